Background: an optimization exercise with open tools, aiming at small area, a short achievable clock period and few clock cycles per item. Do not read the settings as production practice. Where RTL was checked, it was by simulation tests only, not by an equivalence proof against the original. Order is by start time. A run may have started before the one above it ended, and the first run may already hold edits. The series may have gaps, and a smaller design here may also do less where the tests do not look. No functional check of the RTL was part of run 1. Power figures rest on the tool's default switching activity, not on a simulated workload.

$ cat flow/constraint.sdc
create_clock -name core_clock -period 5.7 [get_ports {i_clk}]
set_input_delay 1.1400 -clock core_clock [delete_from_list [all_inputs] [get_ports {i_clk}]]
set_output_delay 1.1400 -clock core_clock [all_outputs]
set_load 0.01 [all_outputs]
$ cat flow/design.v
package bgm_pkg;
    localparam int BUTTONS_DEF = 4;
    localparam int ENTRIES_DEF = 8;
    localparam int PIN_W    = 4;
    localparam int MODES_W  = 8;
    localparam int IDX_W    = 3;
    localparam int TIME_W   = 32;
    localparam int MS_W     = 16;
    localparam int COUNT_W  = 4;
    localparam int TABLE_W  = 64;
    localparam int CFG_W    = 64;
    localparam int CFG_IDX_W = 2;
    localparam logic [CFG_IDX_W-1:0] REG_DEBOUNCE = 2'd0;
    localparam logic [CFG_IDX_W-1:0] REG_LONG_MS  = 2'd1;
    localparam logic [CFG_IDX_W-1:0] REG_COUNT    = 2'd2;
    localparam logic [CFG_IDX_W-1:0] REG_TABLE    = 2'd3;
    localparam logic [MS_W-1:0]    DEBOUNCE_RST = 16'd50;
    localparam logic [MS_W-1:0]    LONG_MS_RST  = 16'd700;
    localparam logic [COUNT_W-1:0] COUNT_RST    = 4'd0;
    localparam logic [TABLE_W-1:0] TABLE_RST    = 64'd0;
    localparam logic [1:0] MODE_RELEASED = 2'd0;
    localparam logic [1:0] MODE_HELD     = 2'd1;
    localparam logic [1:0] MODE_RISING   = 2'd2;
    localparam logic [1:0] MODE_FALLING  = 2'd3;
    localparam logic [1:0] CODE_IGNORE     = 2'd0;
    localparam logic [1:0] CODE_CLICK      = 2'd1;
    localparam logic [1:0] CODE_HOLD_CLICK = 2'd2;
    localparam logic [1:0] CODE_HOLD       = 2'd3;
    typedef struct packed {
        logic [TIME_W-1:0] now_ms;
        logic [PIN_W-1:0]  pin_levels;
    } t_in_item;
    typedef struct packed {
        logic [MODES_W-1:0] button_modes;
        logic               matched;
        logic [IDX_W-1:0]   match_index;
    } t_out_item;
    typedef struct packed {
        logic [1:0] mode;
        logic       long_press;
    } t_lane_out;
endpackage
module bgm_lane (
    input  logic                        i_clk,
    input  logic                        i_step,       
    input  logic                        i_rising,     
    input  logic [bgm_pkg::TIME_W-1:0]  i_now,
    input  logic [bgm_pkg::MS_W-1:0]    i_long_ms,
    input  logic                        i_long_zero,  
    output logic                        o_long
);
    logic [bgm_pkg::TIME_W-1:0] r_stamp;
    logic [bgm_pkg::TIME_W-1:0] w_ptime;
    assign w_ptime = i_now - r_stamp;
    assign o_long = i_long_zero ||
                    (!i_rising && (r_stamp != '0) &&
                     (w_ptime >= {{(bgm_pkg::TIME_W-bgm_pkg::MS_W){1'b0}}, i_long_ms}));
    always_ff @(posedge i_clk) begin
        if (i_step && i_rising) r_stamp <= i_now;
    end
endmodule
module bgm_merge (
    input  logic [3:0]                     i_fall,     
    input  logic [3:0]                     i_held,     
    input  logic [3:0]                     i_long,
    input  logic [bgm_pkg::TABLE_W-1:0]    i_table,
    input  logic [7:0]                     i_scan,     
    output logic                           o_matched,
    output logic [bgm_pkg::IDX_W-1:0]      o_index
);
    logic [7:0] w_hit;
    for (genvar e = 0; e < 8; e++) begin : g_entry
        logic [3:0] w_btn_hit;
        for (genvar b = 0; b < 4; b++) begin : g_btn
            logic [1:0] w_code;
            assign w_code = i_table[8*e + 2*b +: 2];
            always_comb begin
                case (w_code)
                    bgm_pkg::CODE_CLICK:      w_btn_hit[b] = i_fall[b] && !i_long[b];
                    bgm_pkg::CODE_HOLD_CLICK: w_btn_hit[b] = i_fall[b] &&  i_long[b];
                    bgm_pkg::CODE_HOLD:       w_btn_hit[b] = i_held[b] &&  i_long[b];
                    default:                  w_btn_hit[b] = 1'b0;
                endcase
            end
        end
        assign w_hit[e] = (|w_btn_hit) && i_scan[e];
    end
    assign o_matched = |w_hit;
    always_comb begin
        o_index = '0;
        for (int e = 7; e >= 0; e--) begin
            if (w_hit[e]) o_index = bgm_pkg::IDX_W'(e);
        end
    end
endmodule
module button_gesture_matcher (
    input  logic                            i_clk,
    input  logic                            i_rst_n,
    input  logic                            i_in_valid,
    output logic                            o_in_stall,
    input  logic [35:0]                     i_in_item,
    output logic                            o_out_valid,
    input  logic                            i_out_stall,
    output logic [11:0]                     o_out_item,
    input  logic                            i_cfg_we,
    input  logic [bgm_pkg::CFG_IDX_W-1:0]   i_cfg_index,
    input  logic [bgm_pkg::CFG_W-1:0]       i_cfg_data
);
    logic [bgm_pkg::MS_W-1:0]    r_debounce;
    logic [bgm_pkg::MS_W-1:0]    r_long_ms;
    logic [bgm_pkg::COUNT_W-1:0] r_count;
    logic [bgm_pkg::TABLE_W-1:0] r_table;
    logic                        r_table_set;
    logic [bgm_pkg::TIME_W-1:0]  r_sample_time;
    logic [3:0]                  r_sampled;
    logic [3:0]                  r_prev;
    logic [3:0]                  r_long;
    logic                        r_s_valid;
    logic [11:0]                 r_head;
    logic [11:0]                 r_tail;
    logic                        r_head_valid;
    logic                        r_tail_valid;
    logic [bgm_pkg::TIME_W-1:0]  w_now;
    logic [3:0]                  w_pins;
    logic                        w_accept;
    logic                        w_take;
    logic                        w_push;
    logic                        w_resample;
    logic [3:0]                  w_sampled;
    logic [3:0]                  w_rising;
    logic [3:0]                  w_long;
    logic                        w_long_zero;
    logic [7:0]                  w_scan;
    logic [7:0]                  w_modes;
    logic                        w_matched;
    logic [bgm_pkg::IDX_W-1:0]   w_index;
    logic [11:0]                 w_result;
    assign w_now  = i_in_item[35:4];
    assign w_pins = i_in_item[3:0];
    assign o_in_stall  = r_s_valid && r_head_valid && r_tail_valid;
    assign w_accept    = i_in_valid && !o_in_stall;
    assign w_take      = r_head_valid && !i_out_stall;
    assign w_push      = r_s_valid && (!r_tail_valid || w_take);
    assign o_out_valid = r_head_valid;
    assign o_out_item  = r_head;
    assign w_resample  = (w_now - r_sample_time) >
                         {{(bgm_pkg::TIME_W-bgm_pkg::MS_W){1'b0}}, r_debounce};
    assign w_sampled   = w_resample ? w_pins : r_sampled;
    assign w_rising    = r_sampled & ~r_prev;
    assign w_long_zero = (r_long_ms == '0);
    for (genvar b = 0; b < 4; b++) begin : g_lane
        bgm_lane u_lane (
            .i_clk       (i_clk),
            .i_step      (w_accept),
            .i_rising    (w_rising[b]),
            .i_now       (w_now),
            .i_long_ms   (r_long_ms),
            .i_long_zero (w_long_zero),
            .o_long      (w_long[b])
        );
    end
    always_ff @(posedge i_clk) begin
        if (!i_rst_n) begin
            r_sample_time <= '0;
            r_sampled     <= '0;
            r_prev        <= '0;
        end else if (w_accept) begin
            if (w_resample) r_sample_time <= w_now;
            r_sampled <= w_sampled;
            r_prev    <= r_sampled;
        end
    end
    always_ff @(posedge i_clk) begin
        if (w_accept) r_long <= w_long;
    end
    always_ff @(posedge i_clk) begin
        if (!i_rst_n) r_s_valid <= 1'b0;
        else          r_s_valid <= w_accept || (r_s_valid && !w_push);
    end
    for (genvar e = 0; e < 8; e++) begin : g_scan
        assign w_scan[e] = r_table_set &&
                           (r_count[3] || (bgm_pkg::COUNT_W'(e) < r_count));
    end
    for (genvar b = 0; b < 4; b++) begin : g_mode
        assign w_modes[2*b +: 2] = {r_sampled[b] ^ r_prev[b], r_prev[b]};
    end
    bgm_merge u_merge (
        .i_fall    (r_prev & ~r_sampled),
        .i_held    (r_prev &  r_sampled),
        .i_long    (r_long),
        .i_table   (r_table),
        .i_scan    (w_scan),
        .o_matched (w_matched),
        .o_index   (w_index)
    );
    assign w_result = {w_modes, w_matched, w_index};
    logic w_head_free;
    assign w_head_free = !r_head_valid || (w_take && !r_tail_valid);
    always_ff @(posedge i_clk) begin
        if (!i_rst_n) begin
            r_head_valid <= 1'b0;
            r_tail_valid <= 1'b0;
        end else begin
            r_head_valid <= w_push || !w_head_free;
            if (w_take && r_tail_valid) r_tail_valid <= w_push;
            else if (w_head_free)      r_tail_valid <= 1'b0;
            else if (w_push)           r_tail_valid <= 1'b1;
        end
    end
    always_ff @(posedge i_clk) begin
        if (w_take && r_tail_valid) r_head <= r_tail;
        else if (w_head_free && w_push) r_head <= w_result;
        if (w_push && !w_head_free) r_tail <= w_result;
    end
    always_ff @(posedge i_clk) begin
        if (!i_rst_n) begin
            r_debounce  <= bgm_pkg::DEBOUNCE_RST;
            r_long_ms   <= bgm_pkg::LONG_MS_RST;
            r_count     <= bgm_pkg::COUNT_RST;
            r_table_set <= 1'b0;
        end else if (i_cfg_we) begin
            case (i_cfg_index)
                bgm_pkg::REG_DEBOUNCE: r_debounce  <= i_cfg_data[bgm_pkg::MS_W-1:0];
                bgm_pkg::REG_LONG_MS:  r_long_ms   <= i_cfg_data[bgm_pkg::MS_W-1:0];
                bgm_pkg::REG_COUNT:    r_count     <= i_cfg_data[bgm_pkg::COUNT_W-1:0];
                default:               r_table_set <= 1'b1;
            endcase
        end
    end
    always_ff @(posedge i_clk) begin
        if (i_cfg_we && i_cfg_index == bgm_pkg::REG_TABLE) r_table <= i_cfg_data;
    end
endmodule
$ cat flow/config.mk
export PLATFORM = sky130hd
export DESIGN_NAME = button_gesture_matcher
export DESIGN_NICKNAME = button_gesture_matcher
export VERILOG_FILES = /design/flow/design.v
export SDC_FILE = /design/flow/constraint.sdc
export NUM_CORES = 4
export LEC_CHECK = 0
export CAP_MARGIN = 20
export CORE_MARGIN = 2
export CORE_UTILIZATION = 40
export SLEW_MARGIN = 20
$ cat flow/run.sh
#!/bin/bash
# synth_recipe.tcl (not shown) runs the flow's synth.tcl, then flattens the netlist and writes it again
# the make line also repeats each setting of config.mk as NAME=value (left out here)
make -C /OpenROAD-flow-scripts/flow DESIGN_CONFIG=/design/flow/config.mk WORK_HOME=/design/flow/orfs CLKGATE_MAP_FILE= SYNTH_SCRIPT=/design/flow/synth_recipe.tcl finish
==> impl_results.md, run 1 <==
* Outcome: timing/DRC/antenna clean
* Clk slew on worst S/H paths at 0.05 ns
* Flop-to-flop setup slack at about 0.95 ns
* Cell Area, Synth at ~22000 sq um
* DR iter-0 viols at roughly 1700
* Hold Startpoint: r_sample_time[30]$_SDFFE_PN0P_
* Max_cap viols at 0
* VDD IR max at 232.7 uV
* Yosys Warn Count at 3
* Routed vias/inst at 5.610
* Post-synthesis adder-cell area fraction at between 10% and 20%
* Post-DRT Antenna Nets at 0
* Initial Util at between 40 and 50%
* Synthesis-to-layout area growth at 23.55%
* Synth cell types at 83
* Clock Latency Late Sink at between 0.5 and 0.6 ns
* Reg2reg end: r_sample_time[21]$_SDFFE_PN0P_
* Hold path depth at 2
* Cells after Synth at 2499
* Vias in the first global route at ~20000
* Period Utilization, post-route at a little over nine tenths
* IO buf count at 120
* Simple-Gate Fraction of Synth Area at 17.13%
* Clock root cell: clkbuf_16
* Die H at between 200 and 250 um
* Crit end category: flop
* 1st-pass router iterations at 5
* Async set-or-reset flop fraction in the synthesized netlist at 0%
* Startpoint Class: primary input
* Number of H-tree levels at 2
* First-pass GRT wire length at 112.3 mm
* Final setup margin at 0.2579 ns
* Die Footprint at roughly 58000 sq um
* Die X at about 240 um
* RSZ-0062 raised after global routing: no
* Pwr/cell area at about 240 nW/um^2
* Clk buf depth at 3
* Post-synth top flop: edfxtp_1
* Xor and xnor area share after synthesis at 4.109%
* Core Util, Final at between 50% and 60%
* GP Congestion at 0.9465
* Initial antenna violation count at 4
* Mux share of post-synthesis cell area at under 10%
* Total number of vias at 20290
* Largest family of logic cells by synthesized area: compound AO/OA/AOI/OAI gates
* Clock sink total at 300
* Syn Area/Cell at between 8 and 9 sq um
* DP Wirelength at around 57 mm
* CTS tree: done
* Worst reg-to-reg path cell count at 22
* #FFs+latches synth at 300
* Pin slew with the least headroom to its limit at ~1.0 ns
* Slew Viols, Final at 0
* Power, Total at ~6.6 mW
* DP Worst Slack at -0.7182 ns
* GRT Util Overall at about a quarter
* Final hold viol count at 0
* Arrival @ worst endpoint at roughly 5.9 ns
* Final setup fails at 0
* Compound-Gate Fraction of Synth Area at 19.47%
* Layout cell share with drive strength beyond 1 at a little over an eighth
* Largest net degree at the start of global routing at 83
* Final nets at approximately 3200
* Worst R2R Start: r_sample_time[0]$_SDFFE_PN0P_
* WHS Endpoint: r_sample_time[30]$_SDFFE_PN0P_
* Syn Nets at between 2000 and 3000
* Seq/Total Area, Yosys at 36.68%
* Final wirelength at roughly 74 mm
* WS Path Type: in2reg
* Drt wl/cell at 20.34 um
* Num ports at ~120
* Post-synth EDFFs at 220
* Min-delay worst type: reg2reg
* Slew headroom at 33.62%
* TritonCTS buffer count at 37
* DR DRC count at 0
* Final min period at approximately 5.4 ns
* Critical Path RT at slightly above 6 ns
* Max Freq at between 0.15 and 0.2 GHz
* Max Clock Skew at ~0.034 ns
* Row count at 86
* GRT overflow at 0
* Lkg Pwr at around 12 nW
* Maximum fanout along the worst path at 18
* Core area at about 55000 sq um
## worst max-delay path, stage by stage
cell,delay [ns]
clkdlybuf4s50_1,0.46
buf_4,0.19
fa_1,0.45
a21o_1,0.19
a221oi_1,0.27
buf_4,0.17
o31ai_1,0.08
o21ai_0,0.18
nand2b_1,0.07
a21oi_1,0.17
xnor2_1,0.08
ha_1,0.27
nand4_1,0.10
or4_4,0.52
a221o_1,0.35
a221oi_1,0.22
nand4_1,0.14
nor4_2,0.19
buf_4,0.17
a31oi_4,0.11
buf_12,0.21
mux2i_1,0.13
## what timing repair did
action	CTS	global route
pin swaps	0	8
hold buffers	0	0
setup endpoints to repair	36	40
setup buffers	1	0
gates resized for setup	3	30
## cell type report
| class | instances | area (sq um) |
|---|---|---|
| clock inverters | 21 | 196.4 |
| diodes | 2 | 5.005 |
| flip-flops and latches | 300 | 8208 |
| fillers | 5146 | 27550 |
| clock buffers | 47 | 1077 |
| repair buffers | 374 | 3241 |
| inverters | 242 | 908.4 |
| well taps | 748 | 935.9 |
| multi-input cells | 1882 | 13080 |
## routing by layer
layer / routed length, um / part of all wire [%] / vias to the layer above / GRT usage (%)
met2: 33140 / 45 / 645 / 41.22
met4: 2761 / 3.8 / 0 / 9.787
li1: - / - / 9809 / -
met3: 4876 / 6.6 / 124 / 4.209
met5: 0 / 0 / - / 0
met1: 32780 / 45 / 9707 / 34.11
## sequential cells by signal, summed over array words and instances (netlist names)
| name | cells |
|---|---|
| r_debounce | 16 |
| r_count | 4 |
| r_prev | 4 |
| r_long_ms | 16 |
| r_long | 4 |
| r_sampled | 4 |
| r_table | 64 |
| r_tail | 12 |
| r_head_valid | 1 |
| r_s_valid | 1 |
| r_table_set | 1 |
| g_lane.u_lane.r_stamp | 128 |
| r_head | 12 |
| r_sample_time | 32 |
| r_tail_valid | 1 |
## cell usage after synthesis (all sizes together), types with 29 or more instances
master | number | area share (%)
mux2i | 50 | 2.2
o21ai | 123 | 2.8
dfxtp | 80 | 7.2
nand2 | 303 | 5.1
xor2 | 38 | 1.5
clkbuf | 64 | 1.1
edfxtp | 220 | 30
nor3 | 31 | 0.72
nor4 | 44 | 1.2
nor2 | 154 | 2.6
nand3 | 73 | 1.6
a21o | 83 | 2.8
xnor2 | 67 | 2.6
ha | 247 | 14
a21oi | 195 | 4.4
nand4 | 45 | 1.3
inv | 241 | 4.0
and3 | 30 | 0.84
nand2b | 29 | 0.81
## where the power goes
group | switching (mW) | leakage [nW] | internal (mW)
Clock | 1.05 | 0.626 | 1.38
Combinational | 0.907 | 8.47 | 0.752
Sequential | 0.0610 | 2.67 | 2.43
## worst max path at each step
stage                      start                             end  slack (ns)  depth (start not counted)
finish              i_in_item[5]  r_sample_time[21]$_SDFFE_PN0P_        0.26                         22
global route        i_in_item[5]             r_long[1]$_DFFE_PP_       0.004                         20
CTS                 i_in_item[4]   r_sample_time[6]$_SDFFE_PN0P_        0.02                         24
detailed placement  i_in_item[4]   r_sample_time[2]$_SDFFE_PN0P_       -0.72                         24
global placement    i_in_item[4]       r_sampled[0]$_SDFFE_PN0P_       -0.61                         24
floorplan           i_in_item[4]  r_sample_time[10]$_SDFFE_PN0P_        0.35                         22
## cell usage in the layout (no fill, tap or decap), drive strengths merged, types with 10 or more instances in the layout
cell type	n
nand2	303
buf	255
inv	249
ha	247
edfxtp	220
a21oi	195
nor2	154
o21ai	123
clkdlybuf4s50	117
a21o	83
dfxtp	80
nand3	73
xnor2	67
mux2i	50
clkbuf	47
nand4	45
nor4	44
xor2	38
nor3	31
and3	30
nand2b	29
o21a	26
o211ai	26
nor2b	22
a31oi	21
o21bai	20
a211oi	20
and2	19
mux2	13
o31ai	12
o2111ai	12
clkinv	12
a211o	10
## cell families (layout without fill, tap and decap cells)
family / Yosys count / count (layout)
buffers and inverters: 317 / 684
xor gates and xnor gates: 105 / 105
AOI/OAI and AO/OA: 660 / 660
DFF: 300 / 300
adders and majority gates: 252 / 252
other: 0 / 2
and+or+nand+nor: 802 / 802
muxes: 63 / 63
## metrics by stage
stage	TNS (ns)	std cells	hold WS [ns]	cell area, sq um
detailed placement	-27.36	3544	0.4511	26230
finish	0	3616	0.4596	27650
global placement	-23.36	3544	0.4433	26220
CTS	0	3613	0.4582	27520
global route	0	3614	0.4793	27640
floorplan	0	2499	0.4347	22380
==> run 2, diff against run 1 <==
--- a/flow/design.v
+++ b/flow/design.v
@@ -26,6 +26,35 @@
     localparam logic [1:0] CODE_CLICK      = 2'd1;
     localparam logic [1:0] CODE_HOLD_CLICK = 2'd2;
     localparam logic [1:0] CODE_HOLD       = 2'd3;
+    function automatic logic cout16(input logic [15:0] g, input logic [15:0] t,
+                                    input logic cin);
+        logic [7:0] g1, t1;
+        logic [3:0] g2, t2;
+        logic [1:0] g3, t3;
+        for (int i = 0; i < 8; i++) begin
+            g1[i] = g[2*i+1] | (t[2*i+1] & g[2*i]);
+            t1[i] = t[2*i+1] & t[2*i];
+        end
+        for (int i = 0; i < 4; i++) begin
+            g2[i] = g1[2*i+1] | (t1[2*i+1] & g1[2*i]);
+            t2[i] = t1[2*i+1] & t1[2*i];
+        end
+        for (int i = 0; i < 2; i++) begin
+            g3[i] = g2[2*i+1] | (t2[2*i+1] & g2[2*i]);
+            t3[i] = t2[2*i+1] & t2[2*i];
+        end
+        cout16 = g3[1] | (t3[1] & g3[0]) | (t3[1] & t3[0] & cin);
+    endfunction
+    function automatic logic ge16(input logic [15:0] a, input logic [15:0] b);
+        ge16 = cout16(a & ~b, a | ~b, 1'b1);
+    endfunction
+    function automatic logic eqp1_16(input logic [15:0] a, input logic [15:0] b);
+        logic [15:0] nb, s, c;
+        nb = ~b;
+        s  = a ^ nb;
+        c  = {a[14:0] | nb[14:0], 1'b0};
+        eqp1_16 = &(~(s ^ c));
+    endfunction
     typedef struct packed {
         logic [TIME_W-1:0] now_ms;
         logic [PIN_W-1:0]  pin_levels;
@@ -35,10 +64,6 @@
         logic               matched;
         logic [IDX_W-1:0]   match_index;
     } t_out_item;
-    typedef struct packed {
-        logic [1:0] mode;
-        logic       long_press;
-    } t_lane_out;
 endpackage
 module bgm_lane (
     input  logic                        i_clk,
@@ -46,15 +71,26 @@
     input  logic                        i_rising,     
     input  logic [bgm_pkg::TIME_W-1:0]  i_now,
     input  logic [bgm_pkg::MS_W-1:0]    i_long_ms,
-    input  logic                        i_long_zero,  
-    output logic                        o_long
+    output logic                        o_en,         
+    output logic                        o_hi_zero,    
+    output logic                        o_lo_ge       
 );
     logic [bgm_pkg::TIME_W-1:0] r_stamp;
-    logic [bgm_pkg::TIME_W-1:0] w_ptime;
-    assign w_ptime = i_now - r_stamp;
-    assign o_long = i_long_zero ||
-                    (!i_rising && (r_stamp != '0) &&
-                     (w_ptime >= {{(bgm_pkg::TIME_W-bgm_pkg::MS_W){1'b0}}, i_long_ms}));
+    logic [15:0] w_x, w_y, w_z, w_p, w_q;
+    logic        w_borrow, w_eq0, w_eq1, w_c16;
+    assign w_x = i_now[15:0];
+    assign w_y = ~r_stamp[15:0];
+    assign w_z = ~i_long_ms;
+    assign w_p = w_x ^ w_y ^ w_z;
+    assign w_q = (w_x & w_y) | (w_x & w_z) | (w_y & w_z);
+    assign w_c16 = bgm_pkg::cout16({w_p[15:1] & w_q[14:0], 1'b1},
+                                   {w_p[15:1] | w_q[14:0], 1'b1}, 1'b0);
+    assign w_borrow = !bgm_pkg::ge16(i_now[15:0], r_stamp[15:0]);
+    assign w_eq0    = (i_now[31:16] == r_stamp[31:16]);
+    assign w_eq1    = bgm_pkg::eqp1_16(i_now[31:16], r_stamp[31:16]);
+    assign o_hi_zero = w_borrow ? w_eq1 : w_eq0;
+    assign o_lo_ge   = w_borrow ? (w_q[15] | w_c16) : (w_q[15] & w_c16);
+    assign o_en      = !i_rising && (r_stamp != '0);
     always_ff @(posedge i_clk) begin
         if (i_step && i_rising) r_stamp <= i_now;
     end
@@ -111,72 +147,103 @@
     logic [bgm_pkg::COUNT_W-1:0] r_count;
     logic [bgm_pkg::TABLE_W-1:0] r_table;
     logic                        r_table_set;
+    logic                        r_long_zero;
     logic [bgm_pkg::TIME_W-1:0]  r_sample_time;
+    logic [16:0]                 r_limit;
+    logic                        r_fix;
     logic [3:0]                  r_sampled;
     logic [3:0]                  r_prev;
-    logic [3:0]                  r_long;
+    logic [3:0]                  r_en;
+    logic [3:0]                  r_hi_zero;
+    logic [3:0]                  r_lo_ge;
     logic                        r_s_valid;
     logic [11:0]                 r_head;
     logic [11:0]                 r_tail;
     logic                        r_head_valid;
     logic                        r_tail_valid;
+    logic                        r_stall;
     logic [bgm_pkg::TIME_W-1:0]  w_now;
     logic [3:0]                  w_pins;
     logic                        w_accept;
     logic                        w_take;
     logic                        w_push;
+    logic                        w_head_free;
+    logic                        w_borrow;
+    logic                        w_hi_zero;
+    logic                        w_c2;
+    logic                        w_lo_gt;
     logic                        w_resample;
-    logic [3:0]                  w_sampled;
     logic [3:0]                  w_rising;
+    logic [3:0]                  w_en;
+    logic [3:0]                  w_hi_zero_l;
+    logic [3:0]                  w_lo_ge_l;
     logic [3:0]                  w_long;
-    logic                        w_long_zero;
     logic [7:0]                  w_scan;
     logic [7:0]                  w_modes;
     logic                        w_matched;
     logic [bgm_pkg::IDX_W-1:0]   w_index;
     logic [11:0]                 w_result;
+    logic                        w_deb_write;
+    logic                        n_s_valid;
+    logic                        n_head_valid;
+    logic                        n_tail_valid;
+    logic [15:0]                 w_limit_a;
+    logic [15:0]                 w_limit_b;
     assign w_now  = i_in_item[35:4];
     assign w_pins = i_in_item[3:0];
-    assign o_in_stall  = r_s_valid && r_head_valid && r_tail_valid;
-    assign w_accept    = i_in_valid && !o_in_stall;
+    assign o_in_stall  = r_stall;
+    assign w_accept    = i_in_valid && !r_stall;
     assign w_take      = r_head_valid && !i_out_stall;
     assign w_push      = r_s_valid && (!r_tail_valid || w_take);
+    assign w_head_free = !r_head_valid || (w_take && !r_tail_valid);
     assign o_out_valid = r_head_valid;
     assign o_out_item  = r_head;
-    assign w_resample  = (w_now - r_sample_time) >
-                         {{(bgm_pkg::TIME_W-bgm_pkg::MS_W){1'b0}}, r_debounce};
-    assign w_sampled   = w_resample ? w_pins : r_sampled;
-    assign w_rising    = r_sampled & ~r_prev;
-    assign w_long_zero = (r_long_ms == '0);
+    assign w_borrow   = !bgm_pkg::ge16(w_now[15:0], r_sample_time[15:0]);
+    assign w_hi_zero  = w_borrow ? bgm_pkg::eqp1_16(w_now[31:16], r_sample_time[31:16])
+                                 : (w_now[31:16] == r_sample_time[31:16]);
+    assign w_c2       = bgm_pkg::ge16(w_now[15:0], r_limit[15:0]);
+    assign w_lo_gt    = w_borrow ? (!r_limit[16] || w_c2) : (!r_limit[16] && w_c2);
+    assign w_resample = !w_hi_zero || w_lo_gt;
+    assign w_limit_a  = r_fix ? r_sample_time[15:0] : w_now[15:0];
+    assign w_limit_b  = r_debounce;
+    assign w_deb_write = i_cfg_we && (i_cfg_index == bgm_pkg::REG_DEBOUNCE);
+    always_ff @(posedge i_clk) begin
+        if (!i_rst_n) begin
+            r_sample_time <= '0;
+            r_limit       <= 17'(bgm_pkg::DEBOUNCE_RST) + 17'd1;
+            r_sampled     <= '0;
+            r_prev        <= '0;
+        end else begin
+            if (w_accept && w_resample) r_sample_time <= w_now;
+            if ((w_accept && w_resample) || r_fix)
+                r_limit <= {1'b0, w_limit_a} + {1'b0, w_limit_b} + 17'd1;
+            if (w_accept) begin
+                r_sampled <= w_resample ? w_pins : r_sampled;
+                r_prev    <= r_sampled;
+            end
+        end
+    end
+    assign w_rising = r_sampled & ~r_prev;
     for (genvar b = 0; b < 4; b++) begin : g_lane
         bgm_lane u_lane (
-            .i_clk       (i_clk),
-            .i_step      (w_accept),
-            .i_rising    (w_rising[b]),
-            .i_now       (w_now),
-            .i_long_ms   (r_long_ms),
-            .i_long_zero (w_long_zero),
-            .o_long      (w_long[b])
+            .i_clk     (i_clk),
+            .i_step    (w_accept),
+            .i_rising  (w_rising[b]),
+            .i_now     (w_now),
+            .i_long_ms (r_long_ms),
+            .o_en      (w_en[b]),
+            .o_hi_zero (w_hi_zero_l[b]),
+            .o_lo_ge   (w_lo_ge_l[b])
         );
     end
     always_ff @(posedge i_clk) begin
-        if (!i_rst_n) begin
-            r_sample_time <= '0;
-            r_sampled     <= '0;
-            r_prev        <= '0;
-        end else if (w_accept) begin
-            if (w_resample) r_sample_time <= w_now;
-            r_sampled <= w_sampled;
-            r_prev    <= r_sampled;
-        end
-    end
-    always_ff @(posedge i_clk) begin
-        if (w_accept) r_long <= w_long;
-    end
-    always_ff @(posedge i_clk) begin
-        if (!i_rst_n) r_s_valid <= 1'b0;
-        else          r_s_valid <= w_accept || (r_s_valid && !w_push);
-    end
+        if (w_accept) begin
+            r_en      <= w_en;
+            r_hi_zero <= w_hi_zero_l;
+            r_lo_ge   <= w_lo_ge_l;
+        end
+    end
+    assign w_long = {4{r_long_zero}} | (r_en & (~r_hi_zero | r_lo_ge));
     for (genvar e = 0; e < 8; e++) begin : g_scan
         assign w_scan[e] = r_table_set &&
                            (r_count[3] || (bgm_pkg::COUNT_W'(e) < r_count));
@@ -187,24 +254,30 @@
     bgm_merge u_merge (
         .i_fall    (r_prev & ~r_sampled),
         .i_held    (r_prev &  r_sampled),
-        .i_long    (r_long),
+        .i_long    (w_long),
         .i_table   (r_table),
         .i_scan    (w_scan),
         .o_matched (w_matched),
         .o_index   (w_index)
     );
     assign w_result = {w_modes, w_matched, w_index};
-    logic w_head_free;
-    assign w_head_free = !r_head_valid || (w_take && !r_tail_valid);
+    assign n_s_valid    = w_accept || (r_s_valid && !w_push);
+    assign n_head_valid = w_push || !w_head_free;
+    assign n_tail_valid = (w_take && r_tail_valid) ? w_push :
+                          (w_head_free ? 1'b0 : (r_tail_valid || w_push));
     always_ff @(posedge i_clk) begin
         if (!i_rst_n) begin
+            r_s_valid    <= 1'b0;
             r_head_valid <= 1'b0;
             r_tail_valid <= 1'b0;
+            r_fix        <= 1'b0;
+            r_stall      <= 1'b0;
         end else begin
-            r_head_valid <= w_push || !w_head_free;
-            if (w_take && r_tail_valid) r_tail_valid <= w_push;
-            else if (w_head_free)      r_tail_valid <= 1'b0;
-            else if (w_push)           r_tail_valid <= 1'b1;
+            r_s_valid    <= n_s_valid;
+            r_head_valid <= n_head_valid;
+            r_tail_valid <= n_tail_valid;
+            r_fix        <= w_deb_write;
+            r_stall      <= (n_s_valid && n_head_valid && n_tail_valid) || w_deb_write;
         end
     end
     always_ff @(posedge i_clk) begin
@@ -216,12 +289,16 @@
         if (!i_rst_n) begin
             r_debounce  <= bgm_pkg::DEBOUNCE_RST;
             r_long_ms   <= bgm_pkg::LONG_MS_RST;
+            r_long_zero <= 1'b0;
             r_count     <= bgm_pkg::COUNT_RST;
             r_table_set <= 1'b0;
         end else if (i_cfg_we) begin
             case (i_cfg_index)
-                bgm_pkg::REG_DEBOUNCE: r_debounce  <= i_cfg_data[bgm_pkg::MS_W-1:0];
-                bgm_pkg::REG_LONG_MS:  r_long_ms   <= i_cfg_data[bgm_pkg::MS_W-1:0];
+                bgm_pkg::REG_DEBOUNCE: r_debounce <= i_cfg_data[bgm_pkg::MS_W-1:0];
+                bgm_pkg::REG_LONG_MS: begin
+                    r_long_ms   <= i_cfg_data[bgm_pkg::MS_W-1:0];
+                    r_long_zero <= (i_cfg_data[bgm_pkg::MS_W-1:0] == '0);
+                end
                 bgm_pkg::REG_COUNT:    r_count     <= i_cfg_data[bgm_pkg::COUNT_W-1:0];
                 default:               r_table_set <= 1'b1;
             endcase
--- a/flow/config.mk
+++ b/flow/config.mk
@@ -8,4 +8,5 @@
 export CAP_MARGIN = 20
 export CORE_MARGIN = 2
 export CORE_UTILIZATION = 40
+export SETUP_SLACK_MARGIN = 3.2
 export SLEW_MARGIN = 20
==> run 2 against run 1 <==
Still clean. First-iteration DRC count fell by 6.3%. Critical path depth is 11 lower. Clock power up 13%. Clock-buffer cell count rose by 11. Sequential share of layout area grew 1.8 points. Synthesized cell count is 23% lower. Core utilization up 5.0 points. Largest cell class unchanged. Highest routed layer unchanged.
==> impl_results.md, run 2 <==
* Period Utilization, post-route at around 63%
* Cell Area, Placed at about 23000 sq um
* Synthesis-to-layout area growth at 36.49%
* Final min period at between 3 and 4 ns
* Largest net degree at the start of global routing at 76
* Hold_buf cts at 0
* Arrival @ worst endpoint at slightly below 4 ns
* Clock root cell: clkbuf_16
* Seq/Total Area, Yosys at between 40% and 50%
* Routed wl met3 at approximately 5.4 mm
* Max_cap viols at 0
* Post-synth EDFFs at roughly 230
* Cell Area, Synth at 20620 sq um
* Simple-Gate Fraction of Synth Area at between 10% and 20%
* Crit end category: flop
* TritonCTS buffer count at between 40 and 50
* VDD IR max at about 220 uV
* Initial antenna violation count at 0
* Final nets at between 2000 and 3000
* Final setup fails at 0
* Routed vias/inst at around 5.7
* Synth cell count leaders: edfxtp_1, ha_1, inv_1
* Main area contributors after synthesis: edfxtp_1, ha_1, dfxtp_1
* Num ports at between 100 and 150
* Xor and xnor area share after synthesis at 3.950%
* Number of H-tree levels at 2
* Biggest register: g_lane.u_lane.r_stamp
* IO buf count at 120
* Outcome: timing/DRC/antenna clean
* RSZ-0062 raised after global routing: yes
* Clock sink total at 328
* Die H at roughly 230 um
* Die X at between 200 and 250 um
* GRT overflow at 0
* Async set-or-reset flop fraction in the synthesized netlist at 0%
* Die Footprint at 53380 sq um
* Commonest cells after routing, fill and taps aside: edfxtp_1, ha_1, inv_1
* First-pass GRT wire length at 107.8 mm
* GRT Util Overall at 27.16%
* Most frequent cell after synthesis: edfxtp_1
* Drt wl/cell at 25.03 um
* Synth cell types at 81
* Total number of vias at approximately 17000
* DR top layer: met4
* Final hold viol count at 0
* Slew Viols, Final at 0
* Post-synth top area share at between 30% and 40%
* Initial Util at between 40% and 50%
* Clock Latency Late Sink at ~0.58 ns
* Lkg Pwr at 10.86 nW
* Antenna diodes at 0
* Post-DRT Antenna Nets at 0
* Cells after Synth at about 1900
* Post-synth top flop: edfxtp_1
* Syn Area/Cell at about 11 sq um
* Post-synthesis adder-cell area fraction at a little over a fifth
* Startpoint Class: primary input
* Slew headroom at between 20% and 30%
* #FFs+latches synth at about 330
* Clk slew on worst S/H paths at 0.06 ns
* Yosys top cell by area: edfxtp_1
* Compound-Gate Fraction of Synth Area at ~11%
* Largest family of logic cells by synthesized area: adder cells
* Wire length on met1 at 31.29 mm
* Most common cell after layout, fill and taps aside: edfxtp_1
* Core area at about 50000 sq um
* Critical Path RT at around 6.0 ns
* Largest register FFs at around 130
* Yosys Warn Count at 3
* Pwr/cell area at 237.6 nW/um^2
* Clk buf depth at 3
* Final wirelength at 73.98 mm
* WS Path Type: in2reg
* Leading registers by flop count: g_lane.u_lane.r_stamp: 128 flops, r_table: 64 flops, r_sample_time: 32 flops
* Syn Nets at ~2300
* Max Freq at 0.2785 GHz
* Layout cell share with drive strength beyond 1 at 27.82%
* CTS tree: done
* Row count at 83
* Max Clock Skew at around 0.019 ns
* Mux share of post-synthesis cell area at under 10%
* Post-Route Setup TNS at 0 ns
* DP Wirelength at 48.35 mm
* Vias in the first global route at about 17000
* Min-delay worst type: reg2reg
* GP Congestion at ~0.93
* DR DRC count at 0
* Met2 WL at 33.78 mm
* Final Instance Area at roughly 28000 sq um
* Pin slew with the least headroom to its limit at roughly 1.1 ns
* DR iter-0 viols at 1558
* Maximum fanout along the worst path at 10
* 1st-pass router iterations at 6
run 2: cell types whose count changed after synthesis, moves of 58 or more:
cell / delta
a21o_1: -72
a21oi_1: -70
inv_1: -58
nand2_1: -168
nor2_1: -76
o21ai_0: -68
run 2: kinds of logic after synthesis:
group                      count (synthesis)
and+or+nand+nor                          517
AOI/OAI and AO/OA                        367
DFF                                      328
adders and majority gates                323
buffers and inverters                    237
xor gates and xnor gates                  93
muxes                                     55
run 2: critical path, stage by stage:
cell     delay, ns
buf_8         0.13
fa_1          0.44
a21o_1        0.16
o32a_1        0.29
maj3_2        0.35
a21oi_4       0.15
o21ai_2       0.10
maj3_2        0.31
maj3_2        0.31
a22o_1        0.21
maj3_2        0.30
run 2: power breakdown:
group	leakage, nW	switching, mW	internal, mW	total, mW
clock	0.674	1.11	1.63	2.74
combinational	7.29	0.654	0.552	1.21
sequential	2.90	0.0920	2.65	2.74
total	10.9	1.85	4.83	6.69
run 2: timing repair:
item / CTS / global route
cloned: 27 / 0
pin swaps: 154 / 117
gates resized for setup: 442 / 144
setup endpoints to repair: 243 / 192
setup buffers: 100 / 46
run 2: metrics by stage:
| stage | power [mW] | utilization, % | hold WS [ns] | setup WS (ns) | std cells |
|---|---|---|---|---|---|
| 2_1_floorplan | 3.329 | - | 0.4363 | 1.835 | 1920 |
| 3_3_place_gp | 3.702 | 45.29 | 0.4467 | 0.7120 | 2707 |
| 3_5_place_dp | 3.716 | 45.29 | 0.4504 | 0.6843 | 2707 |
| 4_1_cts | 6.608 | 52.80 | 0.4623 | 2.070 | 2909 |
| 5_1_grt | 6.902 | 55.08 | 0.4812 | 2.041 | 2955 |
| 6_report | 6.686 | 55.08 | 0.4662 | 2.110 | 2955 |
run 2: cell type report:
class / instances / area [sq um]
inverters: 184 / 753.2
clock buffers: 58 / 1172
clock inverters: 17 / 224.0
well taps: 680 / 850.8
repair buffers: 326 / 3692
fillers: 4259 / 22950
multi-input cells: 1362 / 12590
flip-flops and latches: 328 / 8862
run 2: worst paths after layout:
kind | to | startpoint | slack, ns | cells past startpoint
worst max register to register | r_lo_ge[1]$_DFFE_PP_ | r_long_ms[2]$_SDFFE_PN1P_ | 2.20 | 11
worst min register to register | r_long_ms[14]$_SDFFE_PN0P_ | r_long_ms[14]$_SDFFE_PN0P_ | 0.47 | 2
worst max-delay path | r_lo_ge[1]$_DFFE_PP_ | i_in_item[5] | 2.11 | 11
worst min-delay path | r_long_ms[14]$_SDFFE_PN0P_ | r_long_ms[14]$_SDFFE_PN0P_ | 0.47 | 2
run 2: routing by layer:
| metal | global-route usage [%] | up-vias |
|---|---|---|
| li1 | - | 7581 |
| met1 | 35.99 | 8306 |
| met2 | 43.52 | 704 |
| met3 | 4.441 | 173 |
| met4 | 12.60 | 0 |
| met5 | 0 | - |
Testbench counts for the RTL of run 2, summed over its fixed seeds: cycles 24,016, items 24,000.
==> run 3, diff against run 2 <==
--- a/flow/design.v
+++ b/flow/design.v
@@ -48,12 +48,13 @@
     function automatic logic ge16(input logic [15:0] a, input logic [15:0] b);
         ge16 = cout16(a & ~b, a | ~b, 1'b1);
     endfunction
-    function automatic logic eqp1_16(input logic [15:0] a, input logic [15:0] b);
-        logic [15:0] nb, s, c;
+    function automatic logic hz16(input logic [15:0] a, input logic [15:0] b,
+                                  input logic borrow);
+        logic [15:0] nb, x, c;
         nb = ~b;
-        s  = a ^ nb;
-        c  = {a[14:0] | nb[14:0], 1'b0};
-        eqp1_16 = &(~(s ^ c));
+        x  = a ^ nb;
+        c  = {a[14:0] | nb[14:0], !borrow};
+        hz16 = &(~(x ^ c));
     endfunction
     typedef struct packed {
         logic [TIME_W-1:0] now_ms;
@@ -77,7 +78,7 @@
 );
     logic [bgm_pkg::TIME_W-1:0] r_stamp;
     logic [15:0] w_x, w_y, w_z, w_p, w_q;
-    logic        w_borrow, w_eq0, w_eq1, w_c16;
+    logic        w_borrow, w_c16;
     assign w_x = i_now[15:0];
     assign w_y = ~r_stamp[15:0];
     assign w_z = ~i_long_ms;
@@ -86,9 +87,7 @@
     assign w_c16 = bgm_pkg::cout16({w_p[15:1] & w_q[14:0], 1'b1},
                                    {w_p[15:1] | w_q[14:0], 1'b1}, 1'b0);
     assign w_borrow = !bgm_pkg::ge16(i_now[15:0], r_stamp[15:0]);
-    assign w_eq0    = (i_now[31:16] == r_stamp[31:16]);
-    assign w_eq1    = bgm_pkg::eqp1_16(i_now[31:16], r_stamp[31:16]);
-    assign o_hi_zero = w_borrow ? w_eq1 : w_eq0;
+    assign o_hi_zero = bgm_pkg::hz16(i_now[31:16], r_stamp[31:16], w_borrow);
     assign o_lo_ge   = w_borrow ? (w_q[15] | w_c16) : (w_q[15] & w_c16);
     assign o_en      = !i_rising && (r_stamp != '0);
     always_ff @(posedge i_clk) begin
@@ -199,8 +198,7 @@
     assign o_out_valid = r_head_valid;
     assign o_out_item  = r_head;
     assign w_borrow   = !bgm_pkg::ge16(w_now[15:0], r_sample_time[15:0]);
-    assign w_hi_zero  = w_borrow ? bgm_pkg::eqp1_16(w_now[31:16], r_sample_time[31:16])
-                                 : (w_now[31:16] == r_sample_time[31:16]);
+    assign w_hi_zero  = bgm_pkg::hz16(w_now[31:16], r_sample_time[31:16], w_borrow);
     assign w_c2       = bgm_pkg::ge16(w_now[15:0], r_limit[15:0]);
     assign w_lo_gt    = w_borrow ? (!r_limit[16] || w_c2) : (!r_limit[16] && w_c2);
     assign w_resample = !w_hi_zero || w_lo_gt;
==> flow/flow/run.sh (new file) <==
#!/bin/bash
# Layout flow: the standard flow's own layout (standard.sh) with two changes:
#  - no full/half adder cells in synthesis (ADDER_MAP_FILE empty), so abc
#    maps the carry logic as plain gates;
#  - port buffers are buf_2 cells instead of the default delay buffers.
# Everything else (synthesis script, floorplan, power grid, placement, CTS,
# routing) is the standard flow. make's full output goes to flow_make.log.
set -euo pipefail
bash standard.sh ADDER_MAP_FILE= "BUFFER_PORTS_ARGS=-buffer_cell sky130_fd_sc_hd__buf_2" finish > flow_make.log 2>&1
==> flow/standard.sh (new file) <==
#!/bin/bash
# synth_recipe.tcl (not shown) runs the flow's synth.tcl, then flattens the netlist and writes it again
# the make line also repeats each setting of config.mk as NAME=value (left out here)
make -C /OpenROAD-flow-scripts/flow DESIGN_CONFIG=/design/flow/config.mk WORK_HOME=/design/flow/orfs CLKGATE_MAP_FILE= SYNTH_SCRIPT=/design/flow/synth_recipe.tcl "${@:-finish}"
--- a/flow/config.mk
+++ b/flow/config.mk
@@ -5,8 +5,12 @@
 export SDC_FILE = /design/flow/constraint.sdc
 export NUM_CORES = 4
 export LEC_CHECK = 0
+export ABC_AREA = 1
 export CAP_MARGIN = 20
 export CORE_MARGIN = 2
-export CORE_UTILIZATION = 40
-export SETUP_SLACK_MARGIN = 3.2
+export CORE_UTILIZATION = 60
+export CTS_BUF_LIST = sky130_fd_sc_hd__clkbuf_8
+export CTS_CLUSTER_DIAMETER = 60
+export CTS_CLUSTER_SIZE = 15
+export SETUP_SLACK_MARGIN = 3.3
 export SLEW_MARGIN = 20
removed: flow/run.sh
==> run 3 against run 2 <==
Clock power fell by 38%. Sequential cell count stayed put. Non-clock buffer count down 141. Via count increased by 18%. Final cell count is 13% higher. Combinational power decreased by 9%. Power is 17% lower. Clock skew rose by 0.011 ns. Setup slack improved by 1.0 ns. Still clean on timing, DRC and antenna. Synthesized cell count rose by 41%. Cell area down 15%. First-iteration DRC count is 31% higher.
==> impl_results.md, run 3 <==
* Min-delay worst type: reg2reg
* Critical Path RT at between 6 and 7 ns
* Worst hold slack at 0.4862 ns
* Routed vias/inst at about 5.9
* Die X at approximately 190 um
* GRT Util Overall at 35.92%
* Initial antenna violation count at 2
* Slew headroom at between 40% and 50%
* GRT met3 Usage at approximately 5.5%
* Worst R2R Start: r_sample_time[19]$_SDFFE_PN0P_
* Row count at 66
* Initial Util at 60.96%
* Slew Viols, Final at 0
* Commonest cells after routing, fill and taps aside: nand2_1, inv_1, nor2_1
* Most crowded layer after global routing: met2
* Pin slew with the least headroom to its limit at 0.8838 ns
* Max Freq at ~0.39 GHz
* Die H at ~190 um
* Synth cell types at 57
* Final setup fails at 0
* Largest register FFs at roughly 130
* Fillers at approximately 2600
* Yosys top cell by area: edfxtp_1
* Main area contributors after synthesis: edfxtp_1, nand2_1, dfxtp_1
* VDD IR max at approximately 240 uV
* Syn Area/Cell at about 7.3 sq um
* Async set-or-reset flop fraction in the synthesized netlist at 0%
* Hold path depth at 2
* Post-synth top area share at 34.52%
* Total number of vias at approximately 20000
* #FFs+latches synth at about 330
* Post-DRT Antenna Nets at 0
* Most frequent cell after synthesis: nand2_1
* Post-Route Setup TNS at 0 ns
* Clock root cell: clkbuf_8
* Power, Total at approximately 5.5 mW
* Syn Nets at around 2800
* Startpoint Class: primary input
* Core area at about 33000 sq um
* GRT overflow at 0
* WS Path Type: in2reg
* Arrival @ worst endpoint at 3.11 ns
* Hold Startpoint: r_sample_time[14]$_SDFFE_PN0P_
* Die Footprint at around 35000 sq um
* 1st-pass router iterations at 6
* DP Wirelength at around 45 mm
* Seq/Total Area, Yosys at roughly 45%
* Yosys Warn Count at 3
* Setup crit start: i_in_item[11]
* Most common cell after layout, fill and taps aside: nand2_1
* First-pass GRT wire length at 94.54 mm
* DR DRC count at 0
* TritonCTS buffer count at 35
* Outcome: timing/DRC/antenna clean
* Pwr/cell area at around 230 nW/um^2
* Post-synth top flop: edfxtp_1
* Clock sink total at ~330
* Cell Area, Synth at ~20000 sq um
* Final hold viol count at 0
* Clk buf depth at 3
* Final Instance Area at approximately 24000 sq um
* Number of H-tree levels at 2
* Max_cap viols at 0
* Synth cell count leaders: nand2_1, inv_1, nor2_1
* Vias in the first global route at around 18000
* Period Utilization, post-route at 44.93%
* Maximum fanout along the worst path at 11
* Final wirelength at roughly 64 mm
* CTS tree: done
* Cell Area, Placed at roughly 21000 sq um
* Met2 Use GR at between 50 and 60%
* Crit end category: flop
* Clk slew on worst S/H paths at 0.09 ns
* Drt wl/cell at roughly 19 um
* DR iter-0 viols at a little over 2000
* GP Congestion at about 0.95
* Cells after Synth at about 2700
* M1 GR Usage at between 40% and 50%
* Largest net degree at the start of global routing at 66
* Final min period at between 2 and 3 ns
* Worst reg-to-reg path cell count at 19
* Lkg Pwr at between 10 and 15 nW
* Clock Latency Late Sink at between 0.6 and 0.7 ns
* Post-synth EDFFs at between 200 and 250
* RSZ-0062 raised after global routing: yes
* IO buf count at 120
* Layout cell share with drive strength beyond 1 at around 19%
* Leading registers by flop count: g_lane.u_lane.r_stamp: 128 flops, r_table: 64 flops, r_sample_time: 32 flops
* Final nets at 2984
* Synthesis-to-layout area growth at 20.08%
* Max Clock Skew at slightly above 0.03 ns
* Biggest register: g_lane.u_lane.r_stamp
* Num ports at roughly 120
[run 3: cell types whose count changed in the layout (fill, tap and decap cells not counted), moves of 56 or more]
cell	previous run	this run
nand2_1	135	620
nand3_1	15	152
buf_4	109	53
buf_2	4	88
nor2_1	77	266
inv_1	153	359
fa_1	59	0
clkdlybuf4s50_1	76	0
o21ai_0	32	156
ha_1	202	0
[run 3: worst paths after layout]
path	to	slack [ns]
setup / recovery	r_limit[10]$_SDFFE_PN0P_	3.14
setup reg to reg	r_limit[10]$_SDFFE_PN0P_	3.35
hold reg to reg	r_sample_time[14]$_SDFFE_PN0P_	0.49
hold / removal	r_sample_time[14]$_SDFFE_PN0P_	0.49
[run 3: report_power, final]
group,total (mW),switching (mW),internal [mW]
combinational,1.10,0.710,0.392
sequential,2.74,0.0838,2.65
clock,1.69,0.961,0.730
[run 3: cell families after synthesis]
group	share of synthesized area, %
compound gates	14.33
simple gates	28.56
flops	44.61
xor+xnor	3.179
fa+ha+maj	0.05047
buf+inv	9.273
[run 3: cell type report]
| cell class | count | area (sq um) | share of cell area [%] |
|---|---|---|---|
| inverters | 409 | 1684 | 7.070 |
| clock buffers | 37 | 509.2 | 2.138 |
| multi-input cells | 1918 | 10390 | 43.60 |
| well taps | 442 | 553.0 | 2.322 |
| clock inverters | 26 | 221.5 | 0.9298 |
| flip-flops and latches | 328 | 8852 | 37.16 |
| diodes | 1 | 2.502 | 0.01051 |
| repair buffers | 185 | 1612 | 6.766 |
[run 3: routing by layer]
metal  up-vias  part of all wire [%]
li1       9349                     -
met2      1051                    45
met5         -                 0.030
met4         2                   3.9
met3       173                    10
met1      9156                    40
[run 3: what timing repair did]
| action | CTS | global route |
|---|---|---|
| hold endpoints to repair | 0 | 0 |
| gates cloned | 6 | 5 |
| setup endpoints to repair | 72 | 73 |
| resized for setup | 158 | 193 |
| pin swaps | 31 | 59 |
| hold buffers | 0 | 0 |
| setup buffers | 27 | 21 |
[run 3: per-stage QoR]
| stage | util (%) | worst slack, ns | cells |
|---|---|---|---|
| after CTS | 70.13 | 3.223 | 3316 |
| final | 73.21 | 3.139 | 3346 |
| after floorplan | - | 2.521 | 2707 |
| after global routing | 73.21 | 3.065 | 3346 |
| after detailed placement | 65.15 | 1.368 | 3220 |
| after global placement | 65.09 | 1.404 | 3219 |
[run 3: worst max-delay path: stages]
cell	delay, ns
buf_12	0.13
clkinv_8	0.08
nand2_1	0.08
nand3_1	0.08
o21ai_0	0.10
nor2_1	0.13
nand2_2	0.09
nand2_4	0.09
nand4_1	0.11
nand2_2	0.12
clkinv_4	0.06
nand3_4	0.17
nand2_8	0.13
buf_12	0.19
buf_16	0.13
nand3_4	0.06
nand2_2	0.06
nor2_2	0.13
Testbench counts for the RTL of run 3, summed over its fixed seeds: cycles 24,016, items 24,000.
==> run 4, diff against run 3 <==
--- a/flow/design.v
+++ b/flow/design.v
@@ -68,7 +68,6 @@
 endpackage
 module bgm_lane (
     input  logic                        i_clk,
-    input  logic                        i_step,       
     input  logic                        i_rising,     
     input  logic [bgm_pkg::TIME_W-1:0]  i_now,
     input  logic [bgm_pkg::MS_W-1:0]    i_long_ms,
@@ -82,8 +81,8 @@
     assign w_x = i_now[15:0];
     assign w_y = ~r_stamp[15:0];
     assign w_z = ~i_long_ms;
-    assign w_p = w_x ^ w_y ^ w_z;
-    assign w_q = (w_x & w_y) | (w_x & w_z) | (w_y & w_z);
+    assign w_p = (w_x ^ w_z) ^ w_y;
+    assign w_q = (w_x & w_z) | ((w_x | w_z) & w_y);
     assign w_c16 = bgm_pkg::cout16({w_p[15:1] & w_q[14:0], 1'b1},
                                    {w_p[15:1] | w_q[14:0], 1'b1}, 1'b0);
     assign w_borrow = !bgm_pkg::ge16(i_now[15:0], r_stamp[15:0]);
@@ -91,7 +90,7 @@
     assign o_lo_ge   = w_borrow ? (w_q[15] | w_c16) : (w_q[15] & w_c16);
     assign o_en      = !i_rising && (r_stamp != '0);
     always_ff @(posedge i_clk) begin
-        if (i_step && i_rising) r_stamp <= i_now;
+        if (i_rising) r_stamp <= i_now;
     end
 endmodule
 module bgm_merge (
@@ -206,26 +205,25 @@
     assign w_limit_b  = r_debounce;
     assign w_deb_write = i_cfg_we && (i_cfg_index == bgm_pkg::REG_DEBOUNCE);
     always_ff @(posedge i_clk) begin
+        if (!i_rst_n || (w_accept && w_resample))
+            r_sample_time <= i_rst_n ? w_now : '0;
+        if (!i_rst_n || (w_accept && w_resample) || r_fix)
+            r_limit <= i_rst_n ? ({1'b0, w_limit_a} + {1'b0, w_limit_b} + 17'd1)
+                               : 17'(bgm_pkg::DEBOUNCE_RST) + 17'd1;
+    end
+    always_ff @(posedge i_clk) begin
         if (!i_rst_n) begin
-            r_sample_time <= '0;
-            r_limit       <= 17'(bgm_pkg::DEBOUNCE_RST) + 17'd1;
             r_sampled     <= '0;
             r_prev        <= '0;
-        end else begin
-            if (w_accept && w_resample) r_sample_time <= w_now;
-            if ((w_accept && w_resample) || r_fix)
-                r_limit <= {1'b0, w_limit_a} + {1'b0, w_limit_b} + 17'd1;
-            if (w_accept) begin
-                r_sampled <= w_resample ? w_pins : r_sampled;
-                r_prev    <= r_sampled;
-            end
+        end else if (w_accept) begin
+            r_sampled <= w_resample ? w_pins : r_sampled;
+            r_prev    <= r_sampled;
         end
     end
     assign w_rising = r_sampled & ~r_prev;
     for (genvar b = 0; b < 4; b++) begin : g_lane
         bgm_lane u_lane (
             .i_clk     (i_clk),
-            .i_step    (w_accept),
             .i_rising  (w_rising[b]),
             .i_now     (w_now),
             .i_long_ms (r_long_ms),
--- a/flow/config.mk
+++ b/flow/config.mk
@@ -8,9 +8,10 @@
 export ABC_AREA = 1
 export CAP_MARGIN = 20
 export CORE_MARGIN = 2
-export CORE_UTILIZATION = 60
+export CORE_UTILIZATION = 70
 export CTS_BUF_LIST = sky130_fd_sc_hd__clkbuf_8
 export CTS_CLUSTER_DIAMETER = 60
 export CTS_CLUSTER_SIZE = 15
+export PLACE_DENSITY = 0.8
 export SETUP_SLACK_MARGIN = 3.3
 export SLEW_MARGIN = 20
==> run 4 against run 3 <==
Still clean on timing, DRC and antenna. Synthesized cell count is 11% lower. Sequential power is 5% higher. Via count is 0.80% higher. Global-route usage is 7.0 points higher. Core utilization is 9.4 points higher. Register-to-register slack worse by 0.44 ns. Power is 2.2% higher. Area after synthesis is 2.6% lower. Critical path type is now reg2reg. Largest cell class is now sequential cells. Largest power group unchanged.
==> impl_results.md, run 4 <==
* GRT Util Overall at between 40% and 50%
* Pwr/cell area at roughly 250 nW/um^2
* DP Wirelength at 44.61 mm
* Total number of vias at 19890
* WS Path Type: reg2reg
* Lkg Pwr at ~9.7 nW
* Final setup margin at approximately 2.9 ns
* Worst hold slack at between 0.4 and 0.5 ns
* DR iter-0 viols at approximately 4300
* Fillers at 1555
* Core area at 27030 sq um
* CTS tree: done
* Clk buf depth at 3
* Hold_buf cts at 0
* Syn Area/Cell at about 8.0 sq um
* DP Worst Slack at 2.236 ns
* Post-DRT Antenna Nets at 0
* Most common cell after layout, fill and taps aside: nand2_1
* Maximum fanout along the worst path at 9
* Max Clock Skew at 0.04516 ns
* Flop-to-flop setup slack at between 2 and 3 ns
* Clock root cell: clkbuf_8
* Critical Path RT at between 6 and 7 ns
* Commonest cells after routing, fill and taps aside: nand2_1, inv_1, edfxtp_1
* Vias in the first global route at 17490
* Layout cell share with drive strength beyond 1 at 17.13%
* Pin slew with the least headroom to its limit at approximately 1.1 ns
* Power, Total at 5.651 mW
* Largest register FFs at between 100 and 150
* Clock sink total at 328
* Die H at 170.2 um
* Most frequent cell after synthesis: nand2_1
* Drt wl/cell at 23.68 um
* Seq/Total Area, Yosys at about half
* RSZ-0062 raised after global routing: yes
* Synth cell count leaders: nand2_1, inv_1, edfxtp_1
* Cells after Synth at ~2400
* Synthesis-to-layout area growth at 15.50%
* Initial antenna violation count at 4
* Slew headroom at a little over a quarter
* Final nets at 2660
* VDD IR max at approximately 250 uV
* GP Congestion at 0.9875
* Post-synth EDFFs at 277
* Cell Area, Placed at slightly above 20000 sq um
* Biggest register: g_lane.u_lane.r_stamp
* Period Utilization, post-route at 48.86%
* 1st-pass router iterations at 12
* Cell Area, Synth at 19330 sq um
* Multi-input gate area at 9296 sq um
* Routed vias/inst at a little under 7
* Leading registers by flop count: g_lane.u_lane.r_stamp: 128 flops, r_table: 64 flops, r_sample_time: 32 flops
* Num ports at approximately 120
* Post-synth top area share at 43.03%
* Die X at roughly 170 um
* Storage cell area at a little over 9000 sq um
* Max_cap viols at 0
* Final min period at ~2.8 ns
* Largest net degree at the start of global routing at 66
* Clk slew on worst S/H paths at 0.11 ns
* Initial Util at 71.52%
* Min-delay worst type: reg2reg
* Arrival @ worst endpoint at about 3.3 ns
* Post-Route Setup TNS at 0 ns
* Main area contributors after synthesis: edfxtp_1, nand2_1, inv_1
* Die Footprint at between 20000 and 30000 sq um
* Clock Latency Late Sink at ~0.67 ns
* Final Instance Area at around 22000 sq um
* Row count at 60
* DR DRC count at 0
* Yosys Warn Count at 3
* Slew Viols, Final at 0
* IO buf count at 120
* Startpoint Class: flop
* Final setup fails at 0
* Max Freq at about 0.36 GHz
* Final wirelength at 69.12 mm
* Yosys top cell by area: edfxtp_1
* GRT overflow at 0
* #FFs+latches synth at around 330
* Synth cell types at slightly below 60
* Outcome: timing/DRC/antenna clean
* Post-synth top flop: edfxtp_1
* Number of H-tree levels at 1
* Async set-or-reset flop fraction in the synthesized netlist at 0%
* Final hold viol count at 0
* Syn Nets at around 2500
* TritonCTS buffer count at 30
* Crit end category: flop
* First-pass GRT wire length at between 90 and 100 mm
-- run 4: changes by cell type after synthesis, moves of 17 or more --
cell      before  now
a21oi_1      163  146
dfxtp_1      100   51
edfxtp_1     228  277
nand2_1      676  499
nand3_1      175  143
nor2_1       319  256
o22ai_1       25   44
xor2_1        60   77
-- run 4: stage by stage --
step,instances,utilization (%)
3_3_place_gp,2841,75.94
4_1_cts,2902,79.42
6_report,2919,82.60
3_5_place_dp,2841,75.94
2_1_floorplan,2420,-
5_1_grt,2916,82.57
-- run 4: per-layer routing --
metal	up-vias	track usage, %	share of wire (%)
met5	-	0	0.012
met4	2	17.43	7.5
met3	537	10.30	16
met2	1971	67.11	42
met1	8918	57.98	34
li1	8461	-	-
-- run 4: cell type report --
class                   count  share of cell area (%)
flip-flops and latches    328                   41.87
multi-input cells        1661                   41.64
inverters                 388                   7.051
repair buffers            142                   4.630
clock buffers              32                   1.973
well taps                 341                   1.911
clock inverters            22                  0.8239
repair inverters            2                 0.06165
diodes                      3                 0.03363
-- run 4: report_power, final --
| part | total (mW) | switching, mW | internal [mW] |
|---|---|---|---|
| combinational | 1.23 | 0.848 | 0.383 |
| clock | 1.54 | 0.911 | 0.633 |
| sequential | 2.88 | 0.115 | 2.76 |
| total | 5.65 | 1.87 | 3.78 |
-- run 4: final timing paths --
kind | start | end | cells past startpoint
max | r_prev[3]$_SDFFE_PN0P_ | r_head[3]$_DFFE_PP_ | 14
min | r_prev[2]$_SDFFE_PN0P_ | r_tail[8]$_DFFE_PP_ | 0
max reg2reg | r_prev[3]$_SDFFE_PN0P_ | r_head[3]$_DFFE_PP_ | 14
min reg2reg | r_prev[2]$_SDFFE_PN0P_ | r_tail[8]$_DFFE_PP_ | 0
-- run 4: critical path: stages (launching register included) --
cell	delay, ns
dfxtp_1	0.41
inv_1	0.16
nor2_4	0.26
inv_1	0.22
nor2_2	0.24
o21ai_1	0.10
a21oi_1	0.48
a21oi_2	0.09
nand2_1	0.11
nand2_2	0.08
nand2_2	0.13
nor2_2	0.08
nand2_1	0.11
nand2_1	0.10
nand2_1	0.09
-- run 4: kinds of logic after synthesis --
| group | count (synthesis) | share of synthesized area, % |
|---|---|---|
| buffers and inverters | 436 | 8.862 |
| AND/OR/NAND/NOR | 1063 | 23.83 |
| AO/OA/AOI/OAI | 505 | 14.99 |
| multiplexers | 2 | 0.1036 |
| XOR/XNOR | 86 | 3.897 |
| flip-flops | 328 | 48.32 |
-- run 4: timing repair --
action / 4_1_cts / 5_1_grt
endpoints found under the hold margin: 0 / 0
pin swaps: 4 / 40
gates resized for setup: 67 / 193
setup endpoints to repair: 103 / 98
cloned: 4 / 3
setup buffers: 3 / 11
Testbench counts for the RTL of run 4, summed over its fixed seeds: cycles 24,016, items 24,000.
==> run 5, diff against run 4 <==
--- a/flow/config.mk
+++ b/flow/config.mk
@@ -8,10 +8,10 @@
 export ABC_AREA = 1
 export CAP_MARGIN = 20
 export CORE_MARGIN = 2
-export CORE_UTILIZATION = 70
+export CORE_UTILIZATION = 65
 export CTS_BUF_LIST = sky130_fd_sc_hd__clkbuf_8
 export CTS_CLUSTER_DIAMETER = 60
 export CTS_CLUSTER_SIZE = 15
-export PLACE_DENSITY = 0.8
+export PLACE_DENSITY = 0.7
 export SETUP_SLACK_MARGIN = 3.3
 export SLEW_MARGIN = 20
==> run 5 against run 4 <==
Setup slack improved by 0.27 ns. Clock skew fell by 0.0037 ns. Power grew 3.2%. Critical path depth shrank 2. Sequential share of layout area down 1.5 points. Die area increased by 7.5%. Combinational power hardly changed. Critical path type is now in2reg. Final cell count up 2.9%.
==> impl_results.md, run 5 <==
* Outcome: timing/DRC/antenna clean
* Reg2reg end: r_lo_ge[2]$_DFFE_PP_
* First-pass GRT wire length at 92.73 mm
* Die Footprint at between 30000 and 40000 sq um
* Final setup fails at 0
* Final setup margin at about 3.2 ns
* Most frequent cell after synthesis: nand2_1
* Synthesis-to-layout area growth at 19.80%
* Vias in the first global route at 16810
* Fillers at between 2000 and 2500
* Max_cap viols at 0
* Biggest register: g_lane.u_lane.r_stamp
* Maximum fanout along the worst path at 13
* Slew headroom at roughly 28%
* Lkg Pwr at slightly above 10 nW
* Final min period at 2.513 ns
* Clock root cell: clkbuf_8
* Synth cell count leaders: nand2_1, inv_1, edfxtp_1
* Post-Route Setup TNS at 0 ns
* Num ports at 121
* DP Worst Slack at roughly 2.3 ns
* Yosys top cell by area: edfxtp_1
* Critical Path RT at between 5 and 6 ns
* Flop-to-flop setup slack at roughly 3.4 ns
* Async set-or-reset flop fraction in the synthesized netlist at 0%
* Leading registers by flop count: g_lane.u_lane.r_stamp: 128 flops, r_table: 64 flops, r_sample_time: 32 flops
* Clock Latency Late Sink at ~0.57 ns
* Power, Total at approximately 5.8 mW
* DP Wirelength at 44.98 mm
* CTS tree: done
* DR DRC count at 0
* CP max-delay cell: o22ai_1
* Core area at around 30000 sq um
* Cell Area, Synth at roughly 19000 sq um
* Critical-path cell list: buf_6 > inv_2 > nand2_1 > o22ai_1 > o21ai_2 > nor2_1 > nand2_1 > nor2_4 > nand4_4 > nand2_8 > buf_6 > nand3_4
* Post-synth top area share at 43.03%
* Multi-input gate area at between 9000 and 10000 sq um
* Min-delay worst type: reg2reg
* Storage cell area at around 9300 sq um
* Arrival @ worst endpoint at around 2.8 ns
* Worst reg-to-reg path cell count at 13
* 1st-pass router iterations at 6
* Initial Util at 65.56%
* Pwr/cell area at roughly 250 nW/um^2
* Crit end category: flop
* TritonCTS buffer count at 35
* IO buf count at 120
* Pin slew with the least headroom to its limit at 1.075 ns
* Startpoint Class: primary input
* Period Utilization, post-route at 44.09%
* Antenna diodes at 0
* Worst R2R Start: r_long_ms[6]$_SDFFE_PN0P_
* GRT Util Overall at between 30% and 40%
* Hold path depth at 0
* Die H at 176.4 um
* Post-synth top flop: edfxtp_1
* Post-synth EDFFs at roughly 280
* Cells after Synth at 2420
* #FFs+latches synth at 328
* Number of H-tree levels at 2
* Hold_buf cts at 0
* Yosys Warn Count at 3
* Largest net degree at the start of global routing at 72
* GRT overflow at 0
* Syn Area/Cell at approximately 8.0 sq um
* Slew Viols, Final at 0
* CP max stage delay at roughly 0.24 ns
* Row count at between 60 and 70
* WHS Endpoint: r_tail[10]$_DFFE_PP_
* Final wirelength at roughly 63 mm
* Clock sink total at ~330
* Layout cell share with drive strength beyond 1 at about a fifth
* Largest register FFs at between 100 and 150
* Main area contributors after synthesis: edfxtp_1, nand2_1, inv_1
* Routed vias/inst at 6.217
* Post-DRT Antenna Nets at 0
* Hold Startpoint: r_prev[3]$_SDFFE_PN0P_
* Final hold viol count at 0
* Die X at between 150 and 200 um
* Initial antenna violation count at 1
* Clk slew on worst S/H paths at 0.10 ns
* DR iter-0 viols at around 2800
* Drt wl/cell at ~21 um
* Synth cell types at slightly below 60
* Commonest cells after routing, fill and taps aside: nand2_1, inv_1, edfxtp_1
* Clk buf depth at 3
* Total number of vias at between 15000 and 20000
* GP Congestion at between 1 and 1.5
* Seq/Total Area, Yosys at about 48%
* RSZ-0062 raised after global routing: yes
* VDD IR max at approximately 230 uV
* Max Freq at about 0.4 GHz
* Syn Nets at 2527
* Final nets at about 2700
* WS Path Type: in2reg
* Max Clock Skew at ~0.041 ns
* Most common cell after layout, fill and taps aside: nand2_1
==> run 5: cell counts after synthesis <==
No cell type changed its count.
==> run 5: worst max-delay path: cells and delay by family <==
kind                   cells  cell delay [ns]
AOI/OAI and AO/OA          2             0.35
buffers and inverters      3             0.34
and+or+nand+nor            7             0.94
==> run 5: how the worst max path moves through the flow <==
stage / from / end / slack [ns] / depth (start not counted)
final: i_in_item[23] / r_limit[6]$_SDFFCE_PN0P_ / 3.19 / 12
after global routing: i_in_item[13] / r_limit[13]$_SDFFCE_PN0P_ / 3.12 / 14
after CTS: i_in_item[6] / r_limit[13]$_SDFFCE_PN0P_ / 3.28 / 13
after detailed placement: i_in_item[29] / r_limit[3]$_SDFFCE_PN0P_ / 2.26 / 14
after global placement: i_in_item[33] / r_limit[4]$_SDFFCE_PN1P_ / 2.31 / 14
after floorplan: i_cfg_we / r_table[0]$_DFFE_PP_ / 2.52 / 2
==> run 5: layer usage <==
metal | share of wire, % | track usage [%]
met1 | 38 | 54.67
met3 | 14 | 9.281
met4 | 3.7 | 12.67
met2 | 44 | 59.84
met5 | 0.021 | 0
==> run 5: what timing repair did <==
| item | in CTS | in global routing |
|---|---|---|
| gates resized for setup | 137 | 193 |
| hold endpoints to repair | 0 | 0 |
| setup buffers | 10 | 32 |
| endpoints found under the setup margin | 89 | 91 |
| pin swaps | 16 | 75 |
| gates cloned | 3 | 7 |
==> run 5: cells by family (layout without fill, tap and decap cells) <==
| kind of cell | count (synthesis) | count (layout) | share of synthesized area [%] |
|---|---|---|---|
| AO/OA/AOI/OAI | 505 | 505 | 14.99 |
| XOR/XNOR | 86 | 86 | 3.897 |
| buffers and inverters | 436 | 625 | 8.862 |
| flip-flops | 328 | 328 | 48.32 |
| multiplexers | 2 | 2 | 0.1036 |
| AND/OR/NAND/NOR | 1063 | 1068 | 23.83 |
==> run 5: metrics by stage <==
step / hold slack [ns] / instance area, sq um / instances / utilization, %
after floorplan: 0.4300 / 19760 / 2420 / -
after global placement: 0.4344 / 20590 / 2891 / 69.85
after detailed placement: 0.4400 / 20590 / 2891 / 69.85
after CTS: 0.4627 / 21960 / 2965 / 74.49
after global routing: 0.4831 / 23160 / 3004 / 78.55
final: 0.4663 / 23160 / 3004 / 78.55
==> run 5: power by group <==
part / internal (mW) / total [mW] / switching [mW]
logic: 0.427 / 1.26 / 0.835
clock network: 0.740 / 1.70 / 0.956
registers: 2.76 / 2.87 / 0.110
==> run 5: area by class of cell <==
cell class              count  share of cell area (%)
repair inverters            3                  0.1135
multi-input cells        1661                   41.30
clock buffers              37                   2.199
repair buffers            173                   6.084
well taps                 390                   2.107
flip-flops and latches    328                   40.35
inverters                 388                   6.830
clock inverters            24                   1.016
==> run 6, diff against run 5 <==
--- a/flow/config.mk
+++ b/flow/config.mk
@@ -8,10 +8,9 @@
 export ABC_AREA = 1
 export CAP_MARGIN = 20
 export CORE_MARGIN = 2
-export CORE_UTILIZATION = 65
+export CORE_UTILIZATION = 60
 export CTS_BUF_LIST = sky130_fd_sc_hd__clkbuf_8
 export CTS_CLUSTER_DIAMETER = 60
 export CTS_CLUSTER_SIZE = 15
-export PLACE_DENSITY = 0.7
 export SETUP_SLACK_MARGIN = 3.3
 export SLEW_MARGIN = 20
==> run 6 against run 5 <==
Global-route usage fell by 3.0 points. Clock-buffer cell count fell by 5. Combinational power fell by 3%. Clock skew fell by 0.0065 ns. Critical endpoint is now r_sample_time[4]$_SDFFCE_PN0P_. Critical path type unchanged. Wire length fell by 1.0%. Sequential share of layout area rose by 0.88 points. Core utilization fell by 6.9 points. Synthesized cell count did not move. Worst hold slack improved by 0.0066 ns. Sequential power barely moved.
==> impl_results.md, run 6 <==
* GRT Util Overall at between 30 and 40%
* Initial Util at 61.10%
* Yosys top cell by area: edfxtp_1
* Largest net degree at the start of global routing at just under 70
* Die X at 183.5 um
* IO buf count at 120
* Reg2reg end: r_sample_time[4]$_SDFFCE_PN0P_
* Pin slew with the least headroom to its limit at about 1.0 ns
* Cell Area, Placed at around 21000 sq um
* First-pass GRT wire length at 92.40 mm
* Startpoint Class: primary input
* Routed vias/inst at ~6.1
* Slew Viols, Final at 0
* Hold Startpoint: r_prev[2]$_SDFFE_PN0P_
* Post-synth top area share at between 40% and 50%
* Post-DRT Antenna Nets at 0
* GP Congestion at between 1 and 1.5
* Antenna diodes at 0
* Yosys Warn Count at 3
* Most common cell after layout, fill and taps aside: nand2_1
* Largest register FFs at ~130
* Seq/Total Area, Yosys at between 40% and 50%
* Cell Area, Synth at approximately 19000 sq um
* DR DRC count at 0
* Max Freq at 0.4019 GHz
* Syn Nets at between 2000 and 3000
* Post-synth EDFFs at 277
* Async set-or-reset flop fraction in the synthesized netlist at 0%
* Worst R2R Start: r_sample_time[19]$_SDFFCE_PN0P_
* CP max stage delay at about 0.20 ns
* Maximum fanout along the worst path at 14
* RSZ-0062 raised after global routing: yes
* Post-synth top flop: edfxtp_1
* WHS Endpoint: r_tail[8]$_DFFE_PP_
* Row count at 65
* CP max-delay cell: a21oi_2
* Main area contributors after synthesis: edfxtp_1, nand2_1, inv_1
* Total number of vias at 18330
* Critical-path cell list: buf_12 > inv_12 > nand2_2 > o21ai_2 > nor2_4 > nand3b_1 > a21oi_2 > nand2_2 > nand3_2 > nand2_2 > nand2_2 > nand4_4 > nand2_8 > buf_12 > nand2_8
* Worst reg-to-reg path cell count at 11
* Biggest register: g_lane.u_lane.r_stamp
* Final Instance Area at about 23000 sq um
* Layout cell share with drive strength beyond 1 at a little under a fifth
* TritonCTS buffer count at 31
* Clock Latency Late Sink at around 0.64 ns
* GRT overflow at 0
* Die H at 183.5 um
* Flop-to-flop setup slack at ~3.4 ns
* Slew headroom at 31.14%
* DP Wirelength at 45.80 mm
* Die Footprint at 33670 sq um
* Pwr/cell area at ~250 nW/um^2
* Synthesis-to-layout area growth at 17.27%
* Commonest cells after routing, fill and taps aside: nand2_1, inv_1, edfxtp_1
* Hold_buf cts at 0
* Clk buf depth at 3
* Min-delay worst type: reg2reg
* Initial antenna violation count at 2
* Hold path depth at 0
* Leading registers by flop count: g_lane.u_lane.r_stamp: 128 flops, r_table: 64 flops, r_sample_time: 32 flops
* Max_cap viols at 0
* Synth cell types at just under 60
* Outcome: timing/DRC/antenna clean
* Clk slew on worst S/H paths at about 0.10 ns
* Num ports at 121
* Max Clock Skew at about 0.035 ns
* Final nets at about 2700
* Most frequent cell after synthesis: nand2_1
* WP depth at 15
* Cell Count, Final, Fillers Out at between 2000 and 3000
* Lkg Pwr at slightly below 10 nW
* Crit end category: flop
* Synth cell count leaders: nand2_1, inv_1, edfxtp_1
* VDD IR max at 205.7 uV
* WS Path Type: in2reg
* Period Utilization, post-route at between 40 and 50%
* Final wirelength at approximately 63 mm
* Arrival @ worst endpoint at 2.80 ns
* Cells after Synth at about 2400
* Clock sink total at 328
* Syn Area/Cell at 7.987 sq um
* 1st-pass router iterations at 6
* #FFs+latches synth at about 330
* Worst hold slack at 0.4729 ns
* Vias in the first global route at around 17000
* Setup crit start: i_in_item[19]
* Placed Cells at slightly below 3000
* Most frequent CP cell: nand2_2
* Core area at 31640 sq um
* Critical Path RT at approximately 6 ns
* Final hold viol count at 0
* Final min period at 2.488 ns
* Power, Total at around 5.6 mW
* CTS tree: done
* Buffers and inverters on the worst path at 3
* DR iter-0 viols at roughly 2500
* Drt wl/cell at 20.88 um
* Final setup fails at 0
* Number of H-tree levels at 1
* Largest delay share family, worst path: simple AND/OR/NAND/NOR gates
* Post-Route Setup TNS at 0 ns
* Clock root cell: clkbuf_8
## run 6: cell counts after synthesis
No cell type changed its count.
## run 6: cell families after synthesis
logic type	synth area share, %
AND/OR/NAND/NOR	23.83
XOR/XNOR	3.897
buffers and inverters	8.862
flip-flops	48.32
multiplexers	0.1036
AO/OA/AOI/OAI	14.99
## run 6: worst reg2reg max path: stages, from the launching register on
cell	delay [ns]
edfxtp_1	0.52
xor2_4	0.22
a21oi_2	0.05
o21ai_1	0.15
nand2_1	0.09
nor2_2	0.13
nand2_2	0.07
nor2_4	0.20
nand4_4	0.17
nand2_8	0.18
buf_12	0.12
nand2_8	0.09
## run 6: worst max-delay path by stage
stage	endpoint	slack, ns
after floorplan	r_table[0]$_DFFE_PP_	2.52
after global placement	r_sample_time[19]$_SDFFCE_PN0P_	2.27
after detailed placement	r_sample_time[20]$_SDFFCE_PN0P_	2.16
after CTS	r_limit[15]$_SDFFCE_PN0P_	3.23
after global routing	r_sample_time[4]$_SDFFCE_PN0P_	3.16
final	r_sample_time[4]$_SDFFCE_PN0P_	3.21
## run 6: per-stage QoR
| stage | setup slack (ns) | util [%] |
|---|---|---|
| 6_report | 3.212 | 71.65 |
| 5_1_grt | 3.164 | 71.65 |
| 4_1_cts | 3.235 | 68.38 |
| 3_5_place_dp | 2.164 | 65.09 |
| 3_3_place_gp | 2.272 | 65.09 |
| 2_1_floorplan | 2.521 | - |
## run 6: layer usage
metal / vias to the layer above / global-route usage [%] / wire length, um
li1: 8471 / - / -
met3: 166 / 6.240 / 7056
met5: - / 1.333 / 69
met2: 1112 / 55.40 / 27840
met4: 4 / 11.65 / 2238
met1: 8573 / 51.65 / 25360
## run 6: power breakdown
group / internal (mW) / switching [mW]
clock network: 0.639 / 0.880
logic: 0.403 / 0.819
registers: 2.76 / 0.111
total: 3.80 / 1.81
## run 6: what timing repair did
action,in CTS,in global routing
resized for setup,84,199
endpoints found under the setup margin,112,88
pin swaps,8,66
setup buffers,5,26
cloned,3,4
## run 6: cell type report
class	count	area, sq um
Tap cell	402	503.0
Inverter	388	1585
Sequential cell	328	9345
Multi-Input combinational cell	1659	9363
Clock inverter	26	206.4
Fill cell	2402	8970
Clock buffer	32	440.4
Timing Repair Buffer	160	1211
Timing Repair inverter	2	12.51
==> run 7, diff against run 6 <==
--- a/flow/design.v
+++ b/flow/design.v
@@ -156,16 +156,12 @@
     logic [3:0]                  r_lo_ge;
     logic                        r_s_valid;
     logic [11:0]                 r_head;
-    logic [11:0]                 r_tail;
     logic                        r_head_valid;
-    logic                        r_tail_valid;
-    logic                        r_stall;
     logic [bgm_pkg::TIME_W-1:0]  w_now;
     logic [3:0]                  w_pins;
     logic                        w_accept;
     logic                        w_take;
     logic                        w_push;
-    logic                        w_head_free;
     logic                        w_borrow;
     logic                        w_hi_zero;
     logic                        w_c2;
@@ -184,16 +180,14 @@
     logic                        w_deb_write;
     logic                        n_s_valid;
     logic                        n_head_valid;
-    logic                        n_tail_valid;
     logic [15:0]                 w_limit_a;
     logic [15:0]                 w_limit_b;
     assign w_now  = i_in_item[35:4];
     assign w_pins = i_in_item[3:0];
-    assign o_in_stall  = r_stall;
-    assign w_accept    = i_in_valid && !r_stall;
     assign w_take      = r_head_valid && !i_out_stall;
-    assign w_push      = r_s_valid && (!r_tail_valid || w_take);
-    assign w_head_free = !r_head_valid || (w_take && !r_tail_valid);
+    assign w_push      = r_s_valid && (!r_head_valid || w_take);
+    assign o_in_stall  = (r_s_valid && r_head_valid && i_out_stall) || r_fix;
+    assign w_accept    = i_in_valid && !o_in_stall;
     assign o_out_valid = r_head_valid;
     assign o_out_item  = r_head;
     assign w_borrow   = !bgm_pkg::ge16(w_now[15:0], r_sample_time[15:0]);
@@ -258,28 +252,20 @@
     );
     assign w_result = {w_modes, w_matched, w_index};
     assign n_s_valid    = w_accept || (r_s_valid && !w_push);
-    assign n_head_valid = w_push || !w_head_free;
-    assign n_tail_valid = (w_take && r_tail_valid) ? w_push :
-                          (w_head_free ? 1'b0 : (r_tail_valid || w_push));
+    assign n_head_valid = w_push || (r_head_valid && !w_take);
     always_ff @(posedge i_clk) begin
         if (!i_rst_n) begin
             r_s_valid    <= 1'b0;
             r_head_valid <= 1'b0;
-            r_tail_valid <= 1'b0;
             r_fix        <= 1'b0;
-            r_stall      <= 1'b0;
         end else begin
             r_s_valid    <= n_s_valid;
             r_head_valid <= n_head_valid;
-            r_tail_valid <= n_tail_valid;
             r_fix        <= w_deb_write;
-            r_stall      <= (n_s_valid && n_head_valid && n_tail_valid) || w_deb_write;
-        end
-    end
-    always_ff @(posedge i_clk) begin
-        if (w_take && r_tail_valid) r_head <= r_tail;
-        else if (w_head_free && w_push) r_head <= w_result;
-        if (w_push && !w_head_free) r_tail <= w_result;
+        end
+    end
+    always_ff @(posedge i_clk) begin
+        if (w_push) r_head <= w_result;
     end
     always_ff @(posedge i_clk) begin
         if (!i_rst_n) begin
--- a/flow/config.mk
+++ b/flow/config.mk
@@ -8,9 +8,10 @@
 export ABC_AREA = 1
 export CAP_MARGIN = 20
 export CORE_MARGIN = 2
-export CORE_UTILIZATION = 60
+export CORE_UTILIZATION = 65
 export CTS_BUF_LIST = sky130_fd_sc_hd__clkbuf_8
 export CTS_CLUSTER_DIAMETER = 60
 export CTS_CLUSTER_SIZE = 15
+export PLACE_DENSITY = 0.7
 export SETUP_SLACK_MARGIN = 3.3
 export SLEW_MARGIN = 20
==> run 7 against run 6 <==
Critical path depth is 9 lower. Core utilization increased by 5.1 points. Clock power decreased by 4%. Clock-buffer cell count decreased by 1.
==> impl_results.md, run 7 <==
* Outcome: timing/DRC/antenna clean
* Cell Area, Synth at between 15000 and 20000 sq um
* Die X at roughly 170 um
* Largest register FFs at approximately 130
* Crit end category: output port
* Startpoint Class: primary input
* First-pass GRT wire length at a little under 90 mm
* Synth cell count leaders: nand2_1, inv_1, nor2_1
* Post-synthesis adder-cell area fraction at less than 1%
* Initial Util at between 60 and 70%
* DP Wirelength at roughly 42 mm
* Hold path depth at 2
* Clock sink total at about 310
* Arrival @ worst endpoint at 1.58 ns
* Cell Area, Placed at 20190 sq um
* Final nets at roughly 2700
* Vias in the first global route at about 16000
* Synth cell types at 62
* Routed vias/inst at 6.005
* Simple-Gate Fraction of Synth Area at between 20% and 30%
* Slew Viols, Final at 0
* Core area at 28630 sq um
* Post-synth top flop: edfxtp_1
* #FFs+latches synth at roughly 310
* Period Utilization, post-route at between 40 and 50%
* Maximum fanout along the worst path at 2
* VDD IR max at 250.8 uV
* Xor and xnor area share after synthesis at about 4.6%
* Final setup fails at 0
* Layout cell share with drive strength beyond 1 at 18.32%
* Post-synth top area share at a little over two fifths
* CTS tree: done
* Final hold viol count at 0
* Final setup margin at 2.979 ns
* Min-delay worst type: reg2reg
* Clock root cell: clkbuf_8
* Synthesis-to-layout area growth at 16.23%
* Lkg Pwr at roughly 9.7 nW
* 1st-pass router iterations at 6
* Power, Total at 5.411 mW
* Number of H-tree levels at 1
* DR iter-0 viols at around 2300
* Die H at about 170 um
* Total number of vias at 17780
* GRT overflow at 0
* Antenna diodes at 0
* Slew headroom at between 40% and 50%
* TritonCTS buffer count at 29
* DP Worst Slack at approximately 2.2 ns
* DR DRC count at 0
* IO buf count at 120
* Yosys Warn Count at 3
* Async set-or-reset flop fraction in the synthesized netlist at 0%
* Seq/Total Area, Yosys at between 40% and 50%
* Pin slew with the least headroom to its limit at 0.8797 ns
* Compound-Gate Fraction of Synth Area at around 14%
* WS Path Type: in2out
* Clk slew on worst S/H paths at ~0.090 ns
* Post-synth EDFFs at ~270
* GRT Util Overall at a little under two fifths
* Worst reg-to-reg path cell count at 10
* Clock Latency Late Sink at around 0.64 ns
* Main area contributors after synthesis: edfxtp_1, nand2_1, inv_1
* RSZ-0062 raised after global routing: yes
* Max Clock Skew at between 0.03 and 0.04 ns
* Yosys top cell by area: edfxtp_1
* Leading registers by flop count: g_lane.u_lane.r_stamp: 128 flops, r_table: 64 flops, r_sample_time: 32 flops
* Pwr/cell area at 246.4 nW/um^2
* Num ports at 121
* Syn Area/Cell at 7.905 sq um
* GP Congestion at between 1 and 1.5
* Syn Nets at approximately 2500
* Mux share of post-synthesis cell area at 0.1060%
* Cells after Synth at 2390
* Biggest register: g_lane.u_lane.r_stamp
* Most frequent cell after synthesis: nand2_1
* Critical Path RT at roughly 4.6 ns
* Largest family of logic cells by synthesized area: simple AND/OR/NAND/NOR gates
* Final Instance Area at about 22000 sq um
* Initial antenna violation count at 0
* Most common cell after layout, fill and taps aside: nand2_1
* Max Freq at 0.3675 GHz
* Post-Route Setup TNS at 0 ns
* Clk buf depth at 3
* Drt wl/cell at between 20 and 25 um
* Commonest cells after routing, fill and taps aside: nand2_1, inv_1, edfxtp_1
* Row count at between 60 and 70
* Post-DRT Antenna Nets at 0
* Final min period at roughly 2.7 ns
* Final wirelength at between 50 and 60 mm
* Die Footprint at approximately 30000 sq um
* Largest net degree at the start of global routing at 66
* Max_cap viols at 0
[run 7: changes by cell type in the layout (fill, tap and decap cells not counted), sizes merged, moves of 6 or more]
cell / previous run / this run
a211oi: 3 / 9
a21oi: 149 / 155
a22o: 8 / 2
buf: 157 / 165
edfxtp: 277 / 265
inv: 397 / 405
nand3: 148 / 136
nand4: 42 / 50
nor2: 265 / 278
nor3: 29 / 19
o21ai: 209 / 169
o21bai: 1 / 7
xnor2: 9 / 21
[run 7: path summary, 6_finish.rpt]
kind,start,end,slack [ns]
worst max-delay path,i_out_stall,o_in_stall,2.98
worst min-delay path,r_debounce[12]$_SDFFE_PN0P_,r_debounce[12]$_SDFFE_PN0P_,0.49
worst max register to register,r_sample_time[29]$_SDFFCE_PN0P_,r_limit[0]$_SDFFCE_PN1P_,3.40
worst min register to register,r_debounce[12]$_SDFFE_PN0P_,r_debounce[12]$_SDFFE_PN0P_,0.49
[run 7: what timing repair did]
item,4_1_cts,5_1_grt
endpoints found under the setup margin,91,78
resized for setup,49,158
hold buffers,0,0
setup buffers,16,24
pin swaps,6,44
gates cloned,2,4
[run 7: per-layer routing]
layer	wire length (um)	vias to the layer above	GRT usage, %	share of wire, %
met5	0	-	0	0
met4	3022	0	14.44	5.1
met3	6248	212	6.824	11
met2	27620	1059	60.53	46
met1	22530	8162	49.29	38
li1	-	8342	-	-
[run 7: layout make-up]
cell class / count / area, sq um
Tap cell: 384 / 480.5
Multi-Input combinational cell: 1639 / 9066
Sequential cell: 314 / 8944
Clock inverter: 22 / 183.9
Timing Repair Buffer: 171 / 1265
Timing Repair inverter: 1 / 5.005
Inverter: 398 / 1589
Clock buffer: 31 / 426.7
Fill cell: 2059 / 6665
[run 7: worst max-delay path, cell delays in order]
cell and delay, ns:
buf_8 0.09, nand2_8 0.05, nor2_4 0.10, inv_2 0.05, nand2_2 0.06, buf_6 0.10
[run 7: cells by family after synthesis]
group                      Yosys count
and+or+nand+nor                   1072
adders and majority gates            1
DFF                                314
muxes                                2
AOI/OAI and AO/OA                  463
xor gates and xnor gates            98
buffers and inverters              440
[run 7: through the flow]
| stage | util, % | std cells | hold slack (ns) |
|---|---|---|---|
| 2_1_floorplan | - | 2390 | 0.4424 |
| 3_3_place_gp | 70.52 | 2861 | 0.4686 |
| 3_5_place_dp | 70.52 | 2861 | 0.4748 |
| 4_1_cts | 73.82 | 2932 | 0.4893 |
| 5_1_grt | 76.72 | 2960 | 0.5140 |
| 6_report | 76.72 | 2960 | 0.4888 |
[run 7: power breakdown]
part / switching [mW] / internal (mW) / total, mW
sequential: 0.101 / 2.65 / 2.75
clock: 0.843 / 0.618 / 1.46
combinational: 0.796 / 0.402 / 1.20
Testbench counts for the RTL of run 7, summed over its fixed seeds: cycles 24,016, items 24,000.
==> run 8, diff against run 7 <==
--- a/flow/design.v
+++ b/flow/design.v
@@ -45,13 +45,12 @@
         end
         cout16 = g3[1] | (t3[1] & g3[0]) | (t3[1] & t3[0] & cin);
     endfunction
-    function automatic logic ge16(input logic [15:0] a, input logic [15:0] b);
-        ge16 = cout16(a & ~b, a | ~b, 1'b1);
+    function automatic logic ge16n(input logic [15:0] a, input logic [15:0] nb);
+        ge16n = cout16(a & nb, a | nb, 1'b1);
     endfunction
-    function automatic logic hz16(input logic [15:0] a, input logic [15:0] b,
+    function automatic logic hz16(input logic [15:0] a, input logic [15:0] nb,
                                   input logic borrow);
-        logic [15:0] nb, x, c;
-        nb = ~b;
+        logic [15:0] x, c;
         x  = a ^ nb;
         c  = {a[14:0] | nb[14:0], !borrow};
         hz16 = &(~(x ^ c));
@@ -70,27 +69,27 @@
     input  logic                        i_clk,
     input  logic                        i_rising,     
     input  logic [bgm_pkg::TIME_W-1:0]  i_now,
-    input  logic [bgm_pkg::MS_W-1:0]    i_long_ms,
+    input  logic [bgm_pkg::MS_W-1:0]    i_long_ms_n,  
     output logic                        o_en,         
     output logic                        o_hi_zero,    
     output logic                        o_lo_ge       
 );
-    logic [bgm_pkg::TIME_W-1:0] r_stamp;
+    logic [bgm_pkg::TIME_W-1:0] r_stamp_n;
     logic [15:0] w_x, w_y, w_z, w_p, w_q;
     logic        w_borrow, w_c16;
     assign w_x = i_now[15:0];
-    assign w_y = ~r_stamp[15:0];
-    assign w_z = ~i_long_ms;
+    assign w_y = r_stamp_n[15:0];
+    assign w_z = i_long_ms_n;
     assign w_p = (w_x ^ w_z) ^ w_y;
     assign w_q = (w_x & w_z) | ((w_x | w_z) & w_y);
     assign w_c16 = bgm_pkg::cout16({w_p[15:1] & w_q[14:0], 1'b1},
                                    {w_p[15:1] | w_q[14:0], 1'b1}, 1'b0);
-    assign w_borrow = !bgm_pkg::ge16(i_now[15:0], r_stamp[15:0]);
-    assign o_hi_zero = bgm_pkg::hz16(i_now[31:16], r_stamp[31:16], w_borrow);
+    assign w_borrow = !bgm_pkg::ge16n(i_now[15:0], r_stamp_n[15:0]);
+    assign o_hi_zero = bgm_pkg::hz16(i_now[31:16], r_stamp_n[31:16], w_borrow);
     assign o_lo_ge   = w_borrow ? (w_q[15] | w_c16) : (w_q[15] & w_c16);
-    assign o_en      = !i_rising && (r_stamp != '0);
-    always_ff @(posedge i_clk) begin
-        if (i_rising) r_stamp <= i_now;
+    assign o_en      = !i_rising && (r_stamp_n != '1);
+    always_ff @(posedge i_clk) begin
+        if (i_rising) r_stamp_n <= ~i_now;
     end
 endmodule
 module bgm_merge (
@@ -141,13 +140,13 @@
     input  logic [bgm_pkg::CFG_W-1:0]       i_cfg_data
 );
     logic [bgm_pkg::MS_W-1:0]    r_debounce;
-    logic [bgm_pkg::MS_W-1:0]    r_long_ms;
+    logic [bgm_pkg::MS_W-1:0]    r_long_ms_n;      
     logic [bgm_pkg::COUNT_W-1:0] r_count;
     logic [bgm_pkg::TABLE_W-1:0] r_table;
     logic                        r_table_set;
     logic                        r_long_zero;
-    logic [bgm_pkg::TIME_W-1:0]  r_sample_time;
-    logic [16:0]                 r_limit;
+    logic [bgm_pkg::TIME_W-1:0]  r_sample_time_n;  
+    logic [16:0]                 r_limit_n;        
     logic                        r_fix;
     logic [3:0]                  r_sampled;
     logic [3:0]                  r_prev;
@@ -156,12 +155,16 @@
     logic [3:0]                  r_lo_ge;
     logic                        r_s_valid;
     logic [11:0]                 r_head;
+    logic [11:0]                 r_tail;
     logic                        r_head_valid;
+    logic                        r_tail_valid;
+    logic                        r_stall;
     logic [bgm_pkg::TIME_W-1:0]  w_now;
     logic [3:0]                  w_pins;
     logic                        w_accept;
     logic                        w_take;
     logic                        w_push;
+    logic                        w_head_free;
     logic                        w_borrow;
     logic                        w_hi_zero;
     logic                        w_c2;
@@ -180,30 +183,32 @@
     logic                        w_deb_write;
     logic                        n_s_valid;
     logic                        n_head_valid;
+    logic                        n_tail_valid;
     logic [15:0]                 w_limit_a;
     logic [15:0]                 w_limit_b;
     assign w_now  = i_in_item[35:4];
     assign w_pins = i_in_item[3:0];
+    assign o_in_stall  = r_stall;
+    assign w_accept    = i_in_valid && !r_stall;
     assign w_take      = r_head_valid && !i_out_stall;
-    assign w_push      = r_s_valid && (!r_head_valid || w_take);
-    assign o_in_stall  = (r_s_valid && r_head_valid && i_out_stall) || r_fix;
-    assign w_accept    = i_in_valid && !o_in_stall;
+    assign w_push      = r_s_valid && (!r_tail_valid || w_take);
+    assign w_head_free = !r_head_valid || (w_take && !r_tail_valid);
     assign o_out_valid = r_head_valid;
     assign o_out_item  = r_head;
-    assign w_borrow   = !bgm_pkg::ge16(w_now[15:0], r_sample_time[15:0]);
-    assign w_hi_zero  = bgm_pkg::hz16(w_now[31:16], r_sample_time[31:16], w_borrow);
-    assign w_c2       = bgm_pkg::ge16(w_now[15:0], r_limit[15:0]);
-    assign w_lo_gt    = w_borrow ? (!r_limit[16] || w_c2) : (!r_limit[16] && w_c2);
+    assign w_borrow   = !bgm_pkg::ge16n(w_now[15:0], r_sample_time_n[15:0]);
+    assign w_hi_zero  = bgm_pkg::hz16(w_now[31:16], r_sample_time_n[31:16], w_borrow);
+    assign w_c2       = bgm_pkg::ge16n(w_now[15:0], r_limit_n[15:0]);
+    assign w_lo_gt    = w_borrow ? (r_limit_n[16] || w_c2) : (r_limit_n[16] && w_c2);
     assign w_resample = !w_hi_zero || w_lo_gt;
-    assign w_limit_a  = r_fix ? r_sample_time[15:0] : w_now[15:0];
+    assign w_limit_a  = r_fix ? ~r_sample_time_n[15:0] : w_now[15:0];
     assign w_limit_b  = r_debounce;
     assign w_deb_write = i_cfg_we && (i_cfg_index == bgm_pkg::REG_DEBOUNCE);
     always_ff @(posedge i_clk) begin
         if (!i_rst_n || (w_accept && w_resample))
-            r_sample_time <= i_rst_n ? w_now : '0;
+            r_sample_time_n <= i_rst_n ? ~w_now : '1;
         if (!i_rst_n || (w_accept && w_resample) || r_fix)
-            r_limit <= i_rst_n ? ({1'b0, w_limit_a} + {1'b0, w_limit_b} + 17'd1)
-                               : 17'(bgm_pkg::DEBOUNCE_RST) + 17'd1;
+            r_limit_n <= i_rst_n ? ~({1'b0, w_limit_a} + {1'b0, w_limit_b} + 17'd1)
+                                 : ~(17'(bgm_pkg::DEBOUNCE_RST) + 17'd1);
     end
     always_ff @(posedge i_clk) begin
         if (!i_rst_n) begin
@@ -220,7 +225,7 @@
             .i_clk     (i_clk),
             .i_rising  (w_rising[b]),
             .i_now     (w_now),
-            .i_long_ms (r_long_ms),
+            .i_long_ms_n (r_long_ms_n),
             .o_en      (w_en[b]),
             .o_hi_zero (w_hi_zero_l[b]),
             .o_lo_ge   (w_lo_ge_l[b])
@@ -252,25 +257,33 @@
     );
     assign w_result = {w_modes, w_matched, w_index};
     assign n_s_valid    = w_accept || (r_s_valid && !w_push);
-    assign n_head_valid = w_push || (r_head_valid && !w_take);
+    assign n_head_valid = w_push || !w_head_free;
+    assign n_tail_valid = (w_take && r_tail_valid) ? w_push :
+                          (w_head_free ? 1'b0 : (r_tail_valid || w_push));
     always_ff @(posedge i_clk) begin
         if (!i_rst_n) begin
             r_s_valid    <= 1'b0;
             r_head_valid <= 1'b0;
+            r_tail_valid <= 1'b0;
             r_fix        <= 1'b0;
+            r_stall      <= 1'b0;
         end else begin
             r_s_valid    <= n_s_valid;
             r_head_valid <= n_head_valid;
+            r_tail_valid <= n_tail_valid;
             r_fix        <= w_deb_write;
-        end
-    end
-    always_ff @(posedge i_clk) begin
-        if (w_push) r_head <= w_result;
+            r_stall      <= (n_s_valid && n_head_valid && n_tail_valid) || w_deb_write;
+        end
+    end
+    always_ff @(posedge i_clk) begin
+        if (w_take && r_tail_valid) r_head <= r_tail;
+        else if (w_head_free && w_push) r_head <= w_result;
+        if (w_push && !w_head_free) r_tail <= w_result;
     end
     always_ff @(posedge i_clk) begin
         if (!i_rst_n) begin
             r_debounce  <= bgm_pkg::DEBOUNCE_RST;
-            r_long_ms   <= bgm_pkg::LONG_MS_RST;
+            r_long_ms_n <= ~bgm_pkg::LONG_MS_RST;
             r_long_zero <= 1'b0;
             r_count     <= bgm_pkg::COUNT_RST;
             r_table_set <= 1'b0;
@@ -278,7 +291,7 @@
             case (i_cfg_index)
                 bgm_pkg::REG_DEBOUNCE: r_debounce <= i_cfg_data[bgm_pkg::MS_W-1:0];
                 bgm_pkg::REG_LONG_MS: begin
-                    r_long_ms   <= i_cfg_data[bgm_pkg::MS_W-1:0];
+                    r_long_ms_n <= ~i_cfg_data[bgm_pkg::MS_W-1:0];
                     r_long_zero <= (i_cfg_data[bgm_pkg::MS_W-1:0] == '0);
                 end
                 bgm_pkg::REG_COUNT:    r_count     <= i_cfg_data[bgm_pkg::COUNT_W-1:0];
--- a/flow/config.mk
+++ b/flow/config.mk
@@ -8,10 +8,9 @@
 export ABC_AREA = 1
 export CAP_MARGIN = 20
 export CORE_MARGIN = 2
-export CORE_UTILIZATION = 65
+export CORE_UTILIZATION = 60
 export CTS_BUF_LIST = sky130_fd_sc_hd__clkbuf_8
 export CTS_CLUSTER_DIAMETER = 60
 export CTS_CLUSTER_SIZE = 15
-export PLACE_DENSITY = 0.7
 export SETUP_SLACK_MARGIN = 3.3
 export SLEW_MARGIN = 20
==> run 8 against run 7 <==
Worst hold slack got worse by 0.015 ns. Via count decreased by 3.9%. Power increased by 0.67%. Largest cell class is now sequential cells. Largest power group unchanged.
==> impl_results.md, run 8 <==
* Final Instance Area at 21860 sq um
* Synthesis-to-layout area growth at 14.87%
* Leading registers by flop count: g_lane.u_lane.r_stamp_n: 128 flops, r_table: 64 flops, r_sample_time_n: 32 flops
* Buffers and inverters on the worst path at 3
* Synth cell types at 57
* 1st-pass router iterations at 5
* Max Freq at 0.4079 GHz
* Final nets at 2575
* Most common cell after layout, fill and taps aside: nand2_1
* Syn Area/Cell at ~8 sq um
* Final setup fails at 0
* DP Wirelength at between 40 and 50 mm
* Cell Area, Synth at 19030 sq um
* Post-synth EDFFs at about 280
* Number of H-tree levels at 1
* Cells after Synth at ~2300
* Vias in the first global route at roughly 15000
* Initial antenna violation count at 2
* Core Util, Final at about 70%
* Clk slew on worst S/H paths at about 0.090 ns
* Pin slew with the least headroom to its limit at 1.047 ns
* Pwr/cell area at between 200 and 250 nW/um^2
* CP max stage delay at 0.26 ns
* Most frequent cell after synthesis: nand2_1
* Largest register FFs at roughly 130
* #FFs+latches synth at ~330
* Initial Util at 60.61%
* GRT overflow at 0
* Power, Total at approximately 5.4 mW
* Largest net degree at the start of global routing at 66
* Row count at 65
* Post-Route Setup TNS at 0 ns
* DP Worst Slack at approximately 2.2 ns
* VDD IR max at between 200 and 250 uV
* Post-synth top flop: edfxtp_1
* DR DRC count at 0
* Hold_buf cts at 0
* First-pass GRT wire length at around 85 mm
* Final hold viol count at 0
* Critical Path RT at between 6 and 7 ns
* Biggest register: g_lane.u_lane.r_stamp_n
* TritonCTS buffer count at 31
* Final wirelength at 56.18 mm
* Placed Cells at ~2800
* Clk buf depth at 3
* Clock sink total at 328
* GP Congestion at around 0.96
* Most crowded layer after global routing: met2
* Syn Nets at around 2500
* Maximum fanout along the worst path at 10
* Antenna diodes at 0
* Die X at ~180 um
* DR iter-0 viols at 1576
* Commonest cells after routing, fill and taps aside: nand2_1, inv_1, edfxtp_1
* Critical-path cell list: buf_4 > inv_2 > o211ai_1 > nand2_1 > nand2_1 > nand2_1 > inv_1 > nand2_1 > nor2_2 > nand2_2 > a21oi_2 > nand3_4 > nand2_8 > nand3_4
* Worst hold slack at between 0.4 and 0.5 ns
* Yosys top cell by area: edfxtp_1
* Main area contributors after synthesis: edfxtp_1, nand2_1, inv_1
* Total number of vias at 17080
* Slew Viols, Final at 0
* Cell Area, Placed at approximately 20000 sq um
* CP max-delay cell: o211ai_1
* Period Utilization, post-route at 43.01%
* Post-synth top area share at between 40% and 50%
* Most frequent CP cell: nand2_1
* GRT Util Overall at approximately a third
* Seq/Total Area, Yosys at about 49%
* Largest delay share family, worst path: simple AND/OR/NAND/NOR gates
* Synth cell count leaders: nand2_1, inv_1, edfxtp_1
* Die H at 182.1 um
* Min-delay worst type: reg2reg
* Slew headroom at 29.91%
* Async set-or-reset flop fraction in the synthesized netlist at 0%
* WS Path Type: in2reg
* CTS tree: done
* Num ports at 121
* GRT met3 Usage at roughly 5.7%
* Post-DRT Antenna Nets at 0
* Cell Count, Final, Fillers Out at between 2000 and 3000
* Max_cap viols at 0
* Max Clock Skew at roughly 0.024 ns
* Yosys Warn Count at 3
* Core area at approximately 31000 sq um
* Arrival @ worst endpoint at ~2.8 ns
* Routed vias/inst at ~6
* Startpoint Class: primary input
* Layout cell share with drive strength beyond 1 at ~19%
* Drt wl/cell at a little under 20 um
* IO buf count at 120
* Die Footprint at between 30000 and 40000 sq um
* Clock root cell: clkbuf_8
* Outcome: timing/DRC/antenna clean
* Clock Latency Late Sink at 0.64 ns
* M1 GR Usage at about 46%
* Final min period at ~2.5 ns
* Final setup margin at 3.249 ns
* Crit end category: flop
* Met2 Use GR at a little over half
* RSZ-0062 raised after global routing: yes
* Lkg Pwr at ~9.1 nW
==> run 8: cell count changes after synthesis, moves of 13 or more <==
cell,previous run,this run
inv_1,376,296
or2_2,15,34
xor2_1,76,63
nor2_1,267,222
o22ai_1,47,23
o21ai_0,148,208
==> run 8: final timing paths <==
| check | depth (start not counted) | slack [ns] | end | from |
|---|---|---|---|---|
| min | 0 | 0.47 | r_tail[10]$_DFFE_PP_ | r_prev[3]$_SDFFE_PN0P_ |
| min reg2reg | 0 | 0.47 | r_tail[10]$_DFFE_PP_ | r_prev[3]$_SDFFE_PN0P_ |
| max reg2reg | 13 | 3.39 | r_limit_n[10]$_SDFFCE_PN1P_ | r_sample_time_n[17]$_SDFFCE_PN1P_ |
| max | 14 | 3.25 | r_limit_n[10]$_SDFFCE_PN1P_ | i_in_item[24] |
==> run 8: cells by family (layout without fill, tap and decap cells) <==
family	count (synthesis)	after routing	synth area share, %
adder cells (fa/ha/maj)	1	1	0.05261
flip-flops	328	328	49.08
multiplexers	5	5	0.2762
XOR/XNOR	84	84	3.867
buffers and inverters	367	507	7.641
AO/OA/AOI/OAI	501	501	14.63
AND/OR/NAND/NOR	1059	1064	24.45
==> run 8: power by group <==
| group | leakage (nW) | internal (mW) | switching [mW] |
|---|---|---|---|
| Sequential | 2.98 | 2.75 | 0.113 |
| Clock | 0.354 | 0.630 | 0.873 |
| Combinational | 5.75 | 0.365 | 0.711 |
==> run 8: area by class of cell <==
type	count	area (sq um)
fill	2594	9537
sequential	328	9348
multi-input combinational	1655	9179
inverter	307	1206
timing repair buffer	145	982.2
tap	402	503.0
clock buffer	31	426.7
clock inverter	24	211.5
==> run 8: routing by layer <==
metal  share of wire (%)  up-vias
met4                 2.8        4
met2                  46      793
met3                 9.1      122
met1                  42     7918
li1                    -     8241
met5               0.020        -
==> run 8: repair_timing <==
action / 4_1_cts / 5_1_grt
endpoints found under the hold margin: 0 / 0
gates resized for setup: 85 / 151
cloned: 5 / 0
setup buffers: 11 / 8
endpoints found under the setup margin: 106 / 91
pin swaps: 15 / 52
Testbench counts for the RTL of run 8, summed over its fixed seeds: cycles 24,016, items 24,000.
==> run 9, diff against run 8 <==
--- a/flow/config.mk
+++ b/flow/config.mk
@@ -8,9 +8,10 @@
 export ABC_AREA = 1
 export CAP_MARGIN = 20
 export CORE_MARGIN = 2
-export CORE_UTILIZATION = 60
+export CORE_UTILIZATION = 65
 export CTS_BUF_LIST = sky130_fd_sc_hd__clkbuf_8
 export CTS_CLUSTER_DIAMETER = 60
 export CTS_CLUSTER_SIZE = 15
+export PLACE_DENSITY = 0.7
 export SETUP_SLACK_MARGIN = 3.3
 export SLEW_MARGIN = 20
==> run 9 against run 8 <==
Via count is 3.8% higher. Sequential share of layout area fell by 0.19 points. Fmax shrank 1.5%. Combinational power is essentially flat. Non-clock buffer count is 11 higher. Clock-buffer cell count up 1. Core utilization up 6.7 points. Sequential power about the same. Highest routed layer unchanged. Clock power hardly changed. Wire length rose by 2.3%. Setup slack worse by 0.038 ns. Final cell count shrank 0.24%.
==> impl_results.md, run 9 <==
* Die H at about 180 um
* Syn Nets at between 2000 and 2500
* Initial Util at 66.11%
* Startpoint Class: primary input
* Buffers and inverters on the worst path at 4
* Clock root cell: clkbuf_8
* Synth cell types at 57
* Main area contributors after synthesis: edfxtp_1, nand2_1, inv_1
* Min-delay worst type: reg2reg
* Outcome: timing/DRC/antenna clean
* Cell Area, Placed at a little over 20000 sq um
* Syn Area/Cell at around 8.1 sq um
* Final min period at ~2.5 ns
* Worst hold slack at just under 0.5 ns
* Die X at roughly 180 um
* Post-synth top flop: edfxtp_1
* GRT overflow at 0
* Cell Area, Synth at 19030 sq um
* Vias in the first global route at 16370
* Placed Cells at approximately 2800
* Most common cell after layout, fill and taps aside: nand2_1
* Final nets at between 2000 and 3000
* Cells after Synth at roughly 2300
* CTS tree: done
* Max Clock Skew at about 0.022 ns
* Pin slew with the least headroom to its limit at 1.041 ns
* Max_cap viols at 0
* Power, Total at between 5 and 6 mW
* WS Path Type: in2reg
* Async set-or-reset flop fraction in the synthesized netlist at 0%
* Synthesis-to-layout area growth at 15.37%
* Clock Latency Late Sink at roughly 0.64 ns
* DR iter-0 viols at roughly 1800
* Seq/Total Area, Yosys at a little under 50%
* Lkg Pwr at approximately 9.1 nW
* CP max-delay cell: nor2_2
* DP Wirelength at a little over 40 mm
* Final hold viol count at 0
* Critical-path cell list: buf_6 > inv_6 > a21oi_2 > nand2_1 > a21oi_2 > inv_1 > nor2_2 > nand2_1 > nand3_4 > nand2_1 > nand2_2 > nand3_4 > nand2_8 > buf_12 > nand2_8
* DR DRC count at 0
* Core Util, Final at about three quarters
* Clk buf depth at 3
* Post-synth top area share at 43.72%
* Yosys top cell by area: edfxtp_1
* Maximum fanout along the worst path at 12
* Period Utilization, post-route at between 40% and 50%
* Slew Viols, Final at 0
* Pwr/cell area at about 250 nW/um^2
* Max Freq at roughly 0.40 GHz
* Leading registers by flop count: g_lane.u_lane.r_stamp_n: 128 flops, r_table: 64 flops, r_sample_time_n: 32 flops
* TritonCTS buffer count at 29
* Layout cell share with drive strength beyond 1 at 18.83%
* Largest net degree at the start of global routing at 66
* Synth cell count leaders: nand2_1, inv_1, edfxtp_1
* Initial antenna violation count at 2
* First-pass GRT wire length at around 86 mm
* Routed vias/inst at slightly above 6
* Largest delay share family, worst path: simple AND/OR/NAND/NOR gates
* CP max stage delay at 0.17 ns
* Crit end category: flop
* Final Instance Area at 21950 sq um
* Antenna diodes at 0
* Most frequent CP cell: nand2_1
* Core area at between 20000 and 30000 sq um
* Most frequent cell after synthesis: nand2_1
* Cell Count, Final, Fillers Out at just under 3000
* Critical Path RT at between 6 and 7 ns
* Final setup fails at 0
* GRT Util Overall at between 30 and 40%
* Total number of vias at roughly 18000
* DP Worst Slack at approximately 2.3 ns
* Largest register FFs at 128
* Slew headroom at between 30% and 40%
* Yosys Warn Count at 3
* Arrival @ worst endpoint at around 2.8 ns
* Final setup margin at about 3.2 ns
* Row count at 62
* VDD IR max at 233.3 uV
* Clock sink total at 328
* GP Congestion at roughly 0.96
* Commonest cells after routing, fill and taps aside: nand2_1, inv_1, edfxtp_1
* Num ports at ~120
* Post-DRT Antenna Nets at 0
* Post-synth EDFFs at 277
* Clk slew on worst S/H paths at 0.10 ns
* 1st-pass router iterations at 9
* #FFs+latches synth at between 300 and 400
* RSZ-0062 raised after global routing: yes
* Biggest register: g_lane.u_lane.r_stamp_n
* IO buf count at 120
* Final wirelength at roughly 57 mm
* Die Footprint at around 30000 sq um
* Drt wl/cell at between 15 and 20 um
* Post-Route Setup TNS at 0 ns
* Number of H-tree levels at 1
## run 9: logic make-up after synthesis
group                      synth area share (%)
and+or+nand+nor                           24.45
AOI/OAI and AO/OA                         14.63
buffers and inverters                     7.641
DFF                                       49.08
xor gates and xnor gates                  3.867
muxes                                    0.2762
adders and majority gates               0.05261
## run 9: worst paths after layout
kind,slack [ns],depth (start not counted),endpoint,startpoint
max,3.21,15,r_sample_time_n[30]$_SDFFCE_PN1P_,i_in_item[18]
min,0.49,0,r_tail[10]$_DFFE_PP_,r_prev[3]$_SDFFE_PN0P_
max reg2reg,3.35,15,r_head[3]$_DFFE_PP_,r_lo_ge[0]$_DFFE_PP_
min reg2reg,0.49,0,r_tail[10]$_DFFE_PP_,r_prev[3]$_SDFFE_PN0P_
## run 9: what timing repair did
item | CTS | global route
setup buffers | 18 | 10
hold buffers | 0 | 0
resized for setup | 88 | 148
cloned | 4 | 2
setup endpoints to repair | 100 | 96
pin swaps | 17 | 35
## run 9: routing by layer
metal	global-route usage, %	share of wire [%]
met5	0	0.045
met4	13.75	4.0
met3	5.788	11
met2	59.62	47
met1	48.70	38
## run 9: area by class of cell
class | instances | area [sq um]
repair buffers | 156 | 1101
clock inverters | 22 | 191.4
clock buffers | 32 | 440.4
well taps | 384 | 480.5
fillers | 2102 | 6829
flip-flops and latches | 328 | 9346
multi-input cells | 1655 | 9184
inverters | 307 | 1202
repair inverters | 1 | 5.005
## run 9: worst register-to-register path, stage by stage, from the launching register on
cell and delay (ns):
edfxtp_1 0.43, inv_1 0.09, nand2_2 0.08, nand2_2 0.11, nand2_4 0.11, buf_4 0.16
nand3_1 0.09, nand3_1 0.11, nor2_1 0.22, a21oi_1 0.13, inv_1 0.06, nand2_1 0.06
nor2_2 0.16, nand2_1 0.10, nand2_1 0.09, nand2_1 0.08
## run 9: where the power goes
part / leakage [nW] / internal [mW] / switching (mW)
Sequential: 2.98 / 2.75 / 0.116
Clock: 0.352 / 0.666 / 0.849
Combinational: 5.81 / 0.371 / 0.721
Total: 9.14 / 3.79 / 1.69
==> run 10, diff against run 9 <==
==> flow/flow/run.sh (replaced) <==
#!/bin/bash
# Layout flow: the standard flow's own layout (standard.sh) with two changes:
#  - no full/half adder cells in synthesis (ADDER_MAP_FILE empty), so abc
#    maps the carry logic as plain gates;
#  - port buffers are buf_1 cells instead of the default delay buffers.
# Everything else (synthesis script, floorplan, power grid, placement, CTS,
# routing) is the standard flow. make's full output goes to flow_make.log.
set -euo pipefail
bash standard.sh ADDER_MAP_FILE= "BUFFER_PORTS_ARGS=-buffer_cell sky130_fd_sc_hd__buf_1" finish > flow_make.log 2>&1
--- a/flow/config.mk
+++ b/flow/config.mk
@@ -8,10 +8,9 @@
 export ABC_AREA = 1
 export CAP_MARGIN = 20
 export CORE_MARGIN = 2
-export CORE_UTILIZATION = 65
+export CORE_UTILIZATION = 60
 export CTS_BUF_LIST = sky130_fd_sc_hd__clkbuf_8
 export CTS_CLUSTER_DIAMETER = 60
 export CTS_CLUSTER_SIZE = 15
-export PLACE_DENSITY = 0.7
 export SETUP_SLACK_MARGIN = 3.3
 export SLEW_MARGIN = 20
==> run 10 against run 9 <==
Still clean. Setup slack improved by 0.012 ns. Synthesized cell count is the same. Global-route usage down 3.1 points. First-iteration DRC count down 0.98%. Critical endpoint is now r_limit_n[13]$_SDFFCE_PN1P_. Largest cell class unchanged.
==> impl_results.md, run 10 <==
* Yosys top cell by area: edfxtp_1
* Critical Path RT at just over 6 ns
* Max Freq at around 0.40 GHz
* Clock sink total at approximately 330
* Total number of vias at 17070
* Final wirelength at about 56 mm
* Pin slew with the least headroom to its limit at 1.044 ns
* Critical-path cell list: buf_4 > or2_4 > nand2_1 > xnor2_1 > nor2_1 > nand2_1 > nor2_1 > nand2_2 > a21oi_4 > nand3_4 > nand2_8 > nand3_4
* Leading registers by flop count: g_lane.u_lane.r_stamp_n: 128 flops, r_table: 64 flops, r_sample_time_n: 32 flops
* Syn Nets at approximately 2500
* Outcome: timing/DRC/antenna clean
* Initial antenna violation count at 2
* TritonCTS buffer count at 30
* Post-synth top area share at between 40 and 50%
* Die Footprint at about 33000 sq um
* Routed vias/inst at about 5.9
* Row count at 65
* Largest family of logic cells by synthesized area: simple AND/OR/NAND/NOR gates
* CP max-delay cell: or2_4
* Seq/Total Area, Yosys at between 40% and 50%
* Synth cell types at 57
* Max Clock Skew at 0.02476 ns
* Fillers at 2596
* Largest register FFs at between 100 and 150
* Final setup fails at 0
* Vias in the first global route at 15700
* Initial Util at between 60% and 70%
* Cell Area, Synth at approximately 19000 sq um
* Most frequent cell after synthesis: nand2_1
* Pwr/cell area at 250.4 nW/um^2
* RSZ-0062 raised after global routing: yes
* Slew Viols, Final at 0
* Clock Latency Late Sink at around 0.65 ns
* Async set-or-reset flop fraction in the synthesized netlist at 0%
* Xor and xnor area share after synthesis at about 3.9%
* Main area contributors after synthesis: edfxtp_1, nand2_1, inv_1
* CP max stage delay at 0.24 ns
* Arrival @ worst endpoint at 2.83 ns
* IO buf count at 120
* #FFs+latches synth at approximately 330
* Mux share of post-synthesis cell area at less than 1%
* Largest delay share family, worst path: simple AND/OR/NAND/NOR gates
* Compound-Gate Fraction of Synth Area at between 10 and 15%
* GRT Util Overall at about a third
* Post-DRT Antenna Nets at 0
* Biggest register: g_lane.u_lane.r_stamp_n
* Post-synth EDFFs at about 280
* Worst hold slack at roughly 0.47 ns
* Clock root cell: clkbuf_8
* Cells after Synth at about 2300
* First-pass GRT wire length at approximately 84 mm
* Core area at 31390 sq um
* VDD IR max at between 200 and 250 uV
* Placed Cells at 2816
* Min-delay worst type: reg2reg
* Most common cell after layout, fill and taps aside: nand2_1
* Startpoint Class: primary input
* DP Wirelength at 40.79 mm
* Post-synth top flop: edfxtp_1
* Final nets at about 2600
* Number of H-tree levels at 1
* Max_cap viols at 0
* Commonest cells after routing, fill and taps aside: nand2_1, inv_1, edfxtp_1
* CTS tree: done
* Hold_buf cts at 0
* Syn Area/Cell at between 8 and 9 sq um
* GP Congestion at just over 0.9
* Flop-to-flop setup slack at about 3.4 ns
* Clk slew on worst S/H paths at around 0.10 ns
* Synthesis-to-layout area growth at 14.23%
* Die H at approximately 180 um
* Synth cell count leaders: nand2_1, inv_1, edfxtp_1
* Crit end category: flop
* Period Utilization, post-route at a little over two fifths
* Final hold viol count at 0
* Post-synthesis adder-cell area fraction at less than 1%
* Drt wl/cell at just under 20 um
* Cell Count, Final, Fillers Out at roughly 2900
* Simple-Gate Fraction of Synth Area at about 24%
* Slew headroom at ~30%
* DR DRC count at 0
* Clk buf depth at 3
* Post-Route Setup TNS at 0 ns
* Maximum fanout along the worst path at 12
* GRT overflow at 0
* Lkg Pwr at between 8 and 9 nW
* Final min period at ~2.5 ns
* Die X at about 180 um
* DR iter-0 viols at roughly 1800
* Storage cell area at between 9000 and 10000 sq um
* Layout cell share with drive strength beyond 1 at around 14%
* Num ports at roughly 120
* WS Path Type: in2reg
* Core Util, Final at 69.23%
* Buffers and inverters on the worst path at 1
* Largest net degree at the start of global routing at 66
* 1st-pass router iterations at 8
* Multi-input gate area at just over 9000 sq um
* Yosys Warn Count at 3
run 10: cell types whose count changed in the layout (fill, tap and decap cells not counted), moves of 7 or more:
cell / previous run / this run
nor2_2: 27 / 20
buf_1: 0 / 84
a21oi_2: 24 / 16
nand2_1: 459 / 468
buf_2: 92 / 6
nand2_2: 43 / 36
run 10: worst paths after layout:
path,startpoint,to,cells after the start
worst max-delay path,i_in_item[34],r_limit_n[13]$_SDFFCE_PN1P_,12
worst min-delay path,r_prev[0]$_SDFFE_PN0P_,r_tail[4]$_DFFE_PP_,0
worst max register to register,r_sample_time_n[21]$_SDFFCE_PN1P_,r_limit_n[13]$_SDFFCE_PN1P_,15
worst min register to register,r_prev[0]$_SDFFE_PN0P_,r_tail[4]$_DFFE_PP_,0
run 10: cells by family after synthesis:
group	after synthesis
compound gates	501
xor+xnor	84
fa+ha+maj	1
buf+inv	367
flops	328
mux	5
simple gates	1059
run 10: repair_timing:
action | 4_1_cts | 5_1_grt
pin swaps | 15 | 43
setup buffers | 10 | 15
setup endpoints to repair | 95 | 91
cloned | 5 | 0
gates resized for setup | 129 | 128
run 10: metal layers:
metal	share of wire [%]	wire length [um]	up-vias	track usage, %
met5	0.016	9	-	0
met3	10	5652	103	7.464
li1	-	-	8237	-
met2	46	25830	732	53.05
met4	2.9	1619	2	10.90
met1	41	23160	7999	44.97
run 10: cell type report:
class                           instances  share of cell area (%)
Antenna cell                            1                 0.01151
Clock buffer                           30                   1.900
Clock inverter                         24                   1.007
Inverter                              307                   5.509
Timing Repair Buffer                  154                   4.421
Tap cell                              402                   2.314
Multi-Input combinational cell       1655                   41.84
Sequential cell                       328                   43.00
run 10: where the power goes:
| group | total (mW) | switching [mW] | internal [mW] | leakage [nW] |
|---|---|---|---|---|
| combinational | 1.06 | 0.702 | 0.358 | 5.54 |
| clock | 1.51 | 0.864 | 0.650 | 0.354 |
| sequential | 2.87 | 0.113 | 2.75 | 2.98 |
run 10: through the flow:
stage / power (mW) / setup slack (ns) / cell area, sq um
after floorplan: 3.580 / 2.521 / 19470
after global placement: 3.841 / 1.970 / 20080
after detailed placement: 3.863 / 1.889 / 20080
after CTS: 5.384 / 3.270 / 21140
after global routing: 5.666 / 3.149 / 21730
final: 5.443 / 3.223 / 21730
==> run 11, diff against run 10 <==
--- a/flow/config.mk
+++ b/flow/config.mk
@@ -8,7 +8,7 @@
 export ABC_AREA = 1
 export CAP_MARGIN = 20
 export CORE_MARGIN = 2
-export CORE_UTILIZATION = 60
+export CORE_UTILIZATION = 55
 export CTS_BUF_LIST = sky130_fd_sc_hd__clkbuf_8
 export CTS_CLUSTER_DIAMETER = 60
 export CTS_CLUSTER_SIZE = 15
==> run 11 against run 10 <==
Still clean on timing, DRC and antenna. Via count fell by 0.43%. Clock skew grew 0.013 ns. Cell area grew 2.3%.
==> impl_results.md, run 11 <==
* Maximum fanout along the worst path at 11
* Vias in the first global route at 15650
* Clock root cell: clkbuf_8
* Synth cell types at 57
* Most common cell after layout, fill and taps aside: nand2_1
* GRT overflow at 0
* TritonCTS buffer count at 34
* Max Clock Skew at 0.03750 ns
* Max_cap viols at 0
* Leading registers by flop count: g_lane.u_lane.r_stamp_n: 128 flops, r_table: 64 flops, r_sample_time_n: 32 flops
* Total number of vias at 17000
* Largest register FFs at roughly 130
* Slew Viols, Final at 0
* Critical Path RT at approximately 6 ns
* 1st-pass router iterations at 5
* DR DRC count at 0
* Outcome: timing/DRC/antenna clean
* DR iter-0 viols at roughly 1300
* Seq/Total Area, Yosys at 49.08%
* First-pass GRT wire length at 86.75 mm
* Storage cell area at 9345 sq um
* Clock sink total at ~330
* Final setup fails at 0
* Core area at ~34000 sq um
* Most frequent cell after synthesis: nand2_1
* Cell Area, Synth at 19030 sq um
* CTS tree: done
* Startpoint Class: primary input
* Async set-or-reset flop fraction in the synthesized netlist at 0%
* Post-synth top area share at a little over two fifths
* Multi-input gate area at 9305 sq um
* Final hold viol count at 0
* Lkg Pwr at 8.999 nW
* VDD IR max at around 220 uV
* Hold path depth at 0
* Syn Area/Cell at around 8.1 sq um
* Fillers at a little under 3000
* Final wirelength at ~58 mm
* Main area contributors after synthesis: edfxtp_1, nand2_1, inv_1
* Worst reg-to-reg path cell count at 12
* Final min period at ~2.5 ns
* Syn Nets at between 2000 and 2500
* Post-synth EDFFs at 277
* Pwr/cell area at 255.2 nW/um^2
* #FFs+latches synth at between 300 and 400
* DP Wirelength at about 42 mm
* Clk buf depth at 3
* Synthesis-to-layout area growth at 16.89%
* Commonest cells after routing, fill and taps aside: nand2_1, edfxtp_1, inv_1
* Final nets at ~2600
* WS Path Type: in2reg
* Die X at around 190 um
* Max Freq at between 0.4 and 0.5 GHz
* Slew headroom at 39.24%
* Clock Latency Late Sink at between 0.6 and 0.7 ns
* Drt wl/cell at approximately 20 um
* RSZ-0062 raised after global routing: yes
* Min-delay worst type: reg2reg
* GP Congestion at a little over 0.9
* Number of H-tree levels at 2
* Clk slew on worst S/H paths at approximately 0.10 ns
* Initial antenna violation count at 0
* Hold_buf cts at 0
* Largest net degree at the start of global routing at between 60 and 70
* Initial Util at between 50% and 60%
* Arrival @ worst endpoint at between 2 and 3 ns
* Biggest register: g_lane.u_lane.r_stamp_n
* Die H at roughly 190 um
* Period Utilization, post-route at 43.42%
* Pin slew with the least headroom to its limit at 0.9044 ns
* Yosys top cell by area: edfxtp_1
* Post-synth top flop: edfxtp_1
* Num ports at about 120
* Antenna diodes at 0
* Die Footprint at ~36000 sq um
* IO buf count at between 100 and 150
* Row count at about 70
* Yosys Warn Count at 3
* Final setup margin at 3.225 ns
* Synth cell count leaders: nand2_1, inv_1, edfxtp_1
* GRT Util Overall at 31.50%
* Post-Route Setup TNS at 0 ns
* Routed vias/inst at ~5.7
* Cells after Synth at about 2300
* Layout cell share with drive strength beyond 1 at between 10% and 20%
* Crit end category: flop
* Post-DRT Antenna Nets at 0
* DP Worst Slack at approximately 1.9 ns
run 11: cell counts after synthesis:
Identical to the previous run, type by type.
run 11: logic make-up after synthesis:
group / synth area share (%)
AO/OA/AOI/OAI: 14.63
multiplexers: 0.2762
flip-flops: 49.08
buffers and inverters: 7.641
XOR/XNOR: 3.867
adder cells (fa/ha/maj): 0.05261
AND/OR/NAND/NOR: 24.45
run 11: metrics by stage:
step	std cells	power [mW]	instance area, sq um	utilization (%)	hold slack (ns)
floorplan	2345	3.580	19470	-	0.4305
global placement	2870	3.849	20160	58.78	0.4345
detailed placement	2870	3.867	20160	58.79	0.4383
CTS	2948	5.610	21410	62.44	0.4620
global route	2974	5.905	22240	64.86	0.4781
finish	2974	5.676	22240	64.86	0.4647
run 11: report_power, final:
group,switching (mW),internal (mW),leakage (nW)
Clock,0.931,0.788,0.388
Combinational,0.716,0.373,5.63
Sequential,0.114,2.75,2.98
Total,1.76,3.92,9.00
run 11: final cells by class:
| cell class | count | share of cell area [%] |
|---|---|---|
| repair buffers | 170 | 4.788 |
| multi-input cells | 1655 | 41.84 |
| inverters | 307 | 5.418 |
| clock buffers | 35 | 2.166 |
| flip-flops and latches | 328 | 42.02 |
| clock inverters | 24 | 1.210 |
| well taps | 455 | 2.560 |
run 11: critical path, stage by stage:
cell and delay, ns:
buf_6 0.12, inv_4 0.07, nand2_1 0.11, o21ai_2 0.18, inv_1 0.05, nand2_1 0.06
nand2_1 0.06, inv_1 0.06, nand2_1 0.07, nor2_2 0.11, nand2_2 0.12, a21oi_4 0.15
nand3_4 0.11, nand2_8 0.20, nand2_8 0.14
run 11: what timing repair did:
item,CTS,global route
gates resized for setup,145,156
hold endpoints to repair,0,0
setup endpoints to repair,98,88
pin swaps,22,32
setup buffers,14,26
cloned,5,0
run 11: per-layer routing:
layer | part of all wire (%) | track usage (%) | vias to the layer above | wire [um]
met1 | 43 | 43.77 | 7947 | 24940
met3 | 8.2 | 4.925 | 114 | 4729
met5 | 0 | 0 | - | 0
li1 | - | - | 8284 | -
met4 | 3.1 | 10.47 | 0 | 1811
met2 | 46 | 50.63 | 655 | 26380
run 11: worst paths after layout:
path                                    start                                end  slack, ns
setup / recovery                i_in_item[29]  r_sample_time_n[16]$_SDFFCE_PN1P_       3.23
hold / removal         r_prev[2]$_SDFFE_PN0P_                r_tail[8]$_DFFE_PP_       0.46
setup reg to reg  r_long_ms_n[6]$_SDFFE_PN1P_               r_lo_ge[1]$_DFFE_PP_       3.34
hold reg to reg        r_prev[2]$_SDFFE_PN0P_                r_tail[8]$_DFFE_PP_       0.46

## re-timing with driven ports
No port has a modelled driver above. Below, the same layouts with a new extraction and two added sets of constraints. Step 1: set_driving_cell puts a clkbuf_16 on i_clk and a buf_2 on each other input, an assumption about the parent block. Step 2 moves the port delays by t, midway between the first and last clock arrival at a register: inputs arrive t later, outputs are due t later. That takes back most of the time a late clock gives input paths. Three values: ideal, step 1, step 2; two values: the first two.
run	t (ns)	setup WS [ns]	worst setup path at the end	latest minus earliest clock arrival (ns)	worst data-port slew with drivers (ns)
run 1	0.630	0.258 / 0.230 / -0.400	input to register	0.040 / 0.040	0.12
run 2	0.631	2.110 / 2.129 / 1.499	input to register	0.023 / 0.023	0.11
run 3	0.660	3.139 / 3.114 / 2.454	input to register	0.032 / 0.032	0.09
run 4	0.691	2.915 / 2.915 / 2.523	input to register	0.049 / 0.050	0.10
run 5	0.606	3.187 / 3.148 / 2.542	input to register	0.042 / 0.042	0.14
run 6	0.674	3.212 / 3.163 / 2.489	input to register	0.035 / 0.035	0.13
run 7	0.677	2.979 / 2.926 / 2.472	input to register	0.031 / 0.031	0.08
run 8	0.676	3.249 / 3.246 / 2.570	input to register	0.026 / 0.026	0.10
run 9	0.681	3.211 / 3.182 / 2.500	input to register	0.024 / 0.023	0.09
run 10	0.693	3.223 / 3.220 / 2.527	input to register	0.026 / 0.026	0.09
run 11	0.645	3.225 / 3.223 / 2.577	input to register	0.038 / 0.039	0.09
Met with ideal ports but missed after step 2: setup timing in run 1. For run 6, which loses most, drivers alone change the setup slack by -0.049 ns; drivers and shift together by -0.723 ns.
